Source: an optimization exercise on an open RTL-to-GDS flow (aim: small area, a short achievable clock period and few clock cycles per item). Production flows keep margins and buffers that such runs may drop.
At most, simulation tests tie the RTL to the original design; equivalence was not proved.
Order is by start time. A run may have started before the one above it ended, and the first run may already hold edits.
Not every run is shown, and edits may drop behaviour that the tests do not exercise.
Function not checked in run 2: the RTL went through the layout flow alone.
Power is estimated from default activity; no workload was simulated.

===== flow/constraint.sdc =====
create_clock -name core_clock -period 9.0 [get_ports {clk}]
set_input_delay 1.8000 -clock core_clock [delete_from_list [all_inputs] [get_ports {clk}]]
set_output_delay 1.8000 -clock core_clock [all_outputs]
set_load 0.01 [all_outputs]

===== flow/design.v =====
`timescale 1ns / 1ps
package cifa_pkg;
  localparam int DataWidthDef = 64;
  typedef enum logic [2:0] {
    CMD_ADD = 3'd0,
    CMD_SUB = 3'd1,
    CMD_MUL = 3'd2,
    CMD_DIV = 3'd3,
    CMD_MOD = 3'd4,
    CMD_POW = 3'd5,
    CMD_MIN = 3'd6,
    CMD_MAX = 3'd7
  } op_t;
  typedef enum logic [1:0] {
    ST_OK     = 2'd0,
    ST_OVF    = 2'd1,
    ST_DIV0   = 2'd2,
    ST_NEGEXP = 2'd3
  } status_t;
  typedef enum logic [2:0] {
    S_IDLE,
    S_EVAL,
    S_RUN,
    S_COMMIT,
    S_FIN
  } state_t;
  typedef struct packed {
    logic load;
    logic eval;
    logic step;
    logic commit;
    logic emit;
  } ctrl_cmd_t;
  typedef struct packed {
    logic go_unit;
    logic unit_done;
    logic pow_more;
    logic last;
  } dp_stat_t;
endpackage
`timescale 1ns / 1ps
module cifa_datapath #(
  parameter int DW = cifa_pkg::DataWidthDef
) (
  input  logic                 clk,
  input  logic                 rst_n,
  input  cifa_pkg::ctrl_cmd_t            cmd,
  output cifa_pkg::dp_stat_t             stat,
  input  logic [2:0]           in_command,
  input  logic signed [DW-1:0] in_operand,
  input  logic                 in_last,
  output logic signed [DW-1:0] out_value,
  output logic [1:0]           out_status
);
  localparam int CW = $clog2(DW);
  localparam logic [DW-1:0] LIMIT   = {1'b0, {(DW-1){1'b1}}};
  localparam logic [DW:0]   LIMIT_X = {2'b00, {(DW-1){1'b1}}};
  localparam logic [DW-1:0] EXP_MAX = DW'(DW - 1);
  localparam logic [CW-1:0] CNT_TOP = CW'(DW - 1);
  localparam logic [CW-1:0] PE_ONE  = CW'(1);
  cifa_pkg::op_t            cmd_r, cmd_nxt;
  logic           xneg_r, xneg_nxt;
  logic [DW-1:0]  xmag_r, xmag_nxt;
  logic           last_r, last_nxt;
  logic           acc_neg_r, acc_neg_nxt;
  logic [DW-1:0]  acc_mag_r, acc_mag_nxt;
  cifa_pkg::status_t        err_r, err_nxt;
  logic           open_r, open_nxt;
  logic [DW-1:0]  mp_r, mp_nxt;
  logic [DW-1:0]  mq_r, mq_nxt;
  logic [CW-1:0]  cnt_r, cnt_nxt;
  logic [CW-1:0]  pe_r, pe_nxt;
  logic           movf_r, movf_nxt;
  logic [DW-1:0]  out_value_r, out_value_nxt;
  cifa_pkg::status_t        out_status_r, out_status_nxt;
  logic [DW-1:0]  op_u;
  logic           bad, active, go_mul, go_div, go_pow, div_mode;
  logic           bneg, same, lt, gt, seed_neg;
  logic [DW:0]    sum;
  logic [DW-1:0]  as_mag;
  logic           as_neg, as_ovf;
  logic [DW-1:0]  sh;
  logic [DW:0]    msum;
  assign op_u     = in_operand;
  assign bad      = xmag_r > LIMIT;
  assign active   = open_r && (err_r == cifa_pkg::ST_OK) && !bad;
  assign go_mul   = active && (cmd_r == cifa_pkg::CMD_MUL);
  assign go_div   = active && ((cmd_r == cifa_pkg::CMD_DIV) || (cmd_r == cifa_pkg::CMD_MOD)) && (xmag_r != '0);
  assign go_pow   = active && (cmd_r == cifa_pkg::CMD_POW) && !xneg_r && (xmag_r != '0)
                    && (acc_mag_r > DW'(1)) && (xmag_r <= EXP_MAX);
  assign div_mode = (cmd_r == cifa_pkg::CMD_DIV) || (cmd_r == cifa_pkg::CMD_MOD);
  assign stat.go_unit   = go_mul || go_div || go_pow;
  assign stat.unit_done = cnt_r == '0;
  assign stat.pow_more  = (cmd_r == cifa_pkg::CMD_POW) && !movf_r && (pe_r != PE_ONE);
  assign stat.last      = last_r;
  assign bneg = (cmd_r == cifa_pkg::CMD_SUB) ? (!xneg_r && (xmag_r != '0)) : xneg_r;
  assign same = acc_neg_r == bneg;
  assign sum  = {1'b0, acc_mag_r} + {1'b0, xmag_r};
  always_comb begin
    as_ovf = 1'b0;
    if (same) begin
      as_mag = sum[DW-1:0];
      as_neg = acc_neg_r;
      as_ovf = sum > LIMIT_X;
    end else if (acc_mag_r >= xmag_r) begin
      as_mag = acc_mag_r - xmag_r;
      as_neg = acc_neg_r;
    end else begin
      as_mag = xmag_r - acc_mag_r;
      as_neg = bneg;
    end
  end
  assign lt = (acc_neg_r && !xneg_r) || (!acc_neg_r && !xneg_r && (acc_mag_r < xmag_r))
              || (acc_neg_r && xneg_r && (acc_mag_r > xmag_r));
  assign gt = (!acc_neg_r && xneg_r) || (!acc_neg_r && !xneg_r && (acc_mag_r > xmag_r))
              || (acc_neg_r && xneg_r && (acc_mag_r < xmag_r));
  assign seed_neg = (last_r && (cmd_r == cifa_pkg::CMD_SUB)) ? (!xneg_r && (xmag_r != '0)) : xneg_r;
  assign sh   = {mp_r[DW-2:0], mq_r[DW-1]};
  assign msum = {mp_r, 1'b0} + (mq_r[DW-1] ? {1'b0, acc_mag_r} : '0);
  always_comb begin
    cmd_nxt        = cmd_r;
    xneg_nxt       = xneg_r;
    xmag_nxt       = xmag_r;
    last_nxt       = last_r;
    acc_neg_nxt    = acc_neg_r;
    acc_mag_nxt    = acc_mag_r;
    err_nxt        = err_r;
    open_nxt       = open_r;
    mp_nxt         = mp_r;
    mq_nxt         = mq_r;
    cnt_nxt        = cnt_r;
    pe_nxt         = pe_r;
    movf_nxt       = movf_r;
    out_value_nxt  = out_value_r;
    out_status_nxt = out_status_r;
    if (cmd.load) begin
      cmd_nxt  = cifa_pkg::op_t'(in_command);
      xneg_nxt = op_u[DW-1];
      xmag_nxt = op_u[DW-1] ? (~op_u + DW'(1)) : op_u;
      last_nxt = in_last;
    end
    if (cmd.eval) begin
      if (!open_r) begin
        open_nxt = 1'b1;
        if (bad) begin
          err_nxt     = cifa_pkg::ST_OVF;
          acc_neg_nxt = 1'b0;
          acc_mag_nxt = '0;
        end else begin
          err_nxt     = cifa_pkg::ST_OK;
          acc_neg_nxt = seed_neg;
          acc_mag_nxt = xmag_r;
        end
      end else if (err_r == cifa_pkg::ST_OK) begin
        if (bad) begin
          err_nxt = cifa_pkg::ST_OVF;
        end else if (go_mul || go_div || go_pow) begin
          mp_nxt   = '0;
          cnt_nxt  = CNT_TOP;
          movf_nxt = 1'b0;
          pe_nxt   = xmag_r[CW-1:0];
          if (go_mul) begin
            mq_nxt = xmag_r;
          end else if (go_div) begin
            mq_nxt = acc_mag_r;
          end else begin
            mq_nxt = DW'(1);
          end
        end else begin
          case (cmd_r)
            cifa_pkg::CMD_ADD, cifa_pkg::CMD_SUB: begin
              if (as_ovf) begin
                err_nxt = cifa_pkg::ST_OVF;
              end else begin
                acc_neg_nxt = as_neg && (as_mag != '0);
                acc_mag_nxt = as_mag;
              end
            end
            cifa_pkg::CMD_DIV, cifa_pkg::CMD_MOD: begin
              err_nxt = cifa_pkg::ST_DIV0;
            end
            cifa_pkg::CMD_POW: begin
              if (xneg_r) begin
                err_nxt = cifa_pkg::ST_NEGEXP;
              end else if (xmag_r == '0) begin
                acc_neg_nxt = 1'b0;
                acc_mag_nxt = DW'(1);
              end else if (acc_mag_r <= DW'(1)) begin
                acc_neg_nxt = acc_neg_r && xmag_r[0];
              end else begin
                err_nxt = cifa_pkg::ST_OVF;
              end
            end
            cifa_pkg::CMD_MIN: begin
              if (!lt) begin
                acc_neg_nxt = xneg_r;
                acc_mag_nxt = xmag_r;
              end
            end
            cifa_pkg::CMD_MAX: begin
              if (!gt) begin
                acc_neg_nxt = xneg_r;
                acc_mag_nxt = xmag_r;
              end
            end
            default: begin
              err_nxt = err_r;
            end
          endcase
        end
      end
    end
    if (cmd.step) begin
      cnt_nxt = cnt_r - CW'(1);
      if (div_mode) begin
        if (sh >= xmag_r) begin
          mp_nxt = sh - xmag_r;
          mq_nxt = {mq_r[DW-2:0], 1'b1};
        end else begin
          mp_nxt = sh;
          mq_nxt = {mq_r[DW-2:0], 1'b0};
        end
      end else begin
        mq_nxt = {mq_r[DW-2:0], 1'b0};
        if (!movf_r) begin
          if (msum > LIMIT_X) begin
            movf_nxt = 1'b1;
          end else begin
            mp_nxt = msum[DW-1:0];
          end
        end
      end
    end
    if (cmd.commit) begin
      case (cmd_r)
        cifa_pkg::CMD_MUL: begin
          if (movf_r) begin
            err_nxt = cifa_pkg::ST_OVF;
          end else begin
            acc_neg_nxt = (acc_neg_r ^ xneg_r) && (mp_r != '0);
            acc_mag_nxt = mp_r;
          end
        end
        cifa_pkg::CMD_DIV: begin
          acc_neg_nxt = (acc_neg_r ^ xneg_r) && (mq_r != '0);
          acc_mag_nxt = mq_r;
        end
        cifa_pkg::CMD_MOD: begin
          acc_neg_nxt = acc_neg_r && (mp_r != '0);
          acc_mag_nxt = mp_r;
        end
        cifa_pkg::CMD_POW: begin
          if (movf_r) begin
            err_nxt = cifa_pkg::ST_OVF;
          end else if (pe_r == PE_ONE) begin
            acc_neg_nxt = acc_neg_r && xmag_r[0];
            acc_mag_nxt = mp_r;
          end else begin
            pe_nxt   = pe_r - CW'(1);
            mp_nxt   = '0;
            mq_nxt   = mp_r;
            cnt_nxt  = CNT_TOP;
            movf_nxt = 1'b0;
          end
        end
        default: begin
          err_nxt = err_r;
        end
      endcase
    end
    if (cmd.emit) begin
      out_status_nxt = err_r;
      if (err_r == cifa_pkg::ST_OK) begin
        out_value_nxt = acc_neg_r ? (~acc_mag_r + DW'(1)) : acc_mag_r;
      end else begin
        out_value_nxt = '0;
      end
      open_nxt    = 1'b0;
      err_nxt     = cifa_pkg::ST_OK;
      acc_neg_nxt = 1'b0;
      acc_mag_nxt = '0;
    end
  end
  always_ff @(posedge clk) begin
    if (!rst_n) begin
      acc_neg_r <= 1'b0;
      acc_mag_r <= '0;
      err_r     <= cifa_pkg::ST_OK;
      open_r    <= 1'b0;
      cnt_r     <= '0;
    end else begin
      acc_neg_r <= acc_neg_nxt;
      acc_mag_r <= acc_mag_nxt;
      err_r     <= err_nxt;
      open_r    <= open_nxt;
      cnt_r     <= cnt_nxt;
    end
  end
  always_ff @(posedge clk) begin
    cmd_r        <= cmd_nxt;
    xneg_r       <= xneg_nxt;
    xmag_r       <= xmag_nxt;
    last_r       <= last_nxt;
    mp_r         <= mp_nxt;
    mq_r         <= mq_nxt;
    pe_r         <= pe_nxt;
    movf_r       <= movf_nxt;
    out_value_r  <= out_value_nxt;
    out_status_r <= out_status_nxt;
  end
  assign out_value  = out_value_r;
  assign out_status = out_status_r;
endmodule
`timescale 1ns / 1ps
module cifa_ctrl (
  input  logic      clk,
  input  logic      rst_n,
  input  logic      in_valid,
  output logic      in_ready,
  output logic      out_valid,
  input  logic      out_ready,
  input  cifa_pkg::dp_stat_t  stat,
  output cifa_pkg::ctrl_cmd_t cmd
);
  cifa_pkg::state_t state_r, state_nxt;
  logic   out_valid_r, out_valid_nxt;
  logic   can_emit;
  assign can_emit = !out_valid_r || out_ready;
  always_comb begin
    state_nxt = state_r;
    case (state_r)
      cifa_pkg::S_IDLE: begin
        if (in_valid) begin
          state_nxt = cifa_pkg::S_EVAL;
        end
      end
      cifa_pkg::S_EVAL: begin
        state_nxt = stat.go_unit ? cifa_pkg::S_RUN : cifa_pkg::S_FIN;
      end
      cifa_pkg::S_RUN: begin
        if (stat.unit_done) begin
          state_nxt = cifa_pkg::S_COMMIT;
        end
      end
      cifa_pkg::S_COMMIT: begin
        state_nxt = stat.pow_more ? cifa_pkg::S_RUN : cifa_pkg::S_FIN;
      end
      cifa_pkg::S_FIN: begin
        if (!stat.last || can_emit) begin
          state_nxt = cifa_pkg::S_IDLE;
        end
      end
      default: begin
        state_nxt = cifa_pkg::S_IDLE;
      end
    endcase
  end
  always_comb begin
    cmd      = '0;
    in_ready = 1'b0;
    case (state_r)
      cifa_pkg::S_IDLE: begin
        in_ready = 1'b1;
        cmd.load = in_valid;
      end
      cifa_pkg::S_EVAL: begin
        cmd.eval = 1'b1;
      end
      cifa_pkg::S_RUN: begin
        cmd.step = 1'b1;
      end
      cifa_pkg::S_COMMIT: begin
        cmd.commit = 1'b1;
      end
      cifa_pkg::S_FIN: begin
        cmd.emit = stat.last && can_emit;
      end
      default: begin
        cmd = '0;
      end
    endcase
  end
  always_comb begin
    if (cmd.emit) begin
      out_valid_nxt = 1'b1;
    end else if (out_ready) begin
      out_valid_nxt = 1'b0;
    end else begin
      out_valid_nxt = out_valid_r;
    end
  end
  always_ff @(posedge clk) begin
    if (!rst_n) begin
      state_r     <= cifa_pkg::S_IDLE;
      out_valid_r <= 1'b0;
    end else begin
      state_r     <= state_nxt;
      out_valid_r <= out_valid_nxt;
    end
  end
  assign out_valid = out_valid_r;
endmodule
`timescale 1ns / 1ps
module checked_integer_fold_alu_core #(
  parameter int DATA_WIDTH = cifa_pkg::DataWidthDef
) (
  input  logic                         clk,
  input  logic                         rst_n,
  input  logic                         in_valid,
  output logic                         in_ready,
  input  logic [2:0]                   in_command,
  input  logic signed [DATA_WIDTH-1:0] in_operand,
  input  logic                         in_last,
  output logic                         out_valid,
  input  logic                         out_ready,
  output logic signed [DATA_WIDTH-1:0] out_value,
  output logic [1:0]                   out_status
);
  cifa_pkg::ctrl_cmd_t cmd;
  cifa_pkg::dp_stat_t  stat;
  cifa_ctrl u_ctrl (
    .clk       (clk),
    .rst_n     (rst_n),
    .in_valid  (in_valid),
    .in_ready  (in_ready),
    .out_valid (out_valid),
    .out_ready (out_ready),
    .stat      (stat),
    .cmd       (cmd)
  );
  cifa_datapath #(
    .DW (DATA_WIDTH)
  ) u_datapath (
    .clk        (clk),
    .rst_n      (rst_n),
    .cmd        (cmd),
    .stat       (stat),
    .in_command (in_command),
    .in_operand (in_operand),
    .in_last    (in_last),
    .out_value  (out_value),
    .out_status (out_status)
  );
endmodule

===== flow/run.sh =====
#!/bin/bash
# synth_recipe.tcl (not shown) runs the flow's synth.tcl, then flattens the netlist and writes it again
# the make line also repeats each setting of config.mk as NAME=value (left out here)
make -C /OpenROAD-flow-scripts/flow DESIGN_CONFIG=/design/flow/config.mk WORK_HOME=/design/flow/orfs CLKGATE_MAP_FILE= SYNTH_SCRIPT=/design/flow/synth_recipe.tcl finish

===== flow/config.mk =====
export PLATFORM = sky130hd
export DESIGN_NAME = checked_integer_fold_alu_core
export DESIGN_NICKNAME = checked_integer_fold_alu_core
export VERILOG_FILES = /design/flow/design.v
export SDC_FILE = /design/flow/constraint.sdc
export NUM_CORES = 4
export LEC_CHECK = 0
export CAP_MARGIN = 20
export CORE_MARGIN = 2
export CORE_UTILIZATION = 40
export SLEW_MARGIN = 20

==> impl_metrics.ini, run 1 <==
[timing]
relSlewSlack_pct = 18.5
whs_ps = 510
finalMaxSlewViolations = 0
post-route-period-util_pct = 87.0
rsz0062_at_grt = false
finalClockSkew_ps = 25.4
worst_pin_slew_ps = 1210
finalHoldViolCount = 0
worst_slack_ps = 1170
setup_violations = 0
max_freq_mhz = 128
fin_crit_ps = 7830
fin_tns_setup_ps = 0

[clocking]
cts_max_level = 2
cts_hold_buf = 0
cts-root-buf = clkbuf_16
clock_path_buffers = 3
postCtsSetupBuffers = 0
clock_sinks = 348
cts_resized = 0
clk_latency_ps = 680
cts_buffers = 48
cts_tree = done
path_clk_slew_ps = 60

[placement]
place_ws_ps = 1620
io_buffers = 139
dpl_cell_area_um2 = 42700
hpwl_um = 168000
routabilityCongestion = 1.05

[floorplan]
io_pins = 140
start_util_pct = 40.2
fp.dieH_um = 321
die_w_um = 321
std_cell_rows = 116
coreArea_um2 = 99700
die_area_um2 = 103000

[worst_setup_path]
cp.buffers_inverters = 4
cpPeakStageDelay_ps = 990
cp_max_fo = 33
crit_family = simple AND/OR/NAND/NOR gates
crit_chain = inv_1 -> buf_4 -> ha_1 -> nand4_1 -> nor4_1 -> and3_1 -> nand4_1 -> and3_1 -> buf_4 -> nand2_1 -> buf_4 -> or3_1 -> nand4_1 -> a2111oi_0 -> nand4b_1 -> nor4_1 -> nand4_1 -> nor4_1 -> o21ai_0
cp-start-kind = flip-flop
worst_path_max_delay_cell = nor4_1
worstSetupPathType = flip-flop to flip-flop
crit_top_cell = nand4_1
cp-end-kind = flip-flop
cp_data_arrival_time_ps = 8360
required_ps = 9530

[synthesis]
syn_nets = 5939
ys_ff_latch = 348
seq_area_frac_synth_pct = 20.8
yosys_warnings = 2
ys_async_sr_fraction_pct = 0
synth_edf_count = 135
syn_inst = 5518
synth.distinct_cells = 96
avgSynthCellArea_um2 = 7.26
ys.flop_type = dfxtp_1
syn_area_um2 = 40100

[final_layout]
areaGrowthSynthToFinish_pct = 10.8
ff_latch_area_um2 = 8320
multi_input_area_um2 = 29600
nNetsFinal = 5876
drive_above_1_share_pct = 5.50
nFillCells = 10300
fin_area_um2 = 44400

[global_route]
antenna_found_initial = 4
gr-total-overflow = 0
track_usage_pct = 40.0
grt_pass1_vias = 41900
grt_max_degree = 107
grt_pass1_wl_um = 302000

[min_path]
hold_class = flip-flop to flip-flop

[route]
drtPass1Iterations = 9
drt_iter0_drc = 8064
wl_um = 215000
wl_per_cell_um = 31.6
via_count = 46800
drcViolationCount = 0
antenna_left = 0
viasPerCell = 6.88

[flow_run]
max_cap_violations = 0

[run_status]
status = no timing/DRC/antenna violations

[power_and_ir_drop]
p_leak_nw = 16.9
ir_drop_v = 0.000151
finalPower_mw = 7.44
powerDensity_nw_per_um2 = 167
power by group:
group          switching (mW)  internal, mW
registers               0.363          1.84
clock network           0.887          1.26
logic                    2.12         0.968
worst paths after layout:
path	from	end	slack (ps)	depth (start not counted)
worst max-delay path	u_datapath.xmag_r[63]	u_datapath.acc_neg_r	1170	19
worst min-delay path	u_datapath.pe_r[5]	u_datapath.pe_r[5]	510	2
worst max register to register	u_datapath.xmag_r[63]	u_datapath.acc_neg_r	1170	19
worst min register to register	u_datapath.pe_r[5]	u_datapath.pe_r[5]	510	2
per-layer routing:
| layer | vias up | GRT usage, % | wire length [um] |
|---|---|---|---|
| li1 | 20600 | - | - |
| met1 | 22400 | 56.9 | 91200 |
| met2 | 3268 | 54.6 | 83300 |
| met3 | 465 | 14.0 | 30800 |
| met4 | 6 | 14.8 | 9360 |
| met5 | - | 0 | 42 |
cells by family after synthesis:
logic type	count (synthesis)	synth area share, %
AO/OA/AOI/OAI	2149	34.9
AND/OR/NAND/NOR	1751	20.9
XOR/XNOR	286	6.25
adder cells (fa/ha/maj)	349	11.0
flip-flops	348	20.8
buffers and inverters	617	5.85
multiplexers	18	0.453
worst register-to-register path, stage by stage, from the launching register on:
cell and delay, ps:
edfxtp_1 760, inv_1 100, buf_4 330, ha_1 550
nand4_1 180, nor4_1 990, and3_1 360, nand4_1 230
and3_1 310, buf_4 270, nand2_1 690, buf_4 420
or3_1 200, nand4_1 250, a2111oi_0 870, nand4b_1 260
nor4_1 440, nand4_1 170, nor4_1 230, o21ai_0 110
flip-flops by register name (all words and copies together), names as in the netlist:
signal                   count
u_datapath.acc_mag_r        64
u_datapath.mp_r             64
u_datapath.mq_r             64
u_datapath.out_value_r      64
u_datapath.xmag_r           64
u_datapath.cnt_r             6
u_datapath.pe_r              6
u_ctrl.state_r               3
u_datapath.cmd_r             3
u_datapath.err_r             2
u_datapath.out_status_r      2
u_ctrl.out_valid_r           1
u_datapath.acc_neg_r         1
u_datapath.last_r            1
u_datapath.movf_r            1
u_datapath.open_r            1
u_datapath.xneg_r            1
Yosys cell counts, drive strengths merged, types with 93 or more instances:
library cell / count / share of area, %
dfxtp: 213 / 11
o21ai: 441 / 5.5
inv: 256 / 2.4
a22oi: 120 / 2.2
a21oi: 632 / 7.9
a221oi: 102 / 2.2
a21o: 119 / 2.2
o21bai: 93 / 1.7
edfxtp: 135 / 10
nand4: 107 / 1.7
nor2: 565 / 5.3
xnor2: 225 / 4.9
ha: 344 / 11
clkbuf: 296 / 2.8
nor3: 174 / 2.2
nand3: 109 / 1.4
nand2: 418 / 3.9
placed cells by master, fill, tap and decap left out, drive strengths merged, types with 19 or more instances in the layout:
| master | instances |
|---|---|
| o21bai | 93 |
| nor2 | 565 |
| a211oi | 50 |
| o32ai | 19 |
| o211ai | 62 |
| a221oi | 102 |
| o21a | 55 |
| xor2 | 61 |
| edfxtp | 135 |
| nor4 | 92 |
| xnor2 | 225 |
| clkbuf | 67 |
| or3 | 49 |
| a31o | 19 |
| a31oi | 69 |
| nand2b | 53 |
| nand2 | 418 |
| dfxtp | 213 |
| o41ai | 31 |
| clkdlybuf4s50 | 138 |
| a22oi | 120 |
| or4 | 31 |
| nor3 | 174 |
| and3 | 36 |
| ha | 344 |
| nand4 | 107 |
| a21o | 119 |
| o21ai | 441 |
| o31ai | 80 |
| buf | 108 |
| or2 | 26 |
| nor2b | 29 |
| a21oi | 632 |
| o221ai | 31 |
| inv | 260 |
| o22ai | 21 |
| and2 | 26 |
| nand3 | 109 |
area by class of cell:
class,instances,area share (%)
Antenna cell,1,0.00564
Clock buffer,67,3.12
Clock inverter,23,0.719
Inverter,258,2.18
Multi-Input combinational cell,4553,66.6
Sequential cell,348,18.7
Tap cell,1298,3.66
Timing Repair Buffer,246,4.96
per-stage QoR:
stage                     cells  util (%)
after floorplan            5518         -
after global placement     6703      42.8
after detailed placement   6703      42.8
after CTS                  6793      44.5
after global routing       6793      44.5
final                      6794      44.5
Testbench counts, summed over its fixed seeds: cycles 290,170, items 12,004.
==> run 2: changes to the inputs <==
==> flow/design.v (replaced) <==
`timescale 1ns / 1ps
package cifa_pkg;
  localparam int DataWidthDef = 64;
  localparam logic [2:0] CMD_ADD = 3'd0;
  localparam logic [2:0] CMD_SUB = 3'd1;
  localparam logic [2:0] CMD_MUL = 3'd2;
  localparam logic [2:0] CMD_DIV = 3'd3;
  localparam logic [2:0] CMD_MOD = 3'd4;
  localparam logic [2:0] CMD_POW = 3'd5;
  localparam logic [2:0] CMD_MIN = 3'd6;
  localparam logic [2:0] CMD_MAX = 3'd7;
  localparam logic [1:0] ST_OK     = 2'd0;
  localparam logic [1:0] ST_OVF    = 2'd1;
  localparam logic [1:0] ST_DIV0   = 2'd2;
  localparam logic [1:0] ST_NEGEXP = 2'd3;
endpackage
`timescale 1ns / 1ps
`timescale 1ns / 1ps
`timescale 1ns / 1ps
module checked_integer_fold_alu_core #(
  parameter int DATA_WIDTH = cifa_pkg::DataWidthDef
) (
  input  logic                         clk,
  input  logic                         rst_n,
  input  logic                         in_valid,
  output logic                         in_ready,
  input  logic [2:0]                   in_command,
  input  logic signed [DATA_WIDTH-1:0] in_operand,
  input  logic                         in_last,
  output logic                         out_valid,
  input  logic                         out_ready,
  output logic signed [DATA_WIDTH-1:0] out_value,
  output logic [1:0]                   out_status
);
  localparam logic [2:0] S_IDLE  = 3'd0;
  localparam logic [2:0] S_MSTEP = 3'd1;
  localparam logic [2:0] S_MCORR = 3'd2;
  localparam logic [2:0] S_DPREP = 3'd3;
  localparam logic [2:0] S_DSTEP = 3'd4;
  localparam logic [2:0] S_DFIX  = 3'd5;
  localparam logic [2:0] S_PSET  = 3'd6;
  function automatic logic [6:0] hibit(input logic [63:0] v);
    logic [31:0] n1;  logic [31:0] p1;
    logic [15:0] n2;  logic [31:0] p2;
    logic [7:0]  n3;  logic [23:0] p3;
    logic [3:0]  n4;  logic [15:0] p4;
    logic [1:0]  n5;  logic [9:0]  p5;
    logic        n6;  logic [5:0]  p6;
    for (int i = 0; i < 32; i++) begin
      n1[i] = v[2*i+1] | v[2*i];
      p1[i] = v[2*i+1];
    end
    for (int i = 0; i < 16; i++) begin
      n2[i] = n1[2*i+1] | n1[2*i];
      p2[2*i +: 2] = n1[2*i+1] ? {1'b1, p1[2*i+1]} : {1'b0, p1[2*i]};
    end
    for (int i = 0; i < 8; i++) begin
      n3[i] = n2[2*i+1] | n2[2*i];
      p3[3*i +: 3] = n2[2*i+1] ? {1'b1, p2[2*(2*i+1) +: 2]} : {1'b0, p2[2*(2*i) +: 2]};
    end
    for (int i = 0; i < 4; i++) begin
      n4[i] = n3[2*i+1] | n3[2*i];
      p4[4*i +: 4] = n3[2*i+1] ? {1'b1, p3[3*(2*i+1) +: 3]} : {1'b0, p3[3*(2*i) +: 3]};
    end
    for (int i = 0; i < 2; i++) begin
      n5[i] = n4[2*i+1] | n4[2*i];
      p5[5*i +: 5] = n4[2*i+1] ? {1'b1, p4[4*(2*i+1) +: 4]} : {1'b0, p4[4*(2*i) +: 4]};
    end
    n6 = n5[1] | n5[0];
    p6 = n5[1] ? {1'b1, p5[9:5]} : {1'b0, p5[4:0]};
    hibit = {n6, p6};
  endfunction
  logic [63:0] xr;
  logic [2:0]  cmdr;
  logic        lastr, validr, badr, x0r, x1r;
  logic        nzx;       
  logic [5:0]  px, pxm1;  
  logic        ra, rb;
  logic [63:0] acc, pr;
  logic [1:0]  err;
  logic        open_r, ov;
  logic [2:0]  st;
  logic [5:0]  cnt, pcnt;
  logic        bitr, swap, sm, powm, modm, qneg;
  logic [63:0] acc_n, pr_n, xr_n;
  logic [1:0]  err_n;
  logic        open_n, ov_n;
  logic [2:0]  st_n;
  logic [5:0]  cnt_n, pcnt_n;
  logic        bitr_n, swap_n, sm_n, powm_n, modm_n, qneg_n;
  logic        done;      
  logic        nzx_n;
  logic [5:0]  px_n;
  assign in_ready = ra | (rb & out_ready);
  wire accept = in_valid & in_ready;
  wire stall  = ov & ~out_ready;
  wire go     = ~stall;
  wire sa = acc[63];
  wire sx = xr[63];
  wire [6:0] hba = hibit({1'b0, acc[62:0] ^ acc[63:1]});
  wire [6:0] hbi = hibit({1'b0, in_operand[62:0] ^ in_operand[63:1]});
  wire       nza = hba[6];
  wire [5:0] pa  = hba[5:0];
  wire       a_lt_x   = pa < px;
  wire       a_lt_xm1 = (px != 6'd0) && (pa < pxm1);
  wire       shorter  = nzx && (!nza || a_lt_x);
  wire       quick    = (!nza && !sa) || (nzx && (sa ? (!nza ? (px != 6'd0) : a_lt_xm1) : shorter));
  logic [1:0]  asel;      
  logic [1:0]  bsel;      
  logic        binv, cin, abit;
  logic [65:0] aop;
  logic [63:0] bsrc;
  always_comb begin
    case (asel)
      2'd0: aop = '0;
      2'd1: aop = {{2{acc[63]}}, acc};
      2'd2: aop = {pr[63], pr, abit};
      default: aop = {{2{pr[63]}}, pr};
    endcase
    case (bsel)
      2'd0: bsrc = '0;
      2'd1: bsrc = xr;
      2'd2: bsrc = acc;
      default: bsrc = pr;
    endcase
  end
  wire [63:0] bx  = bsrc ^ {64{binv}};
  wire [65:0] sum = aop + {{2{bx[63]}}, bx} + {65'd0, cin};
  wire        ovf = !((sum[65:63] == 3'b000) || ((sum[65:63] == 3'b111) && (sum[62:0] != '0)));
  wire        neg = sum[65];
  wire [63:0] bword = (swap || st == S_DPREP || st == S_DSTEP) ? acc : xr;
  wire [5:0]  cntm1 = cnt - 6'd1;
  wire        bnext = bword[cntm1] ^ sm;
  always_comb begin
    asel = 2'd0;
    bsel = 2'd0;
    binv = 1'b0;
    cin  = 1'b0;
    abit = 1'b0;
    case (st)
      S_IDLE: begin
        if (!open_r) begin
          bsel = 2'd1;
          binv = lastr && (cmdr == cifa_pkg::CMD_SUB);
          cin  = binv;
        end else begin
          case (cmdr)
            cifa_pkg::CMD_ADD, cifa_pkg::CMD_SUB: begin
              asel = 2'd1;
              bsel = 2'd1;
              binv = cmdr[0];
              cin  = cmdr[0];
            end
            cifa_pkg::CMD_MIN, cifa_pkg::CMD_MAX: begin
              asel = 2'd1;
              bsel = 2'd1;
              binv = 1'b1;
              cin  = 1'b1;
            end
            cifa_pkg::CMD_DIV, cifa_pkg::CMD_MOD: begin
              bsel = 2'd2;
              binv = 1'b1;
              cin  = 1'b1;
            end
            default: begin
              cin  = 1'b1;
            end
          endcase
        end
      end
      S_MSTEP: begin
        asel = 2'd2;
        bsel = bitr ? (swap ? 2'd1 : 2'd2) : 2'd0;
        binv = bitr & sm;
        cin  = bitr & sm;
      end
      S_MCORR: begin
        asel = 2'd3;
        bsel = swap ? 2'd1 : 2'd2;
        binv = 1'b1;
        cin  = 1'b1;
      end
      S_DSTEP: begin
        asel = 2'd2;
        abit = bitr;
        bsel = 2'd1;
        binv = !sx;
        cin  = !sx;
      end
      S_DFIX: begin
        bsel = modm ? 2'd3 : 2'd2;
        binv = qneg;
        cin  = qneg;
      end
      default: ;
    endcase
  end
  always_comb begin
    acc_n  = acc;
    pr_n   = pr;
    xr_n   = xr;
    err_n  = err;
    open_n = open_r;
    st_n   = st;
    cnt_n  = cnt;
    pcnt_n = pcnt;
    bitr_n = bitr;
    swap_n = swap;
    sm_n   = sm;
    powm_n = powm;
    modm_n = modm;
    qneg_n = qneg;
    nzx_n  = nzx;
    px_n   = px;
    done   = 1'b0;
    if (go) begin
      case (st)
        S_IDLE: if (validr) begin
          if (!open_r) begin
            acc_n  = sum[63:0];
            err_n  = badr ? cifa_pkg::ST_OVF : cifa_pkg::ST_OK;
            open_n = 1'b1;
            done   = 1'b1;
          end else if (err != cifa_pkg::ST_OK) begin
            done = 1'b1;
          end else if (badr) begin
            err_n = cifa_pkg::ST_OVF;
            done  = 1'b1;
          end else begin
            case (cmdr)
              cifa_pkg::CMD_ADD, cifa_pkg::CMD_SUB: begin
                acc_n = sum[63:0];
                if (ovf) err_n = cifa_pkg::ST_OVF;
                done  = 1'b1;
              end
              cifa_pkg::CMD_MIN, cifa_pkg::CMD_MAX: begin
                if (neg == cmdr[0]) acc_n = xr;
                done = 1'b1;
              end
              cifa_pkg::CMD_DIV, cifa_pkg::CMD_MOD: begin
                modm_n = cmdr[2];
                qneg_n = cmdr[2] ? sa : (sa ^ sx);
                if (x0r) begin
                  err_n = cifa_pkg::ST_DIV0;
                  done  = 1'b1;
                end else if (quick) begin
                  if (!cmdr[2]) acc_n = '0;
                  done = 1'b1;
                end else if (sa) begin
                  acc_n = sum[63:0];
                  st_n  = S_DPREP;
                end else begin
                  cnt_n  = pa;
                  bitr_n = 1'b1;
                  pr_n   = '0;
                  swap_n = 1'b0;
                  sm_n   = 1'b0;
                  st_n   = S_DSTEP;
                end
              end
              cifa_pkg::CMD_MUL: begin
                powm_n = 1'b0;
                pr_n   = '0;
                st_n   = S_MSTEP;
                swap_n = shorter;
                sm_n   = shorter ? sa : sx;
                cnt_n  = shorter ? pa : px;
                bitr_n = shorter ? nza : nzx;
              end
              default: begin   
                if (sx) begin
                  err_n = cifa_pkg::ST_NEGEXP;
                  done  = 1'b1;
                end else if (x0r) begin
                  acc_n = sum[63:0];
                  done  = 1'b1;
                end else if (x1r) begin
                  done = 1'b1;
                end else if (acc[63:1] == '0) begin
                  done = 1'b1;
                end else if (acc == '1) begin
                  if (!xr[0]) acc_n = sum[63:0];
                  done = 1'b1;
                end else if (xr[62:6] != '0) begin
                  err_n = cifa_pkg::ST_OVF;
                  done  = 1'b1;
                end else begin
                  px_n = pa;
                  st_n = S_PSET;
                end
              end
            endcase
          end
        end
        S_MSTEP: begin
          pr_n = sum[63:0];
          if (ovf) begin
            err_n = cifa_pkg::ST_OVF;
            st_n  = S_IDLE;
            done  = 1'b1;
          end else if (cnt != 6'd0) begin
            cnt_n  = cntm1;
            bitr_n = bnext;
          end else if (sm) begin
            st_n = S_MCORR;
          end else begin
            acc_n = sum[63:0];
            if (powm && pcnt != 6'd0) begin
              pcnt_n = pcnt - 6'd1;
              pr_n   = '0;
              cnt_n  = px;
              bitr_n = 1'b1;
            end else begin
              st_n = S_IDLE;
              done = 1'b1;
            end
          end
        end
        S_MCORR: begin
          acc_n = sum[63:0];
          if (ovf) begin
            err_n = cifa_pkg::ST_OVF;
            st_n  = S_IDLE;
            done  = 1'b1;
          end else if (powm && pcnt != 6'd0) begin
            pcnt_n = pcnt - 6'd1;
            pr_n   = '0;
            cnt_n  = px;
            bitr_n = 1'b1;
            st_n   = S_MSTEP;
          end else begin
            st_n = S_IDLE;
            done = 1'b1;
          end
        end
        S_PSET: begin
          if (px * xr[5:0] >= 12'd63) begin
            err_n = cifa_pkg::ST_OVF;
            st_n  = S_IDLE;
            done  = 1'b1;
          end else begin
            xr_n   = acc;
            pcnt_n = xr[5:0] - 6'd2;
            powm_n = 1'b1;
            swap_n = 1'b0;
            sm_n   = sa;
            cnt_n  = px;
            bitr_n = 1'b1;
            pr_n   = '0;
            st_n   = S_MSTEP;
          end
        end
        S_DPREP: begin
          cnt_n  = pa;
          bitr_n = 1'b1;
          pr_n   = '0;
          swap_n = 1'b0;
          sm_n   = 1'b0;
          st_n   = S_DSTEP;
        end
        S_DSTEP: begin
          pr_n = neg ? aop[63:0] : sum[63:0];
          for (int j = 0; j < 64; j++) begin
            if (cnt == 6'(j)) acc_n[j] = !neg;
          end
          if (cnt != 6'd0) begin
            cnt_n  = cntm1;
            bitr_n = bnext;
          end else if (modm || qneg) begin
            st_n = S_DFIX;
          end else begin
            st_n = S_IDLE;
            done = 1'b1;
          end
        end
        S_DFIX: begin
          acc_n = sum[63:0];
          st_n  = S_IDLE;
          done  = 1'b1;
        end
        default: begin
          st_n = S_IDLE;
        end
      endcase
    end
    if (done && lastr) open_n = 1'b0;
    if (accept) begin
      xr_n   = in_operand;
      nzx_n  = hbi[6];
      px_n   = hbi[5:0];
    end
  end
  wire consumed = validr & done;
  wire valid_n  = accept | (validr & ~consumed);
  assign ov_n   = (ov & ~out_ready) | (consumed & lastr);
  wire in_easy = (in_command == cifa_pkg::CMD_ADD) || (in_command == cifa_pkg::CMD_SUB)
                 || (in_command == cifa_pkg::CMD_MIN) || (in_command == cifa_pkg::CMD_MAX);
  wire in_mid0 = (in_operand[62:1] == '0);
  wire in_zero = in_mid0 && !in_operand[63] && !in_operand[0];
  wire in_one  = in_mid0 && !in_operand[63] && in_operand[0];
  wire in_bad  = in_mid0 && in_operand[63] && !in_operand[0];
  wire in_quick = in_easy || in_bad
                  || (((in_command == cifa_pkg::CMD_DIV) || (in_command == cifa_pkg::CMD_MOD)) && in_zero)
                  || ((in_command == cifa_pkg::CMD_POW) && (in_operand[63] || in_zero || in_one));
  logic comp_n;
  always_comb begin
    if (accept) begin
      comp_n = !open_n || (err_n != cifa_pkg::ST_OK) || in_quick;
    end else begin
      case (st_n)
        S_MSTEP: comp_n = (cnt_n == 6'd0) && !sm_n && !(powm_n && pcnt_n != 6'd0);
        S_MCORR: comp_n = !(powm_n && pcnt_n != 6'd0);
        S_DSTEP: comp_n = (cnt_n == 6'd0) && !modm_n && !qneg_n;
        S_DFIX:  comp_n = 1'b1;
        S_DPREP: comp_n = 1'b0;
        S_PSET:  comp_n = 1'b0;
        default: comp_n = rb;
      endcase
    end
  end
  always_ff @(posedge clk) begin
    if (!rst_n) begin
      validr <= 1'b0;
      ra     <= 1'b1;
      rb     <= 1'b0;
      st     <= S_IDLE;
      open_r <= 1'b0;
      ov     <= 1'b0;
      err    <= cifa_pkg::ST_OK;
    end else begin
      validr <= valid_n;
      ra     <= !valid_n || (comp_n && !ov_n);
      rb     <= valid_n && comp_n;
      st     <= st_n;
      open_r <= open_n;
      ov     <= ov_n;
      err    <= err_n;
    end
  end
  always_ff @(posedge clk) begin
    if (accept) begin
      cmdr  <= in_command;
      lastr <= in_last;
      badr  <= in_bad;
      x0r   <= in_zero;
      x1r   <= in_one;
    end
    xr   <= xr_n;
    nzx  <= nzx_n;
    px   <= px_n;
    pxm1 <= px_n - 6'd1;
    acc  <= acc_n;
    pr   <= pr_n;
    cnt  <= cnt_n;
    pcnt <= pcnt_n;
    bitr <= bitr_n;
    swap <= swap_n;
    sm   <= sm_n;
    powm <= powm_n;
    modm <= modm_n;
    qneg <= qneg_n;
  end
  assign out_valid  = ov;
  assign out_value  = (err == cifa_pkg::ST_OK) ? acc : '0;
  assign out_status = err;
endmodule
==> impl_metrics.ini, run 2 <==
[worst_setup_path]
cp_data_arrival_time_ps = 9050
worstSetupPathType = flip-flop to flip-flop
cp_max_fo = 63
reg2reg_slack_ps = 430
required_ps = 9480
crit_chain = nor2b_1 -> nand2_2 -> o22ai_1 -> o21bai_4 -> and2_2 -> buf_12 -> a21oi_1 -> xnor2_1 -> ha_1 -> a21oi_1 -> o21ai_1 -> a211oi_1 -> xnor2_1 -> a2111oi_0 -> nand4b_1 -> nor4_1 -> nand4b_1 -> nor4_2 -> and2b_1 -> a21oi_2 -> a31oi_1 -> or2_2 -> buf_12 -> a22o_1
cpPeakStageDelay_ps = 700
cp-end-kind = flip-flop
cp-start-kind = flip-flop
worst_path_max_delay_cell = dfxtp_1

[global_route]
grt_max_degree = 117
grt_pass1_wl_um = 175000
track_usage_pct = 33.2
gr-total-overflow = 0
antenna_found_initial = 6
grt_pass1_vias = 27000

[power_and_ir_drop]
powerDensity_nw_per_um2 = 296
p_clk_share_pct = 14.0
p_seq_share_pct = 22.5
p_sw_share_pct = 51.1
p_leak_nw = 12.0
power.internal_mw = 4.35
p_sw_mw = 4.55
ir_drop_v = 0.000164
power_frac_comb_pct = 63.6

[clocking]
path_clk_slew_ps = 60
cts_buffers = 30
clock_path_buffers = 3
cts_tree = done
clock_sinks = 240
cts-root-buf = clkbuf_16
cts_max_level = 1
clk_latency_ps = 620

[run_status]
status = no timing/DRC/antenna violations

[final_layout]
drive_above_1_share_pct = 5.92
fin_area_um2 = 30000
final_cell_mix = nand2_1, nor2_1, a21oi_1, inv_1, o21ai_0
nNetsFinal = 3763
final_common_cell = nand2_1
reg.largest.list = acc x64, pr x64, xr x64
areaGrowthSynthToFinish_pct = 12.4

[floorplan]
fp.dieH_um = 262
start_util_pct = 40.5
io_pins = 140
die_area_um2 = 68900
coreArea_um2 = 66000
die_w_um = 262
std_cell_rows = 94

[synthesis]
synthDominantCellAreaShare_pct = 22.7
synth_edf_count = 202
avgSynthCellArea_um2 = 7.74
synth.distinct_cells = 94
syn_inst = 3454
yosys-top-cells-area = edfxtp_1, ha_1, a21oi_1, nand2_1, nor2_1
ys.flop_type = edfxtp_1
syn_nets = 3743
syn_area_um2 = 26700
ys_ff_latch = 240
synth_most_common_cell = nand2_1
ys_async_sr_fraction_pct = 0
seq_area_frac_synth_pct = 25.6
yosys_warnings = 1
yosys.area.top_type = edfxtp_1
yosys-top-cells-count = nand2_1, nor2_1, a21oi_1

[placement]
dpl_cell_area_um2 = 29100
routabilityCongestion = 0.997
hpwl_um = 91400
io_buffers = 139

[route]
antenna_left = 0
wl_met2_um = 54900
drcViolationCount = 0
dr.max_layer_used = met4
wl_um = 119000
drtPass1Iterations = 8
drt_iter0_drc = 3728
via_count = 28700
wl_met1_um = 45800
wl_met3_um = 10700
viasPerCell = 6.58
wl_per_cell_um = 27.3

[flow_run]
max_cap_violations = 0

[timing]
setup_violations = 0
fin_tns_setup_ps = 0
finalHoldViolCount = 0
fin_crit_ps = 8570
worst_pin_slew_ps = 1190
rsz0062_at_grt = false
max_freq_mhz = 117
finalClockSkew_ps = 29.7
post-route-period-util_pct = 95.2
finalMaxSlewViolations = 0
relSlewSlack_pct = 19.7

[min_path]
hold_class = flip-flop to flip-flop
run 2: cell types whose count changed after synthesis, moves of 50 or more:
cell and delta:
xnor2_1 -122, clkbuf_1 -125, nor2_1 -183, a21o_1 -84, a21oi_1 -259, ha_1 -146, nand3_1 -50, edfxtp_1 +67
a22o_1 +52, dfxtp_1 -175, o31ai_1 -69, o21ai_0 -229, a22oi_1 -115, o21bai_1 -76
run 2: cell families after synthesis:
logic type,synth area share (%)
adders and majority gates,10.7
AOI/OAI and AO/OA,26.3
and+or+nand+nor,21.8
DFF,25.6
xor gates and xnor gates,5.44
muxes,3.87
buffers and inverters,6.31
run 2: path summary, 6_finish.rpt:
check | startpoint | to | depth (start not counted)
max | st[1] | pr[6] | 24
min reg2reg | pcnt[4] | pcnt[4] | 2
max reg2reg | st[1] | pr[6] | 24
min | pcnt[4] | pcnt[4] | 2
run 2: power by group through the flow:
stage | Sequential [mW] | Clock, mW | Combinational [mW]
4_1_cts | 1.98 | 1.24 | 5.49
3_3_place_gp | 2.00 | 0 | 5.46
3_5_place_dp | 2.00 | 0 | 5.46
6_report | 2.00 | 1.24 | 5.66
5_1_grt | 2.00 | 1.28 | 6.06
2_1_floorplan | 1.72 | 0 | 3.69
run 2: area by class of cell:
class	instances	area (um^2)
fillers	6696	35900
multi-input cells	2775	18400
flip-flops and latches	240	6830
repair buffers	203	1960
well taps	864	1080
inverters	224	842
clock buffers	40	841
clock inverters	15	121
diodes	1	2.50
run 2: what timing repair did:
item	in CTS	in global routing
hold buffers	0	0
setup buffers	0	0
setup endpoints to repair	0	47
gates resized for setup	0	1
run 2: critical path, delay by kind of cell (launching register included):
| kind | cells | cell delay, ps |
|---|---|---|
| AO/OA/AOI/OAI | 10 | 3330 |
| XOR/XNOR | 2 | 400 |
| adder cells (fa/ha/maj) | 1 | 390 |
| buffers and inverters | 2 | 570 |
| flip-flops | 1 | 700 |
| AND/OR/NAND/NOR | 9 | 2950 |
run 2: through the flow:
stage	setup slack, ps	instances	util, %	hold slack (ps)	power [mW]
6_report	430	4362	45.5	534	8.90
5_1_grt	203	4361	45.5	550	9.34
4_1_cts	568	4361	45.5	526	8.71
3_5_place_dp	625	4306	44.0	519	7.46
3_3_place_gp	655	4306	44.0	516	7.46
2_1_floorplan	208	3454	-	478	5.40
run 2: per-layer routing:
layer | track usage [%] | vias to the layer above
met5 | 0 | -
met4 | 18.1 | 0
met3 | 5.74 | 404
met2 | 54.7 | 1770
met1 | 41.4 | 13700
li1 | - | 12800
==> run 3: changes to the inputs <==
--- a/flow/design.v
+++ b/flow/design.v
@@ -39,6 +39,7 @@
   localparam logic [2:0] S_DSTEP = 3'd4;
   localparam logic [2:0] S_DFIX  = 3'd5;
   localparam logic [2:0] S_PSET  = 3'd6;
+  localparam logic [2:0] S_DCOR  = 3'd7;
   function automatic logic [6:0] hibit(input logic [63:0] v);
     logic [31:0] n1;  logic [31:0] p1;
     logic [15:0] n2;  logic [31:0] p2;
@@ -70,6 +71,72 @@
     p6 = n5[1] ? {1'b1, p5[9:5]} : {1'b0, p5[4:0]};
     hibit = {n6, p6};
   endfunction
+  function automatic logic [5:0] ctlf(input logic [2:0] s, input logic opn, input logic lst,
+                                      input logic [2:0] cmd, input logic bt, input logic sw,
+                                      input logic smm, input logic sxx, input logic prn,
+                                      input logic mdm, input logic qn);
+    logic [1:0] as;
+    logic [1:0] bs;
+    logic       bi;
+    logic       ab;
+    as = 2'd0;
+    bs = 2'd0;
+    bi = 1'b0;
+    ab = 1'b0;
+    case (s)
+      S_IDLE: begin
+        if (!opn) begin
+          bs = 2'd1;
+          bi = lst && (cmd == cifa_pkg::CMD_SUB);
+        end else begin
+          case (cmd)
+            cifa_pkg::CMD_ADD, cifa_pkg::CMD_SUB: begin
+              as = 2'd1;
+              bs = 2'd1;
+              bi = cmd[0];
+            end
+            cifa_pkg::CMD_MIN, cifa_pkg::CMD_MAX: begin
+              as = 2'd1;
+              bs = 2'd1;
+              bi = 1'b1;
+            end
+            cifa_pkg::CMD_DIV, cifa_pkg::CMD_MOD: begin
+              bs = 2'd2;
+              bi = 1'b1;
+            end
+            default: ;   
+          endcase
+        end
+      end
+      S_MSTEP: begin
+        as = 2'd2;
+        bs = bt ? (sw ? 2'd1 : 2'd2) : 2'd0;
+        bi = bt & smm;
+      end
+      S_MCORR: begin
+        as = 2'd3;
+        bs = sw ? 2'd1 : 2'd2;
+        bi = 1'b1;
+      end
+      S_DSTEP: begin
+        as = 2'd2;
+        ab = 1'b1;
+        bs = 2'd1;
+        bi = prn ? sxx : !sxx;
+      end
+      S_DCOR: begin
+        as = 2'd3;
+        bs = 2'd1;
+        bi = sxx;
+      end
+      S_DFIX: begin
+        bs = mdm ? 2'd3 : 2'd2;
+        bi = qn;
+      end
+      default: ;
+    endcase
+    ctlf = {as, bs, bi, ab};
+  endfunction
   logic [63:0] xr;
   logic [2:0]  cmdr;
   logic        lastr, validr, badr, x0r, x1r;
@@ -82,15 +149,19 @@
   logic [2:0]  st;
   logic [5:0]  cnt, pcnt;
   logic        bitr, swap, sm, powm, modm, qneg;
+  logic [1:0]  asel, bsel;
+  logic        binv, abit_en;
   logic [63:0] acc_n, pr_n, xr_n;
   logic [1:0]  err_n;
   logic        open_n, ov_n;
   logic [2:0]  st_n;
   logic [5:0]  cnt_n, pcnt_n;
   logic        bitr_n, swap_n, sm_n, powm_n, modm_n, qneg_n;
-  logic        done;      
   logic        nzx_n;
   logic [5:0]  px_n;
+  logic        done;      
+  logic        ovf_chk;   
+  logic [1:0]  err_e;     
   assign in_ready = ra | (rb & out_ready);
   wire accept = in_valid & in_ready;
   wire stall  = ov & ~out_ready;
@@ -105,16 +176,13 @@
   wire       a_lt_xm1 = (px != 6'd0) && (pa < pxm1);
   wire       shorter  = nzx && (!nza || a_lt_x);
   wire       quick    = (!nza && !sa) || (nzx && (sa ? (!nza ? (px != 6'd0) : a_lt_xm1) : shorter));
-  logic [1:0]  asel;      
-  logic [1:0]  bsel;      
-  logic        binv, cin, abit;
   logic [65:0] aop;
   logic [63:0] bsrc;
   always_comb begin
     case (asel)
       2'd0: aop = '0;
       2'd1: aop = {{2{acc[63]}}, acc};
-      2'd2: aop = {pr[63], pr, abit};
+      2'd2: aop = {pr[63], pr, bitr & abit_en};
       default: aop = {{2{pr[63]}}, pr};
     endcase
     case (bsel)
@@ -125,81 +193,24 @@
     endcase
   end
   wire [63:0] bx  = bsrc ^ {64{binv}};
-  wire [65:0] sum = aop + {{2{bx[63]}}, bx} + {65'd0, cin};
-  wire        ovf = !((sum[65:63] == 3'b000) || ((sum[65:63] == 3'b111) && (sum[62:0] != '0)));
+  wire [65:0] bop = {{2{bx[63]}}, bx};
+  wire [65:0] sum = aop + bop + {65'd0, binv};
+  localparam logic [65:0] KMIN = {3'b111, 63'd0};
+  wire [65:0] creq = aop ^ bop ^ KMIN;
+  wire [65:0] cgen = (aop & bop) | ((aop | bop) & creq);
+  wire        is_min = (creq[0] == binv) && (cgen[64:0] == creq[65:1]);
+  wire        ovf = !((sum[65:63] == 3'b000) || (sum[65:63] == 3'b111)) || is_min;
   wire        neg = sum[65];
   wire [63:0] bword = (swap || st == S_DPREP || st == S_DSTEP) ? acc : xr;
   wire [5:0]  cntm1 = cnt - 6'd1;
   wire        bnext = bword[cntm1] ^ sm;
-  always_comb begin
-    asel = 2'd0;
-    bsel = 2'd0;
-    binv = 1'b0;
-    cin  = 1'b0;
-    abit = 1'b0;
-    case (st)
-      S_IDLE: begin
-        if (!open_r) begin
-          bsel = 2'd1;
-          binv = lastr && (cmdr == cifa_pkg::CMD_SUB);
-          cin  = binv;
-        end else begin
-          case (cmdr)
-            cifa_pkg::CMD_ADD, cifa_pkg::CMD_SUB: begin
-              asel = 2'd1;
-              bsel = 2'd1;
-              binv = cmdr[0];
-              cin  = cmdr[0];
-            end
-            cifa_pkg::CMD_MIN, cifa_pkg::CMD_MAX: begin
-              asel = 2'd1;
-              bsel = 2'd1;
-              binv = 1'b1;
-              cin  = 1'b1;
-            end
-            cifa_pkg::CMD_DIV, cifa_pkg::CMD_MOD: begin
-              bsel = 2'd2;
-              binv = 1'b1;
-              cin  = 1'b1;
-            end
-            default: begin
-              cin  = 1'b1;
-            end
-          endcase
-        end
-      end
-      S_MSTEP: begin
-        asel = 2'd2;
-        bsel = bitr ? (swap ? 2'd1 : 2'd2) : 2'd0;
-        binv = bitr & sm;
-        cin  = bitr & sm;
-      end
-      S_MCORR: begin
-        asel = 2'd3;
-        bsel = swap ? 2'd1 : 2'd2;
-        binv = 1'b1;
-        cin  = 1'b1;
-      end
-      S_DSTEP: begin
-        asel = 2'd2;
-        abit = bitr;
-        bsel = 2'd1;
-        binv = !sx;
-        cin  = !sx;
-      end
-      S_DFIX: begin
-        bsel = modm ? 2'd3 : 2'd2;
-        binv = qneg;
-        cin  = qneg;
-      end
-      default: ;
-    endcase
-  end
+  wire        pmore = powm && (pcnt != 6'd0);
   always_comb begin
     acc_n  = acc;
     pr_n   = pr;
     xr_n   = xr;
-    err_n  = err;
+    err_e  = err;
+    ovf_chk = 1'b0;
     open_n = open_r;
     st_n   = st;
     cnt_n  = cnt;
@@ -218,20 +229,20 @@
         S_IDLE: if (validr) begin
           if (!open_r) begin
             acc_n  = sum[63:0];
-            err_n  = badr ? cifa_pkg::ST_OVF : cifa_pkg::ST_OK;
+            err_e  = badr ? cifa_pkg::ST_OVF : cifa_pkg::ST_OK;
             open_n = 1'b1;
             done   = 1'b1;
           end else if (err != cifa_pkg::ST_OK) begin
             done = 1'b1;
           end else if (badr) begin
-            err_n = cifa_pkg::ST_OVF;
+            err_e = cifa_pkg::ST_OVF;
             done  = 1'b1;
           end else begin
             case (cmdr)
               cifa_pkg::CMD_ADD, cifa_pkg::CMD_SUB: begin
-                acc_n = sum[63:0];
-                if (ovf) err_n = cifa_pkg::ST_OVF;
-                done  = 1'b1;
+                acc_n   = sum[63:0];
+                ovf_chk = 1'b1;
+                done    = 1'b1;
               end
               cifa_pkg::CMD_MIN, cifa_pkg::CMD_MAX: begin
                 if (neg == cmdr[0]) acc_n = xr;
@@ -241,7 +252,7 @@
                 modm_n = cmdr[2];
                 qneg_n = cmdr[2] ? sa : (sa ^ sx);
                 if (x0r) begin
-                  err_n = cifa_pkg::ST_DIV0;
+                  err_e = cifa_pkg::ST_DIV0;
                   done  = 1'b1;
                 end else if (quick) begin
                   if (!cmdr[2]) acc_n = '0;
@@ -269,20 +280,20 @@
               end
               default: begin   
                 if (sx) begin
-                  err_n = cifa_pkg::ST_NEGEXP;
+                  err_e = cifa_pkg::ST_NEGEXP;
                   done  = 1'b1;
                 end else if (x0r) begin
-                  acc_n = sum[63:0];
+                  acc_n = 64'd1;
                   done  = 1'b1;
                 end else if (x1r) begin
                   done = 1'b1;
                 end else if (acc[63:1] == '0) begin
                   done = 1'b1;
                 end else if (acc == '1) begin
-                  if (!xr[0]) acc_n = sum[63:0];
+                  if (!xr[0]) acc_n = 64'd1;
                   done = 1'b1;
                 end else if (xr[62:6] != '0) begin
-                  err_n = cifa_pkg::ST_OVF;
+                  err_e = cifa_pkg::ST_OVF;
                   done  = 1'b1;
                 end else begin
                   px_n = pa;
@@ -294,8 +305,12 @@
         end
         S_MSTEP: begin
           pr_n = sum[63:0];
-          if (ovf) begin
-            err_n = cifa_pkg::ST_OVF;
+          if (cnt == 6'd0 && !sm) begin
+            acc_n = sum[63:0];
+            if (pmore) pr_n = '0;
+          end
+          ovf_chk = 1'b1;
+          if (err != cifa_pkg::ST_OK) begin
             st_n  = S_IDLE;
             done  = 1'b1;
           end else if (cnt != 6'd0) begin
@@ -303,28 +318,24 @@
             bitr_n = bnext;
           end else if (sm) begin
             st_n = S_MCORR;
+          end else if (pmore) begin
+            pcnt_n = pcnt - 6'd1;
+            cnt_n  = px;
+            bitr_n = 1'b1;
           end else begin
-            acc_n = sum[63:0];
-            if (powm && pcnt != 6'd0) begin
-              pcnt_n = pcnt - 6'd1;
-              pr_n   = '0;
-              cnt_n  = px;
-              bitr_n = 1'b1;
-            end else begin
-              st_n = S_IDLE;
-              done = 1'b1;
-            end
+            st_n = S_IDLE;
+            done = 1'b1;
           end
         end
         S_MCORR: begin
           acc_n = sum[63:0];
-          if (ovf) begin
-            err_n = cifa_pkg::ST_OVF;
+          if (pmore) pr_n = '0;
+          ovf_chk = 1'b1;
+          if (err != cifa_pkg::ST_OK) begin
             st_n  = S_IDLE;
             done  = 1'b1;
-          end else if (powm && pcnt != 6'd0) begin
+          end else if (pmore) begin
             pcnt_n = pcnt - 6'd1;
-            pr_n   = '0;
             cnt_n  = px;
             bitr_n = 1'b1;
             st_n   = S_MSTEP;
@@ -334,20 +345,19 @@
           end
         end
         S_PSET: begin
+          xr_n   = acc;
+          pcnt_n = xr[5:0] - 6'd2;
+          powm_n = 1'b1;
+          swap_n = 1'b0;
+          sm_n   = sa;
+          cnt_n  = px;
+          bitr_n = 1'b1;
+          pr_n   = '0;
+          st_n   = S_MSTEP;
           if (px * xr[5:0] >= 12'd63) begin
-            err_n = cifa_pkg::ST_OVF;
+            err_e = cifa_pkg::ST_OVF;
             st_n  = S_IDLE;
             done  = 1'b1;
-          end else begin
-            xr_n   = acc;
-            pcnt_n = xr[5:0] - 6'd2;
-            powm_n = 1'b1;
-            swap_n = 1'b0;
-            sm_n   = sa;
-            cnt_n  = px;
-            bitr_n = 1'b1;
-            pr_n   = '0;
-            st_n   = S_MSTEP;
           end
         end
         S_DPREP: begin
@@ -359,13 +369,15 @@
           st_n   = S_DSTEP;
         end
         S_DSTEP: begin
-          pr_n = neg ? aop[63:0] : sum[63:0];
+          pr_n = sum[63:0];
           for (int j = 0; j < 64; j++) begin
             if (cnt == 6'(j)) acc_n[j] = !neg;
           end
           if (cnt != 6'd0) begin
             cnt_n  = cntm1;
             bitr_n = bnext;
+          end else if (modm && neg) begin
+            st_n = S_DCOR;
           end else if (modm || qneg) begin
             st_n = S_DFIX;
           end else begin
@@ -373,6 +385,10 @@
             done = 1'b1;
           end
         end
+        S_DCOR: begin
+          pr_n = sum[63:0];
+          st_n = S_DFIX;
+        end
         S_DFIX: begin
           acc_n = sum[63:0];
           st_n  = S_IDLE;
@@ -384,6 +400,7 @@
       endcase
     end
     if (done && lastr) open_n = 1'b0;
+    err_n = (ovf_chk && ovf && err == cifa_pkg::ST_OK) ? cifa_pkg::ST_OVF : err_e;
     if (accept) begin
       xr_n   = in_operand;
       nzx_n  = hbi[6];
@@ -405,7 +422,7 @@
   logic comp_n;
   always_comb begin
     if (accept) begin
-      comp_n = !open_n || (err_n != cifa_pkg::ST_OK) || in_quick;
+      comp_n = !open_n || (err_e != cifa_pkg::ST_OK) || in_quick;
     end else begin
       case (st_n)
         S_MSTEP: comp_n = (cnt_n == 6'd0) && !sm_n && !(powm_n && pcnt_n != 6'd0);
@@ -414,10 +431,15 @@
         S_DFIX:  comp_n = 1'b1;
         S_DPREP: comp_n = 1'b0;
         S_PSET:  comp_n = 1'b0;
+        S_DCOR:  comp_n = 1'b0;
         default: comp_n = rb;
       endcase
     end
   end
+  wire [2:0] cmd_nx  = accept ? in_command : cmdr;
+  wire       last_nx = accept ? in_last : lastr;
+  wire [5:0] ctl_n   = ctlf(st_n, open_n, last_nx, cmd_nx, bitr_n, swap_n, sm_n, xr_n[63],
+                            pr_n[63], modm_n, qneg_n);
   always_ff @(posedge clk) begin
     if (!rst_n) begin
       validr <= 1'b0;
@@ -445,20 +467,24 @@
       x0r   <= in_zero;
       x1r   <= in_one;
     end
-    xr   <= xr_n;
-    nzx  <= nzx_n;
-    px   <= px_n;
-    pxm1 <= px_n - 6'd1;
-    acc  <= acc_n;
-    pr   <= pr_n;
-    cnt  <= cnt_n;
-    pcnt <= pcnt_n;
-    bitr <= bitr_n;
-    swap <= swap_n;
-    sm   <= sm_n;
-    powm <= powm_n;
-    modm <= modm_n;
-    qneg <= qneg_n;
+    xr      <= xr_n;
+    nzx     <= nzx_n;
+    px      <= px_n;
+    pxm1    <= px_n - 6'd1;
+    acc     <= acc_n;
+    pr      <= pr_n;
+    cnt     <= cnt_n;
+    pcnt    <= pcnt_n;
+    bitr    <= bitr_n;
+    swap    <= swap_n;
+    sm      <= sm_n;
+    powm    <= powm_n;
+    modm    <= modm_n;
+    qneg    <= qneg_n;
+    asel    <= ctl_n[5:4];
+    bsel    <= ctl_n[3:2];
+    binv    <= ctl_n[1];
+    abit_en <= ctl_n[0];
   end
   assign out_valid  = ov;
   assign out_value  = (err == cifa_pkg::ST_OK) ? acc : '0;
--- a/flow/config.mk
+++ b/flow/config.mk
@@ -8,4 +8,5 @@
 export CAP_MARGIN = 20
 export CORE_MARGIN = 2
 export CORE_UTILIZATION = 40
+export SETUP_SLACK_MARGIN = 4
 export SLEW_MARGIN = 20
==> impl_metrics.ini, run 3 <==
[flow_run]
max_cap_violations = 0

[final_layout]
areaGrowthSynthToFinish_pct = 25.2
post-route-util_pct = 50.6
drive_above_1_share_pct = 18.1
multi_input_area_um2 = 21000
antenna_cells = 0
instances_no_fill = 4718
reg.largest.list = acc x64, pr x64, xr x64
nFillCells = 6762
fin_area_um2 = 35500
ff_latch_area_um2 = 6890
final_cell_mix = inv_1, nand2_1, a21oi_1, nor2_1, o21ai_0
final_common_cell = inv_1
nNetsFinal = 4109

[clocking]
cts_tree = done
cts_max_level = 2
cts_buffers = 34
clk_latency_ps = 580
path_clk_slew_ps = 60
clock_sinks = 246
clock_path_buffers = 3
cts-root-buf = clkbuf_16

[placement]
dpl_cell_area_um2 = 30500
io_buffers = 139
place_ws_ps = 2080
dp_cells = 4458
routabilityCongestion = 1.04
hpwl_um = 95000

[timing]
post-route-period-util_pct = 62.1
max_freq_mhz = 179
worst_pin_slew_ps = 1250
fin_crit_ps = 5590
fin_tns_setup_ps = 0
finalHoldViolCount = 0
worst_slack_ps = 3410
finalClockSkew_ps = 38.7
relSlewSlack_pct = 16.4
rsz0062_at_grt = true
finalMaxSlewViolations = 0
whs_ps = 534
setup_violations = 0

[worst_setup_path]
required_ps = 9500
worst_path_max_delay_cell = edfxtp_1
cpPeakStageDelay_ps = 490
cp-start-kind = flip-flop
reg2reg_slack_ps = 3410
crit_chain = inv_1 -> ha_1 -> o41ai_4 -> nand4_1 -> o2111ai_1 -> nand3_2 -> ha_1 -> a21o_1 -> a221o_1 -> nor3b_4 -> a21oi_1 -> o2bb2ai_1 -> a21oi_2 -> a211oi_1 -> o31ai_1 -> nor4_2 -> a31oi_1 -> o31ai_2
crit_start = acc[23]
cp_data_arrival_time_ps = 6080
r2r-start = acc[23]
cp-end-kind = flip-flop
cp-endpoint = ra
r2r_cells = 18
r2r-end = ra
cp_max_fo = 5
crit_top_cell = ha_1
worstSetupPathType = flip-flop to flip-flop

[synthesis]
ys_ff_latch = 246
yosys_warnings = 1
yosys.area.top_type = edfxtp_1
syn_area_um2 = 28400
avgSynthCellArea_um2 = 7.93
synthSimpleGateAreaFrac_pct = 17.2
seq_area_frac_synth_pct = 24.2
synth.distinct_cells = 99
yosys-top-cells-count = inv_1, nor2_1, nand2_1
syn_inst = 3580
syn_nets = 3932
yosys.area_share.adder_pct = 12.8
synthDominantCellAreaShare_pct = 20.5
ys_async_sr_fraction_pct = 0
synth_comb_area_leader = compound AO/OA/AOI/OAI gates
synth_most_common_cell = inv_1
synth_edf_count = 194
synthXorXnorAreaFrac_pct = 6.91
synth-compound-area-share_pct = 24.7
synth_mux_area_share_pct = 5.99
yosys-top-cells-area = edfxtp_1, ha_1, a21oi_1, inv_1, o21ai_0
ys.flop_type = edfxtp_1

[power_and_ir_drop]
ir_drop_v = 0.000141
p_leak_nw = 14.3
finalPower_mw = 11.0
powerDensity_nw_per_um2 = 310

[floorplan]
coreArea_um2 = 70100
io_pins = 140
fp.dieH_um = 270
std_cell_rows = 97
start_util_pct = 40.5
die_area_um2 = 73100
die_w_um = 270

[route]
wl_per_cell_um = 29.5
drcViolationCount = 0
drtPass1Iterations = 9
via_count = 31000
antenna_left = 0
wl_um = 139000
viasPerCell = 6.57
drt_iter0_drc = 5173

[global_route]
met2_usage_pct = 51.8
grt_pass1_vias = 28700
use_met1_pct = 47.4
use_met3_pct = 10.7
gr-total-overflow = 0
grt_max_degree = 75
top_usage_layer = met2
track_usage_pct = 35.9
antenna_found_initial = 5
grt_pass1_wl_um = 197000

[run_status]
status = no timing/DRC/antenna violations

[min_path]
hold_class = flip-flop to flip-flop
run 3: cell type report:
class	instances	share of cell area, %
Clock buffer	43	2.64
Clock inverter	14	0.483
Inverter	371	3.99
Multi-Input combinational cell	2729	59.2
Sequential cell	246	19.4
Tap cell	940	3.31
Timing Repair Buffer	373	10.9
Timing Repair inverter	2	0.0388
run 3: cell families after synthesis:
group | Yosys count
AOI/OAI and AO/OA | 1070
buffers and inverters | 610
adders and majority gates | 280
muxes | 130
xor gates and xnor gates | 224
and+or+nand+nor | 1020
DFF | 246
run 3: what timing repair did:
action | in CTS | in global routing
pin swaps | 71 | 89
gates cloned | 15 | 8
hold buffers | 0 | 0
setup buffers | 116 | 63
gates resized for setup | 260 | 170
hold endpoints to repair | 0 | 0
endpoints found under the setup margin | 247 | 210
run 3: metal layers:
metal / vias to the layer above / share of wire (%) / routed length (um)
li1: 13300 / - / -
met1: 14800 / 38 / 52700
met2: 2470 / 41 / 56400
met3: 494 / 14 / 20100
met4: 8 / 7.2 / 9960
met5: - / 0.057 / 80
run 3: critical path: cells and delay by family (launching register included):
family                   cells  cell delay [ps]
adder cells (fa/ha/maj)      2              710
AO/OA/AOI/OAI               11             2880
buffers and inverters        1              180
flip-flops                   1              490
AND/OR/NAND/NOR              4             1240
run 3: how the worst min path moves through the flow:
| stage | startpoint | end | cells after the start |
|---|---|---|---|
| finish | lastr | lastr | 2 |
| global route | lastr | lastr | 2 |
| CTS | lastr | lastr | 2 |
| detailed placement | lastr | lastr | 2 |
| global placement | lastr | lastr | 2 |
| floorplan | lastr | lastr | 2 |
run 3: report_power, final:
group          total (mW)  leakage (nW)  switching (mW)  internal (mW)
Clock                1.42         0.542           0.574          0.846
Combinational        7.73          11.5            4.78           2.94
Sequential           1.86          2.29           0.329           1.53
Testbench counts for the RTL of run 3, summed over its fixed seeds: cycles 36,542, items 12,004.
==> run 4: changes to the inputs <==
--- a/flow/design.v
+++ b/flow/design.v
@@ -141,7 +141,7 @@
   logic [2:0]  cmdr;
   logic        lastr, validr, badr, x0r, x1r;
   logic        nzx;       
-  logic [5:0]  px, pxm1;  
+  logic [5:0]  px;        
   logic        ra, rb;
   logic [63:0] acc, pr;
   logic [1:0]  err;
@@ -168,12 +168,17 @@
   wire go     = ~stall;
   wire sa = acc[63];
   wire sx = xr[63];
-  wire [6:0] hba = hibit({1'b0, acc[62:0] ^ acc[63:1]});
+  wire [62:0] dacc = acc[62:0] ^ acc[63:1];
+  wire [6:0] hba = hibit({1'b0, dacc});
   wire [6:0] hbi = hibit({1'b0, in_operand[62:0] ^ in_operand[63:1]});
-  wire       nza = hba[6];
   wire [5:0] pa  = hba[5:0];
-  wire       a_lt_x   = pa < px;
-  wire       a_lt_xm1 = (px != 6'd0) && (pa < pxm1);
+  logic [62:0] below_x;
+  always_comb begin
+    for (int i = 0; i < 63; i++) below_x[i] = 6'(i) < px;
+  end
+  wire       nza      = dacc != '0;
+  wire       a_lt_x   = (dacc & ~below_x) == '0;                         
+  wire       a_lt_xm1 = (px != 6'd0) && ((dacc & ~{1'b0, below_x[62:1]}) == '0);   
   wire       shorter  = nzx && (!nza || a_lt_x);
   wire       quick    = (!nza && !sa) || (nzx && (sa ? (!nza ? (px != 6'd0) : a_lt_xm1) : shorter));
   logic [65:0] aop;
@@ -205,6 +210,76 @@
   wire [5:0]  cntm1 = cnt - 6'd1;
   wire        bnext = bword[cntm1] ^ sm;
   wire        pmore = powm && (pcnt != 6'd0);
+  logic [6:0] pow_lim;
+  always_comb begin
+    case (px)
+      6'd0: pow_lim = 7'd64;
+      6'd1: pow_lim = 7'd63;
+      6'd2: pow_lim = 7'd32;
+      6'd3: pow_lim = 7'd21;
+      6'd4: pow_lim = 7'd16;
+      6'd5: pow_lim = 7'd13;
+      6'd6: pow_lim = 7'd11;
+      6'd7: pow_lim = 7'd9;
+      6'd8: pow_lim = 7'd8;
+      6'd9: pow_lim = 7'd7;
+      6'd10: pow_lim = 7'd7;
+      6'd11: pow_lim = 7'd6;
+      6'd12: pow_lim = 7'd6;
+      6'd13: pow_lim = 7'd5;
+      6'd14: pow_lim = 7'd5;
+      6'd15: pow_lim = 7'd5;
+      6'd16: pow_lim = 7'd4;
+      6'd17: pow_lim = 7'd4;
+      6'd18: pow_lim = 7'd4;
+      6'd19: pow_lim = 7'd4;
+      6'd20: pow_lim = 7'd4;
+      6'd21: pow_lim = 7'd3;
+      6'd22: pow_lim = 7'd3;
+      6'd23: pow_lim = 7'd3;
+      6'd24: pow_lim = 7'd3;
+      6'd25: pow_lim = 7'd3;
+      6'd26: pow_lim = 7'd3;
+      6'd27: pow_lim = 7'd3;
+      6'd28: pow_lim = 7'd3;
+      6'd29: pow_lim = 7'd3;
+      6'd30: pow_lim = 7'd3;
+      6'd31: pow_lim = 7'd3;
+      6'd32: pow_lim = 7'd2;
+      6'd33: pow_lim = 7'd2;
+      6'd34: pow_lim = 7'd2;
+      6'd35: pow_lim = 7'd2;
+      6'd36: pow_lim = 7'd2;
+      6'd37: pow_lim = 7'd2;
+      6'd38: pow_lim = 7'd2;
+      6'd39: pow_lim = 7'd2;
+      6'd40: pow_lim = 7'd2;
+      6'd41: pow_lim = 7'd2;
+      6'd42: pow_lim = 7'd2;
+      6'd43: pow_lim = 7'd2;
+      6'd44: pow_lim = 7'd2;
+      6'd45: pow_lim = 7'd2;
+      6'd46: pow_lim = 7'd2;
+      6'd47: pow_lim = 7'd2;
+      6'd48: pow_lim = 7'd2;
+      6'd49: pow_lim = 7'd2;
+      6'd50: pow_lim = 7'd2;
+      6'd51: pow_lim = 7'd2;
+      6'd52: pow_lim = 7'd2;
+      6'd53: pow_lim = 7'd2;
+      6'd54: pow_lim = 7'd2;
+      6'd55: pow_lim = 7'd2;
+      6'd56: pow_lim = 7'd2;
+      6'd57: pow_lim = 7'd2;
+      6'd58: pow_lim = 7'd2;
+      6'd59: pow_lim = 7'd2;
+      6'd60: pow_lim = 7'd2;
+      6'd61: pow_lim = 7'd2;
+      6'd62: pow_lim = 7'd2;
+      6'd63: pow_lim = 7'd1;
+      default: pow_lim = 7'd64;
+    endcase
+  end
   always_comb begin
     acc_n  = acc;
     pr_n   = pr;
@@ -354,7 +429,7 @@
           bitr_n = 1'b1;
           pr_n   = '0;
           st_n   = S_MSTEP;
-          if (px * xr[5:0] >= 12'd63) begin
+          if (xr[5:0] >= pow_lim) begin
             err_e = cifa_pkg::ST_OVF;
             st_n  = S_IDLE;
             done  = 1'b1;
@@ -470,7 +545,6 @@
     xr      <= xr_n;
     nzx     <= nzx_n;
     px      <= px_n;
-    pxm1    <= px_n - 6'd1;
     acc     <= acc_n;
     pr      <= pr_n;
     cnt     <= cnt_n;
==> impl_metrics.ini, run 4 <==
[clocking]
cts-root-buf = clkbuf_16
cts_buffers = 36
clk_latency_ps = 590
path_clk_slew_ps = 60
clock_sinks = 247
clock_path_buffers = 3
cts_max_level = 2
cts_tree = done

[worst_setup_path]
worstSetupPathType = flip-flop to flip-flop
crit_start = acc[17]
required_ps = 9280
cp-end-kind = flip-flop
cp-start-kind = flip-flop
r2r-start = acc[17]
cp_data_arrival_time_ps = 5410
cp_max_fo = 8

[global_route]
antenna_found_initial = 11
track_usage_pct = 41.2
grt_max_degree = 71
grt_pass1_vias = 29800
gr-total-overflow = 0
grt_pass1_wl_um = 222000

[synthesis]
synth.distinct_cells = 95
seq_area_frac_synth_pct = 24.1
syn_area_um2 = 28900
yosys-top-cells-count = inv_1, nor2_1, nand2_1
ys_async_sr_fraction_pct = 0
yosys_warnings = 1
synthDominantCellAreaShare_pct = 20.8
synth_edf_count = 200
syn_inst = 3698
ys.flop_type = edfxtp_1
yosys-top-cells-area = edfxtp_1, ha_1, o21ai_0, a21oi_1, inv_1
avgSynthCellArea_um2 = 7.81
yosys.area.top_type = edfxtp_1
ys_ff_latch = 247
syn_nets = 4012
synth_most_common_cell = inv_1

[placement]
place_ws_ps = 1910
routabilityCongestion = 1.03
hpwl_um = 117000
io_buffers = 139
dp_cells = 4595

[timing]
whs_ps = 508
worst_slack_ps = 3870
finalMaxSlewViolations = 0
finalHoldViolCount = 0
finalClockSkew_ps = 44.5
relSlewSlack_pct = 22.6
rsz0062_at_grt = true
max_freq_mhz = 195
fin_tns_setup_ps = 0
worst_pin_slew_ps = 1150
post-route-period-util_pct = 57.0
setup_violations = 0
fin_crit_ps = 5130

[flow_run]
max_cap_violations = 0

[floorplan]
coreArea_um2 = 71500
die_w_um = 273
fp.dieH_um = 273
std_cell_rows = 98
io_pins = 140
die_area_um2 = 74300
start_util_pct = 40.4

[final_layout]
final_common_cell = inv_1
instances_no_fill = 4858
nFillCells = 6842
areaGrowthSynthToFinish_pct = 25.4
drive_above_1_share_pct = 18.9
nNetsFinal = 4190
final_cell_mix = inv_1, nand2_1, nor2_1, o21ai_0, a21oi_1
reg.largest.list = acc x64, pr x64, xr x64

[min_path]
hp-start = lastr
hold_class = flip-flop to flip-flop

[route]
viasPerCell = 6.86
wl_um = 165000
drcViolationCount = 0
wl_per_cell_um = 34.0
drt_iter0_drc = 5375
drtPass1Iterations = 6
via_count = 33300
antenna_left = 0

[run_status]
status = no timing/DRC/antenna violations
==> run 4: changes by cell type after synthesis, moves of 27 or more <==
cell	previous run	this run
o21ai_0	245	277
o22ai_1	87	28
a22o_1	129	86
clkbuf_1	210	173
buf_2	6	33
nand3_1	31	61
a22oi_1	5	68
nor2b_1	28	85
a221o_1	4	47
==> run 4: what timing repair did <==
action	4_1_cts	5_1_grt
pin swaps	26	75
setup endpoints to repair	187	147
cloned	8	18
hold buffers	0	0
gates resized for setup	135	298
setup buffers	74	92
==> run 4: logic make-up (layout without fill, tap and decap cells) <==
logic type	count (synthesis)	in the layout	share of synthesized area, %
xor gates and xnor gates	208	208	6.31
other	0	4	0
muxes	111	111	4.78
AOI/OAI and AO/OA	1190	1190	27.8
and+or+nand+nor	1102	1104	18.3
DFF	247	247	24.1
adders and majority gates	244	244	10.6
buffers and inverters	596	800	8.11
==> run 4: cell type report <==
type | count | area, um^2 | area share (%)
Multi-Input combinational cell | 2857 | 21500 | 59.4
Sequential cell | 247 | 6970 | 19.2
Timing Repair Buffer | 391 | 4020 | 11.1
Inverter | 343 | 1310 | 3.62
Tap cell | 950 | 1190 | 3.28
Clock buffer | 43 | 960 | 2.65
Clock inverter | 23 | 234 | 0.646
Antenna cell | 4 | 10.0 | 0.0276
==> run 4: path summary, 6_finish.rpt <==
path | to | slack, ps | cells past startpoint
setup / recovery | acc[59] | 3870 | 21
hold / removal | lastr | 510 | 2
setup reg to reg | acc[59] | 3870 | 21
hold reg to reg | lastr | 510 | 2
==> run 4: critical path, stage by stage (launching register included) <==
cell and delay (ps):
edfxtp_1 520, clkinvlp_4 220, o21ai_0 230, a22oi_1 130, xnor2_2 250, ha_4 180
a21o_1 160, a211oi_2 90, o31ai_2 370, nor2_1 90, or3_4 350, o21ai_4 270
a211oi_4 120, o41ai_4 290, buf_4 220, nand2_2 80, xnor2_2 170, a311oi_2 390
nand2_2 160, buf_8 180, clkbuf_16 180, nor2_1 130
==> run 4: layer usage <==
| layer | share of wire, % | up-vias | global-route usage [%] |
|---|---|---|---|
| met5 | 0.015 | - | 0 |
| met4 | 9.2 | 4 | 28.6 |
| met3 | 14 | 719 | 11.1 |
| met2 | 41 | 2846 | 60.4 |
| met1 | 36 | 15900 | 52.6 |
| li1 | - | 13900 | - |
==> run 4: through the flow <==
stage	instance area, um^2	utilization, %
detailed placement	31000	43.3
CTS	33600	47.0
floorplan	28900	-
global placement	31000	43.3
finish	36200	50.7
global route	36200	50.6
Testbench counts for the RTL of run 4, summed over its fixed seeds: cycles 36,542, items 12,004.
Power of run 4 is not shown: default switching activity piles up to over one toggle a cycle in this logic, so the estimate is an artifact.
==> run 5: changes to the inputs <==
--- a/flow/design.v
+++ b/flow/design.v
@@ -162,7 +162,10 @@
   logic        done;      
   logic        ovf_chk;   
   logic [1:0]  err_e;     
-  assign in_ready = ra | (rb & out_ready);
+  logic        rq;        
+  logic        quick;
+  logic        quick_io;  
+  assign in_ready = ra | (rb & out_ready) | (rq & quick_io);
   wire accept = in_valid & in_ready;
   wire stall  = ov & ~out_ready;
   wire go     = ~stall;
@@ -180,7 +183,10 @@
   wire       a_lt_x   = (dacc & ~below_x) == '0;                         
   wire       a_lt_xm1 = (px != 6'd0) && ((dacc & ~{1'b0, below_x[62:1]}) == '0);   
   wire       shorter  = nzx && (!nza || a_lt_x);
-  wire       quick    = (!nza && !sa) || (nzx && (sa ? (!nza ? (px != 6'd0) : a_lt_xm1) : shorter));
+  wire       m0       = (dacc & ~below_x) == '0;
+  wire       m1       = (dacc & ~{1'b0, below_x[62:1]}) == '0;
+  assign     quick_io = acc[63] ? m1 : m0;
+  assign     quick    = (!nza && !sa) || (nzx && (sa ? (!nza ? (px != 6'd0) : a_lt_xm1) : shorter));
   logic [65:0] aop;
   logic [63:0] bsrc;
   always_comb begin
@@ -494,6 +500,9 @@
   wire in_quick = in_easy || in_bad
                   || (((in_command == cifa_pkg::CMD_DIV) || (in_command == cifa_pkg::CMD_MOD)) && in_zero)
                   || ((in_command == cifa_pkg::CMD_POW) && (in_operand[63] || in_zero || in_one));
+  wire in_divq = ((in_command == cifa_pkg::CMD_DIV) || (in_command == cifa_pkg::CMD_MOD)) && !in_zero && !in_bad;
+  wire rq_n     = accept && open_n && (err_e == cifa_pkg::ST_OK) && in_divq
+                  && hbi[6] && (hbi[5:0] != 6'd0);
   logic comp_n;
   always_comb begin
     if (accept) begin
@@ -518,6 +527,7 @@
   always_ff @(posedge clk) begin
     if (!rst_n) begin
       validr <= 1'b0;
+      rq     <= 1'b0;
       ra     <= 1'b1;
       rb     <= 1'b0;
       st     <= S_IDLE;
@@ -526,6 +536,7 @@
       err    <= cifa_pkg::ST_OK;
     end else begin
       validr <= valid_n;
+      rq     <= rq_n;
       ra     <= !valid_n || (comp_n && !ov_n);
       rb     <= valid_n && comp_n;
       st     <= st_n;
==> impl_metrics.ini, run 5 <==
[synthesis]
yosys-top-cells-area = edfxtp_1, ha_1, a21oi_1, nor2_1, o21ai_0
synthSimpleGateAreaFrac_pct = 19.6
ys_async_sr_fraction_pct = 0
synth_comb_area_leader = compound AO/OA/AOI/OAI gates
syn_inst = 3833
syn_nets = 4147
yosys_warnings = 1
yosys.area.top_type = edfxtp_1
synth_mux_area_share_pct = 6.68
seq_area_frac_synth_pct = 23.3
syn_area_um2 = 29900
synth_most_common_cell = nor2_1
synth_edf_count = 200
ys_ff_latch = 248
yosys.area_share.adder_pct = 10.2
yosys-top-cells-count = nor2_1, inv_1, a21oi_1
avgSynthCellArea_um2 = 7.80
synth-compound-area-share_pct = 25.9
ys.flop_type = edfxtp_1
synth.distinct_cells = 103
synthXorXnorAreaFrac_pct = 6.24
synthDominantCellAreaShare_pct = 20.1

[flow_run]
max_cap_violations = 0

[worst_setup_path]
worstSetupPathType = flip-flop to output pin
r2r-end = acc[0]
reg2reg_slack_ps = 3820
cp_data_arrival_time_ps = 3660
cp-end-kind = output pin
cp_max_fo = 6
r2r_cells = 18
cp-start-kind = flip-flop
r2r-start = acc[39]
required_ps = 7200
crit_start = acc[39]

[timing]
finalHoldViolCount = 0
post-route-period-util_pct = 60.7
finalClockSkew_ps = 49.8
relSlewSlack_pct = 15.8
worst_pin_slew_ps = 1250
rsz0062_at_grt = true
max_freq_mhz = 183
fin_crit_ps = 5460
setup_violations = 0
fin_tns_setup_ps = 0
finalMaxSlewViolations = 0

[global_route]
grt_max_degree = 81
gr-total-overflow = 0
grt_pass1_wl_um = 227000
track_usage_pct = 40.3
grt_pass1_vias = 30900
antenna_found_initial = 4

[clocking]
cts_buffers = 37
clock_sinks = 248
clock_path_buffers = 3
cts-root-buf = clkbuf_16
cts_tree = done
cts_hold_buf = 0
path_clk_slew_ps = 70
cts_max_level = 2
clk_latency_ps = 610

[route]
drtPass1Iterations = 6
viasPerCell = 6.74
antenna_left = 0
wl_met2_um = 65000
dr.max_layer_used = met5
wl_um = 165000
wl_per_cell_um = 32.8
wl_met1_um = 63500
drcViolationCount = 0
wl_met3_um = 23000
drt_iter0_drc = 5827
via_count = 34000

[floorplan]
std_cell_rows = 100
fp.dieH_um = 277
start_util_pct = 40.3
die_w_um = 277
die_area_um2 = 77000
io_pins = 140
coreArea_um2 = 74200

[run_status]
status = no timing/DRC/antenna violations

[placement]
io_buffers = 139
routabilityCongestion = 1.05
hpwl_um = 116000

[min_path]
whs_path_depth = 2
hold_class = flip-flop to flip-flop
holdPathEnd = qneg
hp-start = qneg

[final_layout]
reg.largest.list = acc x64, pr x64, xr x64
final_cell_mix = inv_1, a21oi_1, nor2_1, o21ai_0, buf_4
final_common_cell = inv_1
drive_above_1_share_pct = 18.8
areaGrowthSynthToFinish_pct = 25.1
nNetsFinal = 4354
[run 5: cells by family (layout without fill, tap and decap cells)]
logic type                 count (synthesis)  after routing
and+or+nand+nor                         1167           1169
DFF                                      248            248
AOI/OAI and AO/OA                       1168           1168
xor gates and xnor gates                 213            213
muxes                                    179            179
buffers and inverters                    615            846
other                                      0              2
adders and majority gates                243            243
[run 5: per-stage QoR]
stage,cells,utilization (%),hold WS (ps),instance area (um^2),worst slack [ps]
floorplan,3833,-,456,29900,4030
finish,5037,50.4,512,37400,3540
global route,5035,50.4,565,37400,3600
CTS,4944,47.5,509,35200,3640
global placement,4748,43.2,486,32100,1990
detailed placement,4748,43.2,495,32100,1920
[run 5: worst max-delay path by stage]
stage	to	cells past startpoint
after detailed placement	acc[27]	18
after floorplan	pr[0]	13
after CTS	in_ready	10
after global routing	in_ready	12
final	in_ready	12
after global placement	acc[32]	18
[run 5: worst max-delay path, cell delays in order (launching register included)]
cell	delay [ps]
edfxtp_1	590
buf_6	220
ha_4	260
nor2b_1	140
o41a_1	420
a311o_1	290
nor4_2	360
nand4_1	160
buf_6	170
nor2_4	110
o21ai_1	90
nand2_1	100
buf_2	140
[run 5: cell type report]
cell class	instances	area [um^2]
Antenna cell	2	5.00
Timing Repair Buffer	428	4100
Multi-Input combinational cell	2972	22600
Clock inverter	20	189
Tap cell	969	1210
Fill cell	7182	36800
Timing Repair inverter	1	8.76
Clock buffer	45	977
Sequential cell	248	6990
Inverter	352	1350
[run 5: layer usage]
metal	GRT usage (%)	vias up
met3	11.5	614
met1	53.8	16300
met4	25.6	2
li1	-	14400
met2	56.7	2658
met5	0	-
[run 5: repair_timing]
action                                  4_1_cts  5_1_grt
gates cloned                                  5        8
setup buffers                               126       83
resized for setup                           205      315
endpoints found under the setup margin      352      143
pin swaps                                    28      128
Testbench counts for the RTL of run 5, summed over its fixed seeds: cycles 35,520, items 12,004.
Power of run 5 is not shown: the default activity estimate is doubtful for this run.
==> run 6: changes to the inputs <==
--- a/flow/design.v
+++ b/flow/design.v
@@ -162,10 +162,7 @@
   logic        done;      
   logic        ovf_chk;   
   logic [1:0]  err_e;     
-  logic        rq;        
-  logic        quick;
-  logic        quick_io;  
-  assign in_ready = ra | (rb & out_ready) | (rq & quick_io);
+  assign in_ready = ra | (rb & out_ready);
   wire accept = in_valid & in_ready;
   wire stall  = ov & ~out_ready;
   wire go     = ~stall;
@@ -183,10 +180,7 @@
   wire       a_lt_x   = (dacc & ~below_x) == '0;                         
   wire       a_lt_xm1 = (px != 6'd0) && ((dacc & ~{1'b0, below_x[62:1]}) == '0);   
   wire       shorter  = nzx && (!nza || a_lt_x);
-  wire       m0       = (dacc & ~below_x) == '0;
-  wire       m1       = (dacc & ~{1'b0, below_x[62:1]}) == '0;
-  assign     quick_io = acc[63] ? m1 : m0;
-  assign     quick    = (!nza && !sa) || (nzx && (sa ? (!nza ? (px != 6'd0) : a_lt_xm1) : shorter));
+  wire       quick    = (!nza && !sa) || (nzx && (sa ? (!nza ? (px != 6'd0) : a_lt_xm1) : shorter));
   logic [65:0] aop;
   logic [63:0] bsrc;
   always_comb begin
@@ -500,9 +494,6 @@
   wire in_quick = in_easy || in_bad
                   || (((in_command == cifa_pkg::CMD_DIV) || (in_command == cifa_pkg::CMD_MOD)) && in_zero)
                   || ((in_command == cifa_pkg::CMD_POW) && (in_operand[63] || in_zero || in_one));
-  wire in_divq = ((in_command == cifa_pkg::CMD_DIV) || (in_command == cifa_pkg::CMD_MOD)) && !in_zero && !in_bad;
-  wire rq_n     = accept && open_n && (err_e == cifa_pkg::ST_OK) && in_divq
-                  && hbi[6] && (hbi[5:0] != 6'd0);
   logic comp_n;
   always_comb begin
     if (accept) begin
@@ -527,7 +518,6 @@
   always_ff @(posedge clk) begin
     if (!rst_n) begin
       validr <= 1'b0;
-      rq     <= 1'b0;
       ra     <= 1'b1;
       rb     <= 1'b0;
       st     <= S_IDLE;
@@ -536,7 +526,6 @@
       err    <= cifa_pkg::ST_OK;
     end else begin
       validr <= valid_n;
-      rq     <= rq_n;
       ra     <= !valid_n || (comp_n && !ov_n);
       rb     <= valid_n && comp_n;
       st     <= st_n;
--- a/flow/config.mk
+++ b/flow/config.mk
@@ -7,6 +7,6 @@
 export LEC_CHECK = 0
 export CAP_MARGIN = 20
 export CORE_MARGIN = 2
-export CORE_UTILIZATION = 40
+export CORE_UTILIZATION = 55
 export SETUP_SLACK_MARGIN = 4
 export SLEW_MARGIN = 20
==> impl_metrics.ini, run 6 <==
[global_route]
grt_max_degree = 77
antenna_found_initial = 13
grt_pass1_vias = 31800
gr-total-overflow = 0
grt_pass1_wl_um = 214000
track_usage_pct = 54.2

[worst_setup_path]
crit_top_cell = buf_4
worst_path_max_delay_cell = edfxtp_1
cp.buffers_inverters = 4
cp_max_fo = 8
cpPeakStageDelay_ps = 610
cp_data_arrival_time_ps = 5500
worstSetupPathType = flip-flop to flip-flop
r2r-start = acc[31]
cp-start-kind = flip-flop
crit_chain = inv_1 -> ha_1 -> nor4_2 -> nand4_1 -> nor2_2 -> a21o_1 -> nor2_1 -> o21ai_4 -> buf_4 -> buf_4 -> buf_4 -> a221oi_1 -> o21ai_1 -> o21ai_0 -> a31o_2 -> and3b_1 -> nand2_1 -> nand3b_1
cp-end-kind = flip-flop
required_ps = 9310
crit_start = acc[31]
crit_family = simple AND/OR/NAND/NOR gates

[timing]
max_freq_mhz = 193
finalClockSkew_ps = 38.9
finalHoldViolCount = 0
fin_tns_setup_ps = 0
finalMaxSlewViolations = 0
setup_violations = 0
relSlewSlack_pct = 21.1
fin_crit_ps = 5190
post-route-period-util_pct = 57.7
rsz0062_at_grt = true
worst_pin_slew_ps = 1180

[floorplan]
io_pins = 140
fp.dieH_um = 233
coreArea_um2 = 51600
die_w_um = 233
std_cell_rows = 83
start_util_pct = 55.9
die_area_um2 = 54300

[route]
wl_per_cell_um = 34.4
drt_iter0_drc = 7795
viasPerCell = 7.72
wl_um = 157000
antenna_left = 0
drcViolationCount = 0
via_count = 35200
drtPass1Iterations = 13

[synthesis]
synth_most_common_cell = inv_1
yosys-top-cells-count = inv_1, nor2_1, nand2_1
yosys_warnings = 1
ys.flop_type = edfxtp_1
syn_nets = 4012
synth_edf_count = 200
synthDominantCellAreaShare_pct = 20.8
ys_ff_latch = 247
yosys-top-cells-area = edfxtp_1, ha_1, o21ai_0, a21oi_1, inv_1
seq_area_frac_synth_pct = 24.1
syn_inst = 3698
synth.distinct_cells = 95
avgSynthCellArea_um2 = 7.81
yosys.area.top_type = edfxtp_1
syn_area_um2 = 28900
ys_async_sr_fraction_pct = 0

[placement]
io_buffers = 139
hpwl_um = 108000
routabilityCongestion = 1.17
dpl_cell_area_um2 = 30500
dp_cells = 4318

[clocking]
clk_latency_ps = 580
cts_max_level = 2
path_clk_slew_ps = 60
cts_tree = done
clock_sinks = 247
cts-root-buf = clkbuf_16
cts_buffers = 34
cts_hold_buf = 0
clock_path_buffers = 3

[final_layout]
reg.largest.list = acc x64, pr x64, xr x64
final_common_cell = inv_1
instances_no_fill = 4567
fin_area_um2 = 35300
areaGrowthSynthToFinish_pct = 22.3
drive_above_1_share_pct = 17.7
final_cell_mix = inv_1, nand2_1, nor2_1, o21ai_0, a21oi_1
nNetsFinal = 4170
post-route-util_pct = 68.4

[min_path]
hp-start = lastr
hold_class = flip-flop to flip-flop

[flow_run]
max_cap_violations = 0

[run_status]
status = no timing/DRC/antenna violations
## run 6: changes by cell type in the layout (fill, tap and decap cells not counted), moves of 17 or more
cell | before | now
inv_1 | 322 | 305
a22oi_1 | 18 | 50
nand2_1 | 185 | 302
nand3_1 | 123 | 57
xnor2_1 | 144 | 117
and2_1 | 81 | 29
a21oi_1 | 315 | 243
buf_4 | 238 | 192
nor2_4 | 65 | 5
mux2i_1 | 88 | 20
nand4_1 | 72 | 53
nor2b_1 | 41 | 81
## run 6: layout make-up
class | count | area (um^2)
Fill cell | 4019 | 16300
Sequential cell | 247 | 6960
Antenna cell | 6 | 15.0
Timing Repair Buffer | 372 | 3750
Clock buffer | 43 | 906
Tap cell | 680 | 851
Multi-Input combinational cell | 2857 | 21400
Timing Repair inverter | 1 | 5.00
Inverter | 343 | 1300
Clock inverter | 18 | 138
## run 6: kinds of logic (layout without fill, tap and decap cells)
group	after synthesis	in the layout	synth area share [%]
xor gates and xnor gates	208	208	6.31
and+or+nand+nor	1102	1104	18.3
other	0	6	0
buffers and inverters	596	777	8.11
AOI/OAI and AO/OA	1190	1190	27.8
muxes	111	111	4.78
adders and majority gates	244	244	10.6
DFF	247	247	24.1
## run 6: tightest hold or removal path: cells and delay by family (launching register included)
family	cells	cell delay, ps
DFF	1	330
and+or+nand+nor	2	140
## run 6: final timing paths
| kind | end | slack [ps] | cells past startpoint |
|---|---|---|---|
| min reg2reg | lastr | 530 | 2 |
| min | lastr | 530 | 2 |
| max reg2reg | bsel[0] | 3810 | 18 |
| max | bsel[0] | 3810 | 18 |
## run 6: metal layers
| metal | GRT usage, % | up-vias | share of wire (%) |
|---|---|---|---|
| met2 | 74.8 | 3900 | 38 |
| met5 | 0.551 | - | 0.19 |
| met1 | 64.0 | 16200 | 33 |
| met4 | 41.8 | 20 | 11 |
| li1 | - | 13800 | - |
| met3 | 26.1 | 1323 | 18 |
## run 6: stage by stage
stage,hold slack (ps),setup WS [ps]
final,532,3810
after global routing,559,3850
after CTS,526,3970
after detailed placement,514,2290
after global placement,481,2630
after floorplan,450,4040
## run 6: what timing repair did
action,in CTS,in global routing
gates resized for setup,163,245
setup buffers,89,78
pin swaps,28,69
endpoints found under the setup margin,187,147
cloned,12,3
Testbench counts for the RTL of run 6, summed over its fixed seeds: cycles 36,542, items 12,004.
Power of run 6 is left out: the tool's default activity adds up to more than one toggle a clock period on the data nets, which glitch-free logic cannot reach.
==> run 7: changes to the inputs <==
--- a/flow/config.mk
+++ b/flow/config.mk
@@ -7,6 +7,6 @@
 export LEC_CHECK = 0
 export CAP_MARGIN = 20
 export CORE_MARGIN = 2
-export CORE_UTILIZATION = 55
+export CORE_UTILIZATION = 48
 export SETUP_SLACK_MARGIN = 4
 export SLEW_MARGIN = 20
==> impl_metrics.ini, run 7 <==
[min_path]
whs_path_depth = 2
hold_class = flip-flop to flip-flop

[placement]
place_ws_ps = 2360
routabilityCongestion = 1.06
hpwl_um = 114000
io_buffers = 139

[synthesis]
yosys.area.top_type = edfxtp_1
syn_nets = 4012
avgSynthCellArea_um2 = 7.81
ys_ff_latch = 247
yosys_warnings = 1
yosys-top-cells-count = inv_1, nor2_1, nand2_1
syn_area_um2 = 28900
ys.flop_type = edfxtp_1
yosys-top-cells-area = edfxtp_1, ha_1, o21ai_0, a21oi_1, inv_1
synth_most_common_cell = inv_1
syn_inst = 3698
seq_area_frac_synth_pct = 24.1
ys_async_sr_fraction_pct = 0
synthDominantCellAreaShare_pct = 20.8
synth_edf_count = 200
synth.distinct_cells = 95

[floorplan]
io_pins = 140
die_area_um2 = 62100
die_w_um = 249
fp.dieH_um = 249
coreArea_um2 = 59200
start_util_pct = 48.7
std_cell_rows = 89

[worst_setup_path]
cp_num_cells = 21
worstSetupPathType = flip-flop to flip-flop
cp-end-kind = flip-flop
crit_chain = inv_1 -> o21ai_1 -> a22oi_1 -> xnor2_2 -> ha_4 -> a21o_1 -> a211oi_2 -> o31ai_2 -> nor2_1 -> or3_4 -> o21ai_4 -> a211oi_4 -> o41ai_2 -> buf_4 -> nand2_1 -> xnor2_1 -> a311oi_2 -> buf_4 -> nand2_8 -> clkbuf_16 -> a21oi_2
cp_max_fo = 8
crit_family = compound AO/OA/AOI/OAI gates
crit_top_cell = buf_4
cpPeakStageDelay_ps = 490
worst_path_max_delay_cell = edfxtp_1
cp_data_arrival_time_ps = 5500
cp-start-kind = flip-flop
r2r_cells = 21
cp.buffers_inverters = 4
required_ps = 9290

[global_route]
track_usage_pct = 48.0
grt_max_degree = 72
grt_pass1_wl_um = 220000
grt_pass1_vias = 31000
gr-total-overflow = 0
antenna_found_initial = 6

[final_layout]
reg.largest.list = acc x64, pr x64, xr x64
nFillCells = 5348
areaGrowthSynthToFinish_pct = 23.1
drive_above_1_share_pct = 17.9
nNetsFinal = 4177
final_common_cell = inv_1
final_cell_mix = inv_1, nand2_1, nor2_1, o21ai_0, a21oi_1

[clocking]
clock_sinks = 247
cts-root-buf = clkbuf_16
clock_path_buffers = 3
cts_tree = done
cts_buffers = 34
cts_max_level = 2
clk_latency_ps = 590
cts_hold_buf = 0
path_clk_slew_ps = 60

[route]
wl_met2_um = 63800
via_count = 34100
viasPerCell = 7.30
drt_iter0_drc = 5781
wl_met1_um = 55700
antenna_left = 0
drcViolationCount = 0
wl_um = 161000
drtPass1Iterations = 10
wl_per_cell_um = 34.5
wl_met3_um = 25900
dr.max_layer_used = met5

[timing]
max_freq_mhz = 192
worst_pin_slew_ps = 1160
rsz0062_at_grt = true
fin_crit_ps = 5210
worst_slack_ps = 3790
finalClockSkew_ps = 38.0
post-route-period-util_pct = 57.8
setup_violations = 0
relSlewSlack_pct = 21.8
fin_tns_setup_ps = 0
finalHoldViolCount = 0
finalMaxSlewViolations = 0

[run_status]
status = no timing/DRC/antenna violations

[flow_run]
max_cap_violations = 0
==> run 7: cell counts after synthesis <==
No cell type changed its count.
==> run 7: final cells by class <==
cell class	instances	area [um^2]	share of cell area [%]
inverter	343	1310	3.68
timing repair buffer	380	3800	10.7
tap	773	967	2.72
clock inverter	20	238	0.669
antenna	10	25.0	0.0704
clock buffer	40	895	2.52
sequential	247	6960	19.6
multi-input combinational	2857	21300	60.1
==> run 7: metrics by stage <==
stage	hold slack, ps	util [%]	area, um^2	cells
after detailed placement	480	51.8	30700	4414
after floorplan	450	-	28900	3698
after global placement	480	51.8	30700	4414
after global routing	548	59.9	35500	4660
after CTS	496	56.4	33400	4559
final	493	60.0	35500	4670
==> run 7: repair_timing <==
action,CTS,global route
setup buffers,80,91
pin swaps,25,71
resized for setup,152,239
setup endpoints to repair,254,158
gates cloned,5,10
==> run 7: tightest hold or removal path, delay by kind of cell (launching register included) <==
kind / cells / cell delay [ps]
and+or+nand+nor: 2 / 120
DFF: 1 / 320
==> run 7: cell families (layout without fill, tap and decap cells) <==
| kind of cell | Yosys count | after routing | share of synthesized area [%] |
|---|---|---|---|
| mux | 111 | 111 | 4.78 |
| buf+inv | 596 | 783 | 8.11 |
| flops | 247 | 247 | 24.1 |
| simple gates | 1102 | 1104 | 18.3 |
| other cells | 0 | 10 | 0 |
| fa+ha+maj | 244 | 244 | 10.6 |
| xor+xnor | 208 | 208 | 6.31 |
| compound gates | 1190 | 1190 | 27.8 |
==> run 7: path summary, 6_finish.rpt <==
check	slack [ps]	to	start
setup / recovery	3790	acc[34]	acc[17]
hold / removal	490	lastr	lastr
setup reg to reg	3790	acc[34]	acc[17]
hold reg to reg	490	lastr	lastr
==> run 7: layer usage <==
| layer | up-vias | track usage (%) |
|---|---|---|
| met2 | 3257 | 68.2 |
| met5 | - | 0 |
| met4 | 6 | 34.4 |
| li1 | 13900 | - |
| met3 | 913 | 18.7 |
| met1 | 16100 | 59.1 |
Power of run 7 is left out for the same reason.

## re-timing with driven ports
How much do the figures lean on ideal ports? The routed layouts below were timed once more, with nothing changed but the port constraints. Step 1: set_driving_cell puts a clkbuf_16 on clk and a buf_2 on each other input, an assumption about the parent block. Step 2, shift: input delay + t, output delay - t, t = (earliest + latest rising clock arrival at the registers) / 2. This alone moves slack from input paths to output paths. a / b / c = ideal ports / drivers / drivers and shift; a / b = the first two.
run | shift t [ns] | slack for setup (ns) | worst hold slack (ns) | worst setup path after step 2 | worst data-port slew with drivers (ns)
run 1 | 0.744 | 1.171 / 1.171 / 1.171 | 0.510 / 0.510 / 0.510 | register to register | 0.07
run 2 | 0.669 | 0.430 / 0.430 / 0.430 | 0.534 / 0.534 / 0.534 | register to register | 0.04
run 3 | 0.623 | 3.412 / 3.412 / 3.412 | 0.534 / 0.534 / 0.534 | register to register | 0.05
run 4 | 0.639 | 3.870 / 3.870 / 3.470 | 0.508 / 0.508 / 0.508 | input to register | 0.05
run 5 | 0.646 | 3.535 / 3.473 / 3.432 | 0.512 / 0.512 / 0.512 | input to register | 0.05
run 6 | 0.631 | 3.809 / 3.809 / 3.328 | 0.532 / 0.532 / 0.532 | input to register | 0.05
run 7 | 0.629 | 3.794 / 3.794 / 3.367 | 0.493 / 0.493 / 0.493 | input to register | 0.07
After both steps every run listed still meets setup and hold. For run 6, which loses most, drivers alone change the setup slack by 0.000 ns; drivers and shift together by -0.481 ns.
